From an optimization exercise on the open Yosys and OpenROAD flow, aimed at a short achievable clock period and few clock cycles per item; shortcuts taken in it are not production practice.
Only simulation tests tie the RTL to the original design; equivalence was not proved.
Order is by start time. A run may have started before the one above it ended, and the first run may already hold edits.
Some runs may be left out. An edit can pass the tests and still lose a function that they never use.
Power and IR drop assume default switching activity.

**design/flow/run.sh**
```bash
#!/bin/bash
# synth_recipe.tcl (not shown) runs the flow's synth.tcl, then flattens the netlist and writes it again
# the make line also repeats each setting of config.mk as NAME=value (left out here)
make -C /OpenROAD-flow-scripts/flow DESIGN_CONFIG=/design/flow/config.mk WORK_HOME=/design/flow/orfs CLKGATE_MAP_FILE= SYNTH_SCRIPT=/design/flow/synth_recipe.tcl finish
```
**design/flow/config.mk**
```make
export PLATFORM = sky130hd
export DESIGN_NAME = keyed_dirty_point_store_top
export DESIGN_NICKNAME = keyed_dirty_point_store_top
export VERILOG_FILES = /design/flow/design.v
export SDC_FILE = /design/flow/constraint.sdc
export NUM_CORES = 4
export LEC_CHECK = 0
export ABC_CLOCK_PERIOD_IN_PS = 2000
export CAP_MARGIN = 20
export CORE_MARGIN = 2
export CORE_UTILIZATION = 40
export SETUP_SLACK_MARGIN = 4.6
export SLEW_MARGIN = 20
export TNS_END_PERCENT = 100
```
**design/flow/constraint.sdc**
```tcl
create_clock -name core_clock -period 7.0 [get_ports {clk}]
set_input_delay 1.4000 -clock core_clock [delete_from_list [all_inputs] [get_ports {clk}]]
set_output_delay 1.4000 -clock core_clock [all_outputs]
set_load 0.01 [all_outputs]
```
**design/flow/design.v**
```verilog
module keyed_dirty_point_store_top (
  input  logic        clk,
  input  logic        rst,
  input  logic        in_valid,
  output logic        in_stall,
  input  logic [2:0]  op,
  input  logic [31:0] key,
  input  logic [3:0]  byte_count,
  input  logic [63:0] value,
  output logic        out_valid,
  input  logic        out_stall,
  output logic [1:0]  status,
  output logic [63:0] read_value,
  output logic [3:0]  read_size,
  output logic [31:0] dirty_key,
  input  logic        cfg_valid,
  output logic        cfg_ready,
  input  logic [8:0]  buffer_bytes_in_use
);
  localparam int NP  = 16;
  localparam int CAP = 4;    
  localparam int FD  = 4;    
  assign cfg_ready = 1'b1;
  logic        take;
  logic        s0_v;
  logic [2:0]  s0_op;
  logic [31:0] s0_key;
  logic [3:0]  s0_cnt;
  logic [63:0] s0_val;
  assign take = in_valid && !in_stall;
  always_ff @(posedge clk) begin
    if (rst) s0_v <= 1'b0;
    else     s0_v <= take;
    s0_op  <= op;
    s0_key <= key;
    s0_cnt <= byte_count;
    s0_val <= value;
  end
  logic [31:0] pkey  [NP];
  logic [3:0]  psize [NP];
  logic [7:0]  pmask [NP];
  logic [63:0] pval  [NP];
  logic [NP-1:0] vld;        
  logic [NP-1:0] dirty;
  logic [31:0] last_key;
  logic [8:0]  used;         
  logic [8:0]  lim;          
  logic [8:0]  room;         
  logic        cfg_d;
  logic [NP-1:0] eqk;
  logic [NP-1:0] nxt;
  logic          hit;
  logic          is_def, is_set, is_get, is_clr1, is_clra, is_fd;
  logic          cnt_ok, fits, gt, def_try, def_ok;
  always_comb begin
    for (int j = 0; j < NP; j++) begin
      eqk[j] = vld[j] && (pkey[j] == s0_key);
      nxt[j] = !vld[j] && ((j == 0) ? 1'b1 : vld[j-1]);
    end
  end
  assign hit     = |eqk;
  assign is_def  = (s0_op == 3'd0);
  assign is_set  = (s0_op == 3'd1);
  assign is_get  = (s0_op == 3'd2);
  assign is_clr1 = (s0_op == 3'd3);
  assign is_clra = (s0_op == 3'd4);
  assign is_fd   = (s0_op == 3'd5);
  assign cnt_ok  = (s0_cnt != 4'd0) && (s0_cnt <= 4'd8);
  assign fits    = (room[8:3] != 6'd0) || (s0_cnt <= {1'b0, room[2:0]});
  assign gt      = (s0_key > last_key);
  assign def_try = s0_v && is_def;
  assign def_ok  = def_try && !vld[NP-1] && (!vld[0] || gt)
                && (s0_key != 32'hFFFF_FFFF) && cnt_ok && fits;
  always_ff @(posedge clk) begin
    for (int j = 0; j < NP; j++) begin
      if (def_try && nxt[j]) begin
        pkey[j]  <= s0_key;
        psize[j] <= s0_cnt;
        for (int b = 0; b < 8; b++) pmask[j][b] <= (4'(b) < s0_cnt);
      end
    end
  end
  always_ff @(posedge clk) begin
    if (rst) begin
      vld   <= '0;
      used  <= '0;
      lim   <= 9'd256;
      room  <= 9'd256;
      cfg_d <= 1'b0;
    end else begin
      cfg_d <= cfg_valid;
      if (cfg_valid) lim <= buffer_bytes_in_use;
      if (cfg_d) begin
        if (lim >= 9'd256)
          room <= (used >= 9'd256) ? 9'd0 : 9'd256 - used;
        else
          room <= (used >= lim) ? 9'd0 : lim - used;
      end else if (def_ok) begin
        room <= room - {5'd0, s0_cnt};
      end
      if (def_ok) begin
        vld  <= {vld[NP-2:0], 1'b1};
        used <= used + {5'd0, s0_cnt};
      end
    end
  end
  always_ff @(posedge clk) begin
    if (def_ok) last_key <= s0_key;
  end
  logic          s1_v;
  logic [NP-1:0] s1_seq, s1_geq, s1_ceq;
  logic          s1_set, s1_clra, s1_fd;
  logic [1:0]    s1_st;      
  logic [63:0]   s1_val;
  always_ff @(posedge clk) begin
    if (rst) begin
      s1_v    <= 1'b0;
      s1_seq  <= '0;
      s1_ceq  <= '0;
      s1_clra <= 1'b0;
    end else begin
      s1_v    <= s0_v;
      s1_seq  <= (s0_v && is_set)  ? eqk : '0;
      s1_ceq  <= (s0_v && is_clr1) ? eqk : '0;
      s1_clra <= s0_v && is_clra;
    end
    s1_geq <= is_get ? eqk : '0;
    s1_set <= is_set;
    s1_fd  <= is_fd;
    s1_val <= s0_val;
    if (is_def)
      s1_st <= def_ok ? 2'd0 : 2'd2;
    else if (is_set || is_get || is_clr1)
      s1_st <= hit ? 2'd0 : 2'd1;
    else
      s1_st <= 2'd0;
  end
  always_ff @(posedge clk) begin
    for (int j = 0; j < NP; j++) begin
      if (rst) begin
        pval[j] <= '0;
      end else if (s1_seq[j]) begin
        for (int b = 0; b < 8; b++)
          pval[j][8*b +: 8] <= pmask[j][b] ? s1_val[8*b +: 8] : 8'd0;
      end
    end
  end
  always_ff @(posedge clk) begin
    if (rst || s1_clra) begin
      dirty <= '0;
    end else begin
      dirty <= (dirty | s1_seq) & ~s1_ceq;
    end
  end
  logic [NP-1:0] fdoh;
  logic          anyd;
  logic [63:0]   rv;
  logic [3:0]    rs;
  logic [31:0]   dk;
  logic [1:0]    st;
  always_comb begin
    fdoh = '0;
    for (int j = NP-1; j >= 0; j--) begin
      if (dirty[j]) fdoh = NP'(1) << j;
    end
    anyd = |dirty;
    rv = '0;
    rs = '0;
    dk = '0;
    for (int j = 0; j < NP; j++) begin
      rv = rv | (s1_geq[j] ? pval[j] : 64'd0);
      rs = rs | (s1_geq[j] ? psize[j] : 4'd0);
      dk = dk | (fdoh[j] ? pkey[j] : 32'd0);
    end
    if (!(s1_fd && anyd)) dk = 32'hFFFF_FFFF;
    st = s1_fd ? (anyd ? 2'd0 : 2'd1) : s1_st;
  end
  logic [1:0]  fq_st [FD];
  logic [63:0] fq_rv [FD];
  logic [3:0]  fq_rs [FD];
  logic [31:0] fq_dk [FD];
  logic [$clog2(FD)-1:0] fq_wp, fq_rp;
  logic [$clog2(FD):0]   fq_n;
  logic        out_free, fq_ne, fq_push, fq_pop;
  logic [2:0]  occ;
  logic [2:0]  occ_next;
  logic        deliver;
  assign out_free = !out_valid || !out_stall;
  assign fq_ne    = (fq_n != '0);
  assign fq_pop   = out_free && fq_ne;
  assign fq_push  = s1_v && !(out_free && !fq_ne);
  always_ff @(posedge clk) begin
    if (rst) begin
      out_valid <= 1'b0;
    end else if (out_free) begin
      out_valid <= fq_ne || s1_v;
    end
    if (out_free) begin
      if (fq_ne) begin
        status     <= fq_st[fq_rp];
        read_value <= fq_rv[fq_rp];
        read_size  <= fq_rs[fq_rp];
        dirty_key  <= fq_dk[fq_rp];
      end else begin
        status     <= st;
        read_value <= rv;
        read_size  <= rs;
        dirty_key  <= dk;
      end
    end
  end
  always_ff @(posedge clk) begin
    if (fq_push) begin
      fq_st[fq_wp] <= st;
      fq_rv[fq_wp] <= rv;
      fq_rs[fq_wp] <= rs;
      fq_dk[fq_wp] <= dk;
    end
  end
  always_ff @(posedge clk) begin
    if (rst) begin
      fq_wp <= '0;
      fq_rp <= '0;
      fq_n  <= '0;
    end else begin
      if (fq_push) fq_wp <= fq_wp + 1'b1;
      if (fq_pop)  fq_rp <= fq_rp + 1'b1;
      fq_n <= fq_n + (fq_push ? 1'b1 : 1'b0) - (fq_pop ? 1'b1 : 1'b0);
    end
  end
  assign deliver  = out_valid && !out_stall;
  assign occ_next = occ + (take ? 3'd1 : 3'd0) - (deliver ? 3'd1 : 3'd0);
  always_ff @(posedge clk) begin
    if (rst) begin
      occ      <= '0;
      in_stall <= 1'b0;
    end else begin
      occ      <= occ_next;
      in_stall <= (occ_next >= 3'(CAP));
    end
  end
endmodule
```
==> results of run 1 <==
## power groups by stage
stage / combinational [mW] / sequential [mW] / clock [mW]
6_report: 3.35 / 16.5 / 15.4
5_1_grt: 3.49 / 16.5 / 16.1
4_1_cts: 3.25 / 16.5 / 15.5
3_5_place_dp: 2.91 / 16.9 / 0
3_3_place_gp: 2.89 / 16.9 / 0
2_1_floorplan: 1.67 / 16.6 / 0
## final timing paths
kind / end / slack, ns
hold / removal: s1_val[45] / 0.33
hold reg to reg: s1_val[45] / 0.33
setup reg to reg: dirty_key[2] / 3.83
setup / recovery: read_value[49] / 3.80
## metal layers
metal  track usage (%)  routed length, um
met5                 0                 20
met4              16.5              25600
met3              5.71              44300
met2              44.7             179000
met1              38.1             152000
## state kept, by name, indices dropped and copies added, names as in the netlist, 16 cells and up, named ones only
name,count
psize,48
s0_key,32
vld,16
pmask,128
last_key,32
fq_rs,16
s1_val,64
read_value,64
s0_val,64
s1_geq,16
s1_seq,16
fq_dk,128
pval,1024
dirty,16
dirty_key,32
s1_ceq,16
pkey,512
fq_rv,256
## layout by cell type (no fill, tap or decap), drive strengths merged, types with 12 or more instances in the layout
| cell | count |
|---|---|
| dfxtp | 1318 |
| mux4 | 102 |
| o22ai | 33 |
| nand2 | 216 |
| nor2 | 190 |
| mux2 | 83 |
| xor2 | 313 |
| bufbuf | 19 |
| nor2b | 81 |
| clkbuf | 407 |
| mux2i | 26 |
| nand2b | 968 |
| bufinv | 28 |
| and3 | 82 |
| diode | 27 |
| ha | 62 |
| a22o | 185 |
| and2 | 12 |
| clkinv | 72 |
| clkdlybuf4s50 | 114 |
| nand4 | 171 |
| a221o | 34 |
| xnor2 | 217 |
| buf | 646 |
| a21oi | 1055 |
| nand3 | 1005 |
| a211oi | 33 |
| nor4 | 85 |
| nor3 | 37 |
| a22oi | 355 |
| a221oi | 144 |
| nor3b | 18 |
| o21ai | 84 |
| or3 | 43 |
| edfxtp | 1230 |
| inv | 79 |
| or4 | 12 |
## per-stage QoR
stage	setup WS [ns]	cell area [sq um]	util, %	std cells	hold slack [ns]
2_1_floorplan	3.65	106000	-	9231	0.310
3_3_place_gp	2.17	110000	42.3	12200	0.313
3_5_place_dp	2.12	110000	42.3	12200	0.312
4_1_cts	3.75	125000	48.1	13000	0.324
5_1_grt	3.81	127000	48.7	13200	0.331
6_report	3.80	127000	48.7	13200	0.325
## layout make-up
cell class	count	area, sq um	share of cell area (%)
Antenna cell	27	67.6	0.0534
Clock buffer	405	8170	6.45
Clock inverter	109	1370	1.08
Inverter	77	300	0.237
Multi-Input combinational cell	5722	39700	31.4
Sequential cell	2548	63600	50.2
Tap cell	3496	4370	3.46
Timing Repair Buffer	781	8990	7.10
Timing Repair inverter	2	15.0	0.0119
## logic make-up after synthesis
group	count (synthesis)
AOI/OAI and AO/OA	1966
xor gates and xnor gates	530
adders and majority gates	67
buffers and inverters	971
DFF	2548
muxes	211
other	1
and+or+nand+nor	2937
## repair_timing
item                       in CTS  in global routing
setup endpoints to repair    1783                919
setup buffers                 287                 97
gates cloned                   48                  2
resized for setup             894                148
pin swaps                     191                 98
==> flow_summary.yaml, run 1 <==
logic_synthesis:
  synth_adder_area_share_pct: 0.837
  synth_comb_area_leader: "simple AND/OR/NAND/NOR gates"
  synth.mux.area_fraction_pct: 3.34
  synthArstFlopShare_pct: 0
  ys_seq_area_share_pct: 60.5
  syn_inst: 9231
  yosys.area.top_type: "edfxtp_1"
  ys_types: 72
  synth.net_count: 9415
  syn_area_sq_mm: 0.105
  synthFlopType: "dfxtp_1"
  synth_warnings: 5
  synth_most_common_cell: "dfxtp_1"
  avgSynthCellArea_sq_um: 11.3
  synth_edf_count: 1230
  synth-compound-area-share_pct: 11.8
  synth_xor_xnor_area_share_pct: 4.44
  yosysTopAreaCellShare_pct: 35.3
  synth_simple_gate_area_share_pct: 15.5
  yosys-top-cells-count: "dfxtp_1, edfxtp_1, a21oi_1"
  synthTopCellsByArea: "edfxtp_1, dfxtp_1, nand2b_1"
  ys_ff_latch: 2548
worst_setup_path:
  end_kind: "primary output"
  cp_top_family: "flip-flops"
  crit_path_cell_trace: "buf_2"
  path_class: "reg2out"
  critical_path_required_ns: 5.60
  path_buf_inv: 1
  cp_num_cells: 1
  crit_fanout: 1
  worstPathArrival_ns: 1.80
  worstRegToRegCells: 12
  r2r-start: "dirty[1]"
  startpoint_type: "flip-flop"
  slowest_stage: "edfxtp_1"
  cpPeakStageDelay_ns: 0.68
  critPathLaunch: "read_value[49]"
power_and_ir_drop:
  ir_worst_vdd_v: 0.000235
  p_comb_share_pct: 9.5
  clockPowerShare_pct: 43.7
  power_density_mw_per_mm2: 278
  seqPwrFrac_pct: 46.8
  intPower_mw: 26.7
  p_leak_nw: 41.7
  p_sw_mw: 8.53
  swShare_pct: 24.2
  total_power_mw: 35.2
routing:
  firstDrtPassIters: 6
  routed_wirelength_um: 402000
  wl_per_cell_um: 30.5
  drt_iter0_drc: 12500
  num_vias: 80900
  vias_per_cell: 6.14
  ant_nets: 0
  drc: 0
grt:
  antenna_found_initial: 27
  grt_pass1_vias: 76200
  grt_start_max_net_pins: 115
  track_usage_pct: 29.0
  grt-ovfl-total: 0
  grt_pass1_wl_um: 559000
worst_hold_path:
  hold_path.startpoint: "s0_val[45]"
  hold_path_class: "reg2reg"
  holdPathStages: 0
sta:
  finalHoldViolCount: 0
  finalSetupTns_ns: 0
  finalSetupViolCount: 0
  fin_worst_skew_ns: 0.0605
  fmax_mhz: 313
  worst_pin_slew_ns: 1.24
  drv_slew: 0
  grt_setup_unrepaired: "yes"
  fin_crit_sh_pct: 45.7
  finalCriticalPeriod_ns: 3.20
  maxSlewHeadroom_pct: 17.5
clock_tree:
  cts.sinks: 2548
  clockBufferDepth: 4
  insertion_delay_ns: 0.88
  tritoncts: "built"
  cts_root_buf: "clkbuf_16"
  hold_buffers: 0
  clkTransAtPathRegs_ns: 0.06
  cts_buffers: 285
  htreeDepth: 5
floorplan:
  dieHeight_um: 516
  placementRows: 187
  ios: 222
  start_util_pct: 40.3
  die_area_sq_mm: 0.266
  die_w_um: 516
  core_area_sq_mm: 0.260
final_layout:
  drive_gt1_share_pct: 17.1
  fillers: 22600
  nets: 9601
  area_delta_synth_final_pct: 20.9
placed_design:
  hpwl_um: 211000
  place.gp.congestion: 0.867
  io_buffers: 220
run_status:
  outcome: "no timing/DRC/antenna violations"
flow_run:
  drv_cap: 0
Testbench counts, summed over its fixed seeds: cycles 4,127, items 4,103.
==> run 2: changes to the inputs <==
--- a/design/flow/design.v
+++ b/design/flow/design.v
@@ -21,19 +21,4 @@
   localparam int CAP = 4;    
-  localparam int FD  = 4;    
+  localparam int FD  = 3;    
   assign cfg_ready = 1'b1;
-  logic        take;
-  logic        s0_v;
-  logic [2:0]  s0_op;
-  logic [31:0] s0_key;
-  logic [3:0]  s0_cnt;
-  logic [63:0] s0_val;
-  assign take = in_valid && !in_stall;
-  always_ff @(posedge clk) begin
-    if (rst) s0_v <= 1'b0;
-    else     s0_v <= take;
-    s0_op  <= op;
-    s0_key <= key;
-    s0_cnt <= byte_count;
-    s0_val <= value;
-  end
   logic [31:0] pkey  [NP];
@@ -49,10 +34,43 @@
   logic        cfg_d;
+  logic        take;
+  logic        s0_v;
+  logic [31:0] s0_key;
+  logic [3:0]  s0_cnt;
+  logic [63:0] s0_val;
+  logic [NP-1:0] s0_eq;      
+  logic        s0_eqp;       
+  logic        s0_gtl;       
+  logic        s0_gtp;       
+  logic        s0_dpre;      
+  logic        s0_def, s0_set, s0_get, s0_clr1, s0_clra, s0_fd;
+  assign take = in_valid && !in_stall;
+  always_ff @(posedge clk) begin
+    if (rst) s0_v <= 1'b0;
+    else     s0_v <= take;
+    s0_key <= key;
+    s0_cnt <= byte_count;
+    s0_val <= value;
+    for (int j = 0; j < NP; j++) s0_eq[j] <= (key == pkey[j]);
+    s0_eqp   <= (key == s0_key);
+    s0_gtl   <= (key > last_key);
+    s0_gtp   <= (key > s0_key);
+    s0_dpre  <= take && (op == 3'd0) && (key != 32'hFFFF_FFFF)
+             && (byte_count != 4'd0) && (byte_count <= 4'd8);
+    s0_def   <= (op == 3'd0);
+    s0_set   <= (op == 3'd1);
+    s0_get   <= (op == 3'd2);
+    s0_clr1  <= (op == 3'd3);
+    s0_clra  <= (op == 3'd4);
+    s0_fd    <= (op == 3'd5);
+  end
   logic [NP-1:0] eqk;
   logic [NP-1:0] nxt;
+  logic [NP-1:0] fwd;        
+  logic          fwd_any;
   logic          hit;
   logic          is_def, is_set, is_get, is_clr1, is_clra, is_fd;
-  logic          cnt_ok, fits, gt, def_try, def_ok;
+  logic          fits, gt, def_try, def_ok;
   always_comb begin
     for (int j = 0; j < NP; j++) begin
-      eqk[j] = vld[j] && (pkey[j] == s0_key);
+      eqk[j] = vld[j] && (fwd[j] ? s0_eqp : s0_eq[j]);
       nxt[j] = !vld[j] && ((j == 0) ? 1'b1 : vld[j-1]);
@@ -61,14 +79,12 @@
   assign hit     = |eqk;
-  assign is_def  = (s0_op == 3'd0);
-  assign is_set  = (s0_op == 3'd1);
-  assign is_get  = (s0_op == 3'd2);
-  assign is_clr1 = (s0_op == 3'd3);
-  assign is_clra = (s0_op == 3'd4);
-  assign is_fd   = (s0_op == 3'd5);
-  assign cnt_ok  = (s0_cnt != 4'd0) && (s0_cnt <= 4'd8);
+  assign is_def  = s0_def;
+  assign is_set  = s0_set;
+  assign is_get  = s0_get;
+  assign is_clr1 = s0_clr1;
+  assign is_clra = s0_clra;
+  assign is_fd   = s0_fd;
   assign fits    = (room[8:3] != 6'd0) || (s0_cnt <= {1'b0, room[2:0]});
-  assign gt      = (s0_key > last_key);
+  assign gt      = fwd_any ? s0_gtp : s0_gtl;
   assign def_try = s0_v && is_def;
-  assign def_ok  = def_try && !vld[NP-1] && (!vld[0] || gt)
-                && (s0_key != 32'hFFFF_FFFF) && cnt_ok && fits;
+  assign def_ok  = s0_dpre && !vld[NP-1] && (!vld[0] || gt) && fits;
   always_ff @(posedge clk) begin
@@ -85,2 +101,4 @@
       vld   <= '0;
+      fwd   <= '0;
+      fwd_any <= 1'b0;
       used  <= '0;
@@ -91,2 +109,4 @@
       cfg_d <= cfg_valid;
+      fwd   <= def_ok ? nxt : '0;
+      fwd_any <= def_ok;
       if (cfg_valid) lim <= buffer_bytes_in_use;
@@ -147,9 +167,4 @@
   end
-  always_ff @(posedge clk) begin
-    if (rst || s1_clra) begin
-      dirty <= '0;
-    end else begin
-      dirty <= (dirty | s1_seq) & ~s1_ceq;
-    end
-  end
+  logic [NP-1:0] dirty_nx;
+  logic [NP-1:0] fd_nx;
   logic [NP-1:0] fdoh;
@@ -161,7 +176,20 @@
   always_comb begin
-    fdoh = '0;
+    dirty_nx = s1_clra ? '0 : ((dirty | s1_seq) & ~s1_ceq);
+    fd_nx = '0;
     for (int j = NP-1; j >= 0; j--) begin
-      if (dirty[j]) fdoh = NP'(1) << j;
-    end
-    anyd = |dirty;
+      if (dirty_nx[j]) fd_nx = NP'(1) << j;
+    end
+  end
+  always_ff @(posedge clk) begin
+    if (rst) begin
+      dirty <= '0;
+      fdoh  <= '0;
+      anyd  <= 1'b0;
+    end else begin
+      dirty <= dirty_nx;
+      fdoh  <= fd_nx;
+      anyd  <= |dirty_nx;
+    end
+  end
+  always_comb begin
     rv = '0;
@@ -181,4 +209,4 @@
   logic [31:0] fq_dk [FD];
-  logic [$clog2(FD)-1:0] fq_wp, fq_rp;
-  logic [$clog2(FD):0]   fq_n;
+  logic [1:0]  fq_wp, fq_rp;
+  logic [1:0]  fq_n;
   logic        out_free, fq_ne, fq_push, fq_pop;
@@ -193,7 +221,9 @@
     if (rst) begin
-      out_valid <= 1'b0;
+      out_valid  <= 1'b0;
+      status     <= '0;
+      read_value <= '0;
+      read_size  <= '0;
+      dirty_key  <= '0;
     end else if (out_free) begin
       out_valid <= fq_ne || s1_v;
-    end
-    if (out_free) begin
       if (fq_ne) begin
@@ -212,7 +242,9 @@
   always_ff @(posedge clk) begin
-    if (fq_push) begin
-      fq_st[fq_wp] <= st;
-      fq_rv[fq_wp] <= rv;
-      fq_rs[fq_wp] <= rs;
-      fq_dk[fq_wp] <= dk;
+    for (int i = 0; i < FD; i++) begin
+      if (s1_v && (fq_wp == 2'(i))) begin
+        fq_st[i] <= st;
+        fq_rv[i] <= rv;
+        fq_rs[i] <= rs;
+        fq_dk[i] <= dk;
+      end
     end
@@ -225,5 +257,5 @@
     end else begin
-      if (fq_push) fq_wp <= fq_wp + 1'b1;
-      if (fq_pop)  fq_rp <= fq_rp + 1'b1;
-      fq_n <= fq_n + (fq_push ? 1'b1 : 1'b0) - (fq_pop ? 1'b1 : 1'b0);
+      if (fq_push) fq_wp <= (fq_wp == 2'(FD-1)) ? 2'd0 : fq_wp + 2'd1;
+      if (fq_pop)  fq_rp <= (fq_rp == 2'(FD-1)) ? 2'd0 : fq_rp + 2'd1;
+      fq_n <= fq_n + (fq_push ? 2'd1 : 2'd0) - (fq_pop ? 2'd1 : 2'd0);
     end
--- a/design/flow/config.mk
+++ b/design/flow/config.mk
@@ -10,3 +10,5 @@
 export CORE_MARGIN = 2
-export CORE_UTILIZATION = 40
+export CORE_UTILIZATION = 55
+export CTS_CLUSTER_DIAMETER = 90
+export CTS_CLUSTER_SIZE = 25
 export SETUP_SLACK_MARGIN = 4.6
==> run 2 against run 1 <==
Cell count shrank 9.1%. Clock power shrank 45%. Die area shrank 29%. Core utilization grew 13 points. Register-to-register slack gained 0.65 ns. Critical path type unchanged. Largest cell class unchanged.
==> flow_summary.yaml, run 2 <==
run_status:
  outcome: "no timing/DRC/antenna violations"
worst_setup_path:
  path_buf_inv: 1
  crit_fanout: 2
  cpPeakStageDelay_ns: 0.47
  path_class: "reg2out"
  slowest_stage: "dfxtp_4"
  crit_path_cell_trace: "buf_6"
  startpoint_type: "flip-flop"
  worstPathArrival_ns: 1.45
  cp_top_family: "flip-flops"
  end_kind: "primary output"
  critical_path_required_ns: 5.60
final_layout:
  final_cell_mix: "dfxtp_1, a21oi_1, edfxtp_1"
  fillers: 15100
  regArea_sq_mm: 0.0607
  area_delta_synth_final_pct: 11.4
  nets: 9594
  reg_top3: "pval: 1024 flops, pkey: 512 flops, fq_rv: 192 flops"
  final_common_cell: "dfxtp_1"
  drive_gt1_share_pct: 11.1
  regMostFlops: "pval"
  multi_input_area_sq_mm: 0.0394
  largest_register_ffs: 1024
  fin_area_sq_mm: 0.114
sta:
  maxSlewHeadroom_pct: 23.9
  grt_setup_unrepaired: "yes"
  finalSetupViolCount: 0
  drv_slew: 0
  fin_crit_sh_pct: 40.6
  fmax_mhz: 351
  finalCriticalPeriod_ns: 2.85
  finalSetupTns_ns: 0
  finalHoldViolCount: 0
  fin_worst_skew_ns: 0.0381
  worst_pin_slew_ns: 1.14
logic_synthesis:
  ys_seq_area_share_pct: 58.8
  synth.net_count: 9839
  syn_area_sq_mm: 0.102
  yosysTopAreaCellShare_pct: 30.1
  ys_ff_latch: 2499
  synthTopCellsByArea: "edfxtp_1, dfxtp_1, nand2b_1"
  ys_types: 73
  avgSynthCellArea_sq_um: 10.6
  yosys-top-cells-count: "dfxtp_1, a21oi_1, nand3_1"
  syn_inst: 9624
  synthFlopType: "dfxtp_1"
  synth_edf_count: 1026
  yosys.area.top_type: "edfxtp_1"
  synthArstFlopShare_pct: 0
  synth_most_common_cell: "dfxtp_1"
  synth_warnings: 9
placed_design:
  place.gp.congestion: 1.15
  post_dp_cell_area_sq_mm: 0.106
  io_buffers: 220
  hpwl_um: 246000
floorplan:
  start_util_pct: 55.3
  core_area_sq_mm: 0.185
  dieHeight_um: 436
  die_area_sq_mm: 0.190
  placementRows: 158
  die_w_um: 436
  ios: 222
power_and_ir_drop:
  intPower_mw: 20.5
  p_leak_nw: 37.3
  seqPwrFrac_pct: 56.1
  ir_worst_vdd_v: 0.000313
  clockPowerShare_pct: 29.6
  p_sw_mw: 8.00
  p_comb_share_pct: 14.4
  swShare_pct: 28.1
  power_density_mw_per_mm2: 250
grt:
  grt_pass1_wl_um: 577000
  grt-ovfl-total: 0
  gr-usage-met2_pct: 61.6
  met1_usage_pct: 55.3
  track_usage_pct: 42.4
  grt-busiest-layer: "met2"
  grt_pass1_vias: 75400
  antenna_found_initial: 27
  met3_usage_pct: 14.1
  grt_start_max_net_pins: 214
clock_tree:
  cts_buffers: 118
  tritoncts: "built"
  cts.sinks: 2499
  hold_buffers: 0
  htreeDepth: 3
  clkTransAtPathRegs_ns: 0.10
  insertion_delay_ns: 0.86
  cts_root_buf: "clkbuf_16"
  clockBufferDepth: 3
routing:
  vias_per_cell: 6.94
  firstDrtPassIters: 10
  drt_iter0_drc: 14000
  num_vias: 83100
  routed_wirelength_um: 424000
  drc: 0
  ant_nets: 0
  wl_per_cell_um: 35.4
flow_run:
  drv_cap: 0
worst_hold_path:
  hold_path_class: "reg2reg"
==> run 2: cell types whose count changed after synthesis, sizes merged, moves of 78 or more <==
cell,previous run,this run
a211oi,33,179
a21oi,1055,1133
a221oi,144,279
a22o,185,272
clkbuf,710,801
dfxtp,1318,1473
edfxtp,1230,1026
mux4,102,0
nand2,214,91
nor2,189,463
xnor2,217,16
xor2,313,519
==> run 2: layout make-up <==
class                   count  share of cell area (%)
clock inverters            33                   0.305
flip-flops and latches   2499                    53.2
inverters                  98                   0.334
well taps                2480                    2.72
clock buffers             185                    2.95
diodes                     11                  0.0241
multi-input cells        6073                    34.5
repair buffers            589                    5.96
==> run 2: power groups by stage <==
stage / combinational [mW] / clock, mW / sequential, mW
2_1_floorplan: 1.77 / 0 / 16.0
3_3_place_gp: 3.24 / 0 / 16.2
3_5_place_dp: 3.28 / 0 / 16.2
4_1_cts: 3.81 / 8.41 / 15.9
5_1_grt: 4.26 / 8.92 / 16.0
6_report: 4.09 / 8.42 / 16.0
==> run 2: path summary, 6_finish.rpt <==
path,start,to,slack (ns),depth (start not counted)
max,read_value[44],read_value[44],4.15,1
min,s0_val[27],s1_val[27],0.33,0
max reg2reg,fdoh[3],dirty_key[29],4.48,7
min reg2reg,s0_val[27],s1_val[27],0.33,0
==> run 2: logic make-up after synthesis <==
logic type               count (synthesis)  share of synthesized area [%]
AND/OR/NAND/NOR                       3085                           16.2
flip-flops                            2499                           58.8
AO/OA/AOI/OAI                         2309                           14.8
buffers and inverters                 1055                           3.94
XOR/XNOR                               535                           4.57
adder cells (fa/ha/maj)                 98                           1.23
multiplexers                            42                          0.430
other                                    1                        0.00366
==> run 2: through the flow <==
step                      setup WS, ns  std cells  total power [mW]  hold WS (ns)  utilization (%)
after floorplan                   3.61       9624              17.8         0.310                -
after global placement            2.41      11500              19.4         0.309             57.2
after detailed placement          2.60      11500              19.5         0.312             57.2
after CTS                         4.17      11900              28.2         0.335             61.1
after global routing              4.14      12000              29.2         0.338             61.6
final                             4.15      12000              28.5         0.331             61.6
==> run 2: repair_timing <==
| item | in CTS | in global routing |
|---|---|---|
| setup buffers | 142 | 37 |
| gates resized for setup | 1099 | 130 |
| pin swaps | 88 | 28 |
| endpoints found under the setup margin | 1410 | 268 |
| gates cloned | 26 | 5 |
==> run 2: per-layer routing <==
metal,vias up,part of all wire [%]
li1,34300,-
met1,41100,37
met2,6185,42
met3,1460,14
met4,20,7.1
met5,-,0.11
Testbench counts for the RTL of run 2, summed over its fixed seeds: cycles 4,127, items 4,103.
==> run 3: changes to the inputs <==
--- a/design/flow/config.mk
+++ b/design/flow/config.mk
@@ -10,5 +10,3 @@
 export CORE_MARGIN = 2
-export CORE_UTILIZATION = 55
-export CTS_CLUSTER_DIAMETER = 90
-export CTS_CLUSTER_SIZE = 25
+export CORE_UTILIZATION = 50
 export SETUP_SLACK_MARGIN = 4.6
==> run 3 against run 2 <==
Sequential cell count is the same. Synthesized cell count is the same. Count of clock-buffer cells in the layout grew 225. Worst setup slack lost 0.034 ns. Cell count grew 4.2%. Critical endpoint is now read_value[27]. Highest routed layer unchanged.
==> flow_summary.yaml, run 3 <==
run_status:
  outcome: "no timing/DRC/antenna violations"
clock_tree:
  tritoncts: "built"
  hold_buffers: 0
  insertion_delay_ns: 0.94
  htreeDepth: 5
  cts_buffers: 284
  cts_root_buf: "clkbuf_16"
  clkTransAtPathRegs_ns: 0.06
  clockBufferDepth: 4
  cts.sinks: 2499
sta:
  whs_ns: 0.310
  fin_worst_skew_ns: 0.0641
  finalCriticalPeriod_ns: 2.88
  grt_setup_unrepaired: "yes"
  drv_slew: 0
  fmax_mhz: 347
  maxSlewHeadroom_pct: 20.5
  finalSetupViolCount: 0
  worst_pin_slew_ns: 1.18
  finalHoldViolCount: 0
  fin_crit_sh_pct: 41.1
  finalSetupTns_ns: 0
logic_synthesis:
  yosys.area.top_type: "edfxtp_1"
  synthTopCellsByArea: "edfxtp_1, dfxtp_1, nand2b_1"
  ys_ff_latch: 2499
  synthArstFlopShare_pct: 0
  synth_most_common_cell: "dfxtp_1"
  syn_area_sq_mm: 0.102
  synthFlopType: "dfxtp_1"
  ys_seq_area_share_pct: 58.8
  syn_inst: 9624
  avgSynthCellArea_sq_um: 10.6
  ys_types: 73
  yosysTopAreaCellShare_pct: 30.1
  yosys-top-cells-count: "dfxtp_1, a21oi_1, nand3_1"
  synth.net_count: 9839
  synth_edf_count: 1026
  synth_warnings: 9
flow_run:
  drv_cap: 0
grt:
  grt_start_max_net_pins: 208
  grt-ovfl-total: 0
  antenna_found_initial: 22
  grt_pass1_wl_um: 588000
  grt_pass1_vias: 77000
  track_usage_pct: 39.4
placed_design:
  io_buffers: 220
  place.gp.congestion: 1.06
  hpwl_um: 245000
routing:
  ant_nets: 0
  vias_per_cell: 6.65
  drt_iter0_drc: 13000
  firstDrtPassIters: 9
  routed_wirelength_um: 428000
  num_vias: 83000
  wl_per_cell_um: 34.3
  drc: 0
final_layout:
  regArea_sq_mm: 0.0606
  regMostFlops: "pval"
  final_common_cell: "dfxtp_1"
  fillers: 16700
  multi_input_area_sq_mm: 0.0397
  drive_gt1_share_pct: 13.8
  area_delta_synth_final_pct: 17.7
  nets: 9790
  largest_register_ffs: 1024
  reg_top3: "pval: 1024 flops, pkey: 512 flops, fq_rv: 192 flops"
  final_cell_mix: "dfxtp_1, a21oi_1, edfxtp_1"
power_and_ir_drop:
  power_density_mw_per_mm2: 290
  ir_worst_vdd_v: 0.000324
  p_leak_nw: 40.2
worst_setup_path:
  cp_num_cells: 1
  path_class: "reg2out"
  cp_top_family: "flip-flops"
  crit_fanout: 2
  worstPathArrival_ns: 1.48
  worstRegToRegCells: 6
  slowest_stage: "dfxtp_4"
  critical_path_required_ns: 5.60
  startpoint_type: "flip-flop"
  crit_path_cell_trace: "buf_6"
  ff2ff_setup_slack_ns: 4.55
  path_buf_inv: 1
  end_kind: "primary output"
  cpPeakStageDelay_ns: 0.42
floorplan:
  start_util_pct: 50.2
  placementRows: 166
  core_area_sq_mm: 0.204
  dieHeight_um: 457
  ios: 222
  die_w_um: 457
  die_area_sq_mm: 0.209
worst_hold_path:
  holdPathStages: 0
  hold_path_class: "reg2reg"
-- run 3: through the flow --
stage | utilization [%] | area (sq um) | cells | power (mW) | setup slack (ns)
3_5_place_dp | 52.0 | 106000 | 11700 | 19.5 | 2.74
5_1_grt | 59.1 | 121000 | 12500 | 35.8 | 4.09
6_report | 59.1 | 121000 | 12500 | 35.0 | 4.12
4_1_cts | 58.5 | 119000 | 12400 | 34.8 | 4.09
2_1_floorplan | - | 103000 | 9624 | 17.8 | 3.61
3_3_place_gp | 52.0 | 106000 | 11700 | 19.5 | 1.54
-- run 3: power breakdown --
part | total (mW) | switching, mW | internal (mW) | leakage, nW
sequential | 15.9 | 0.414 | 15.5 | 21.3
clock | 14.9 | 6.04 | 8.87 | 4.52
combinational | 4.13 | 2.58 | 1.55 | 14.5
-- run 3: layout make-up --
class	instances	area share [%]
Clock inverter	83	0.766
Multi-Input combinational cell	6071	32.9
Antenna cell	6	0.0124
Inverter	98	0.320
Tap cell	2688	2.79
Sequential cell	2499	50.3
Timing Repair Buffer	621	6.08
Clock buffer	410	6.84
-- run 3: routing by layer --
metal	track usage, %	wire length [um]
met1	50.0	158000
met2	58.7	185000
met3	10.9	51700
met4	26.2	33300
met5	0	330
-- run 3: cells by family after synthesis --
| logic type | after synthesis | synth area share [%] |
|---|---|---|
| mux | 42 | 0.430 |
| fa+ha+maj | 98 | 1.23 |
| simple gates | 3085 | 16.2 |
| compound gates | 2309 | 14.8 |
| flops | 2499 | 58.8 |
| xor+xnor | 535 | 4.57 |
| other cells | 1 | 0.00366 |
| buf+inv | 1055 | 3.94 |
-- run 3: worst paths after layout --
| kind | from | to |
|---|---|---|
| worst min-delay path | s0_fd | s1_fd |
| worst max-delay path | read_value[27] | read_value[27] |
| worst min register to register | s0_fd | s1_fd |
| worst max register to register | s1_geq[11] | read_value[54] |
-- run 3: repair_timing --
item	in CTS	in global routing
endpoints found under the setup margin	1480	510
pin swaps	95	52
gates cloned	30	3
gates resized for setup	1140	137
setup buffers	139	64
==> run 4: changes to the inputs <==
--- a/design/flow/config.mk
+++ b/design/flow/config.mk
@@ -10,3 +10,6 @@
 export CORE_MARGIN = 2
-export CORE_UTILIZATION = 50
+export CORE_UTILIZATION = 65
+export CTS_CLUSTER_DIAMETER = 90
+export CTS_CLUSTER_SIZE = 25
+export PLACE_DENSITY = 0.72
 export SETUP_SLACK_MARGIN = 4.6
==> run 4 against run 3 <==
Still clean. Worst setup slack better by 0.16 ns. Cell count shrank 7.3%. Sequential cell count stayed put. Non-clock buffer count fell by 12. Count of clock-buffer cells in the layout decreased by 224. Sequential share of layout area up 3.0 points. Routed wire length fell by 6.4%. Area after synthesis is the same. Hold slack gained 0.011 ns. Core utilization grew 14 points. Via count increased by 2.1%. Critical endpoint is now read_value[36].
==> flow_summary.yaml, run 4 <==
placed_design:
  hpwl_um: 227000
  post_dp_cell_area_sq_mm: 0.105
  pre_cts_slack_ns: 2.71
  place.gp.congestion: 1.15
  io_buffers: 220
sta:
  fin_worst_skew_ns: 0.0358
  finalHoldViolCount: 0
  setup_slack_ns: 4.28
  finalCriticalPeriod_ns: 2.72
  drv_slew: 0
  fmax_mhz: 368
  maxSlewHeadroom_pct: 20.9
  worst_pin_slew_ns: 1.18
  finalSetupTns_ns: 0
  fin_crit_sh_pct: 38.9
  grt_setup_unrepaired: "yes"
  finalSetupViolCount: 0
final_layout:
  area_delta_synth_final_pct: 11.0
  drive_gt1_share_pct: 11.3
  fillers: 11000
  nets: 9608
  final_common_cell: "dfxtp_1"
  reg_top3: "pval: 1024 flops, pkey: 512 flops, fq_rv: 192 flops"
  largest_register_ffs: 1024
  fin_area_sq_mm: 0.114
  fin_util_pct: 72.7
  final_cell_mix: "dfxtp_1, a21oi_1, edfxtp_1"
  regMostFlops: "pval"
power_and_ir_drop:
  p_sw_mw: 7.58
  ir_worst_vdd_v: 0.000252
  power_density_mw_per_mm2: 244
  clockPowerShare_pct: 28.0
  swShare_pct: 27.3
  seqPwrFrac_pct: 57.4
  intPower_mw: 20.2
  p_leak_nw: 37.2
  p_comb_share_pct: 14.7
logic_synthesis:
  syn_area_sq_mm: 0.102
  ys_seq_area_share_pct: 58.8
  synthArstFlopShare_pct: 0
  synth.net_count: 9839
  synth.mux.area_fraction_pct: 0.430
  synth_edf_count: 1026
  synth_simple_gate_area_share_pct: 16.2
  synth_xor_xnor_area_share_pct: 4.57
  synth_adder_area_share_pct: 1.23
  synth_most_common_cell: "dfxtp_1"
  synthTopCellsByArea: "edfxtp_1, dfxtp_1, nand2b_1"
  yosys.area.top_type: "edfxtp_1"
  synth_warnings: 9
  yosys-top-cells-count: "dfxtp_1, a21oi_1, nand3_1"
  yosysTopAreaCellShare_pct: 30.1
  avgSynthCellArea_sq_um: 10.6
  ys_types: 73
  ys_ff_latch: 2499
  synth_comb_area_leader: "simple AND/OR/NAND/NOR gates"
  synthFlopType: "dfxtp_1"
  synth-compound-area-share_pct: 14.8
  syn_inst: 9624
routing:
  vias_per_cell: 7.33
  routed_wirelength_um: 400000
  wl_per_cell_um: 34.6
  ant_nets: 0
  firstDrtPassIters: 13
  drc: 0
  drt_iter0_drc: 16000
  num_vias: 84700
run_status:
  outcome: "no timing/DRC/antenna violations"
worst_setup_path:
  crit_fanout: 2
  worstRegToRegCells: 5
  critPathLaunch: "read_value[36]"
  r2r-end: "dirty_key[28]"
  crit_path_cell_trace: "buf_6"
  path_class: "reg2out"
  startpoint_type: "flip-flop"
  path_buf_inv: 1
  worstPathArrival_ns: 1.32
  end_kind: "primary output"
  ff2ff_setup_slack_ns: 4.39
  cp_num_cells: 1
  cp_top_family: "flip-flops"
  endpoint: "read_value[36]"
  slowest_stage: "dfxtp_4"
  r2r-start: "anyd"
  critical_path_required_ns: 5.60
  cpPeakStageDelay_ns: 0.41
floorplan:
  core_area_sq_mm: 0.156
  ios: 222
  dieHeight_um: 401
  die_w_um: 401
  placementRows: 145
  die_area_sq_mm: 0.161
  start_util_pct: 65.5
grt:
  antenna_found_initial: 32
  grt_start_max_net_pins: 140
  grt-ovfl-total: 0
  track_usage_pct: 47.5
  grt_pass1_wl_um: 552000
  grt_pass1_vias: 76900
flow_run:
  drv_cap: 0
clock_tree:
  tritoncts: "built"
  htreeDepth: 3
  insertion_delay_ns: 0.81
  cts_root_buf: "clkbuf_16"
  clockBufferDepth: 3
  hold_buffers: 0
  cts.sinks: 2499
  clkTransAtPathRegs_ns: 0.10
  cts_buffers: 111
worst_hold_path:
  hold_path_class: "reg2reg"
## run 4: cell count changes in the layout (fill, tap and decap cells not counted), moves of 24 or more
| cell | delta |
|---|---|
| clkinv_2 | -39 |
| buf_4 | +25 |
| clkbuf_16 | -180 |
| buf_12 | -24 |
| diode_2 | +25 |
| clkbuf_8 | -45 |
## run 4: routing by layer
layer	wire [um]	share of wire, %	global-route usage [%]
met3	68500	17	20.8
met5	987	0.25	2.82
met1	137000	34	60.5
met4	30400	7.6	27.3
met2	163000	41	66.8
## run 4: cell type report
class                      instances  area (sq um)  share of cell area [%]
tap                             2058          2570                    2.26
inverter                          98           389                   0.342
clock inverter                    12           151                   0.133
sequential                      2499         60700                    53.3
timing repair buffer             609          7050                    6.20
multi-input combinational       6074         39800                    35.0
antenna                           31          77.6                  0.0682
clock buffer                     186          3090                    2.72
## run 4: per-stage QoR
stage          power [mW]  instances  hold WS (ns)
6_report             27.8      11600         0.321
5_1_grt              28.3      11500         0.336
4_1_cts              27.3      11500         0.325
3_5_place_dp         19.3      11100         0.312
3_3_place_gp         19.2      11100         0.310
2_1_floorplan        17.8       9624         0.310
## run 4: worst min-delay path by stage
stage	from	endpoint	slack, ns	cells past startpoint
floorplan	s0_fd	s1_fd	0.31	0
global placement	s0_val[32]	s1_val[32]	0.31	0
detailed placement	s0_val[10]	s1_val[10]	0.31	0
CTS	s0_val[35]	s1_val[35]	0.33	0
global route	s0_val[35]	s1_val[35]	0.34	0
finish	s0_val[35]	s1_val[35]	0.32	0
## run 4: power by group through the flow
stage / Clock, mW / Combinational (mW) / Sequential (mW)
after floorplan: 0 / 1.77 / 16.0
after global placement: 0 / 3.06 / 16.1
after detailed placement: 0 / 3.13 / 16.1
after CTS: 7.70 / 3.72 / 15.9
after global routing: 8.19 / 4.20 / 16.0
final: 7.76 / 4.07 / 15.9
## run 4: kinds of logic after synthesis
logic type | after synthesis
AND/OR/NAND/NOR | 3085
flip-flops | 2499
AO/OA/AOI/OAI | 2309
buffers and inverters | 1055
XOR/XNOR | 535
adder cells (fa/ha/maj) | 98
multiplexers | 42
other | 1
## run 4: what timing repair did
action | 4_1_cts | 5_1_grt
endpoints found under the setup margin | 1249 | 688
hold endpoints to repair | 0 | 0
gates cloned | 35 | 6
resized for setup | 1077 | 164
setup buffers | 122 | 76
pin swaps | 65 | 55
==> run 5: changes to the inputs <==
--- a/design/flow/config.mk
+++ b/design/flow/config.mk
@@ -10,6 +10,6 @@
 export CORE_MARGIN = 2
-export CORE_UTILIZATION = 65
+export CORE_UTILIZATION = 60
 export CTS_CLUSTER_DIAMETER = 90
 export CTS_CLUSTER_SIZE = 25
-export PLACE_DENSITY = 0.72
+export PLACE_DENSITY = 0.65
 export SETUP_SLACK_MARGIN = 4.6
==> run 5 against run 4 <==
Clock power rose by 6.3%. Cell count rose by 1.4%. Count of clock-buffer cells in the layout fell by 1. Routed wire length rose by 3.3%. Core utilization fell by 5.2 points. Non-clock buffer count rose by 6. First-iteration DRC count fell by 3.7%. Sequential cell count did not move. Die area rose by 8.2%. Largest power group unchanged. Highest routed layer unchanged.
==> flow_summary.yaml, run 5 <==
sta:
  maxSlewHeadroom_pct: 19.1
  finalSetupTns_ns: 0
  finalSetupViolCount: 0
  drv_slew: 0
  fin_worst_skew_ns: 0.0425
  fin_crit_sh_pct: 39.6
  finalCriticalPeriod_ns: 2.77
  grt_setup_unrepaired: "yes"
  fmax_mhz: 361
  worst_pin_slew_ns: 1.21
  finalHoldViolCount: 0
floorplan:
  die_area_sq_mm: 0.174
  ios: 222
  core_area_sq_mm: 0.169
  placementRows: 151
  start_util_pct: 60.5
  dieHeight_um: 417
  die_w_um: 417
power_and_ir_drop:
  ir_worst_vdd_v: 0.000265
  power_density_mw_per_mm2: 250
  p_leak_nw: 37.4
  total_power_mw: 28.6
logic_synthesis:
  yosysTopAreaCellShare_pct: 30.1
  synth_warnings: 9
  yosys-top-cells-count: "dfxtp_1, a21oi_1, nand3_1"
  yosys.area.top_type: "edfxtp_1"
  synth.mux.area_fraction_pct: 0.430
  synth_xor_xnor_area_share_pct: 4.57
  ys_seq_area_share_pct: 58.8
  synth_adder_area_share_pct: 1.23
  synthTopCellsByArea: "edfxtp_1, dfxtp_1, nand2b_1"
  synth_edf_count: 1026
  synth-compound-area-share_pct: 14.8
  synth_simple_gate_area_share_pct: 16.2
  synth_most_common_cell: "dfxtp_1"
  ys_ff_latch: 2499
  synth.net_count: 9839
  syn_area_sq_mm: 0.102
  synth_comb_area_leader: "simple AND/OR/NAND/NOR gates"
  avgSynthCellArea_sq_um: 10.6
  synthFlopType: "dfxtp_1"
  ys_types: 73
  synthArstFlopShare_pct: 0
  syn_inst: 9624
grt:
  antenna_found_initial: 24
  grt_pass1_wl_um: 569000
  track_usage_pct: 45.5
  grt-ovfl-total: 0
  grt_pass1_vias: 76200
  grt_start_max_net_pins: 212
routing:
  wl_per_cell_um: 35.3
  ant_nets: 0
  vias_per_cell: 7.13
  routed_wirelength_um: 414000
  drt_iter0_drc: 15500
  num_vias: 83600
  drc: 0
  firstDrtPassIters: 10
worst_setup_path:
  cp_top_family: "flip-flops"
  worstPathArrival_ns: 1.37
  path_buf_inv: 1
  slowest_stage: "dfxtp_4"
  end_kind: "primary output"
  critical_path_required_ns: 5.60
  startpoint_type: "flip-flop"
  cp_num_cells: 1
  cpPeakStageDelay_ns: 0.44
  path_class: "reg2out"
  crit_fanout: 2
  crit_path_cell_trace: "buf_6"
  worstRegToRegCells: 7
final_layout:
  fillers: 12800
  largest_register_ffs: 1024
  final_common_cell: "dfxtp_1"
  area_delta_synth_final_pct: 11.7
  reg_top3: "pval: 1024 flops, pkey: 512 flops, fq_rv: 192 flops"
  fin_util_pct: 67.5
  final_cell_mix: "dfxtp_1, a21oi_1, edfxtp_1"
  nets: 9615
  multi_input_area_sq_mm: 0.0398
  regMostFlops: "pval"
  regArea_sq_mm: 0.0607
  drive_gt1_share_pct: 11.4
clock_tree:
  clkTransAtPathRegs_ns: 0.10
  insertion_delay_ns: 0.82
  clockBufferDepth: 3
  tritoncts: "built"
  htreeDepth: 3
  cts_buffers: 115
  cts_root_buf: "clkbuf_16"
  cts.sinks: 2499
placed_design:
  io_buffers: 220
  hpwl_um: 239000
  place.gp.congestion: 1.12
run_status:
  outcome: "no timing/DRC/antenna violations"
flow_run:
  drv_cap: 0
worst_hold_path:
  holdPathStages: 0
  hold_path_class: "reg2reg"
==> run 5: cell counts after synthesis <==
No cell type changed its count.
==> run 5: timing repair <==
| item | in CTS | in global routing |
|---|---|---|
| pin swaps | 64 | 63 |
| setup buffers | 129 | 71 |
| cloned | 31 | 2 |
| endpoints found under the setup margin | 1137 | 660 |
| resized for setup | 1133 | 176 |
| hold buffers | 0 | 0 |
==> run 5: cells by family after synthesis <==
logic type,after synthesis
AO/OA/AOI/OAI,2309
XOR/XNOR,535
adder cells (fa/ha/maj),98
buffers and inverters,1055
flip-flops,2499
multiplexers,42
other,1
AND/OR/NAND/NOR,3085
==> run 5: final timing paths <==
| kind | slack (ns) | startpoint | to |
|---|---|---|---|
| worst min register to register | 0.33 | s0_fd | s1_fd |
| worst max register to register | 4.42 | fdoh[5] | dirty_key[30] |
| worst min-delay path | 0.33 | s0_fd | s1_fd |
| worst max-delay path | 4.23 | read_value[37] | read_value[37] |
==> run 5: cell type report <==
type,count,area share (%)
inverters,98,0.352
repair buffers,615,6.28
diodes,18,0.0394
clock buffers,185,2.83
clock inverters,23,0.284
well taps,2218,2.42
flip-flops and latches,2499,53.0
multi-input cells,6071,34.8
==> run 5: power breakdown <==
part | switching, mW | internal [mW]
registers | 0.462 | 15.5
clock network | 4.82 | 3.43
logic | 2.74 | 1.64
==> run 5: per-layer routing <==
layer	vias to the layer above	track usage, %	part of all wire, %
met4	24	25.8	6.8
met3	1428	17.0	16
li1	34300	-	-
met5	-	0	0.12
met2	6778	64.6	42
met1	41100	59.8	36
==> run 5: metrics by stage <==
stage / cell area, sq um / std cells / hold WS, ns / setup slack [ns]
2_1_floorplan: 103000 / 9624 / 0.310 / 3.61
3_3_place_gp: 106000 / 11300 / 0.310 / 2.67
3_5_place_dp: 106000 / 11300 / 0.312 / 2.71
4_1_cts: 113000 / 11600 / 0.333 / 4.21
5_1_grt: 114000 / 11700 / 0.336 / 4.22
6_report: 114000 / 11700 / 0.328 / 4.23
==> run 6: changes to the inputs <==
--- a/design/flow/design.v
+++ b/design/flow/design.v
@@ -21,3 +21,3 @@
   localparam int CAP = 4;    
-  localparam int FD  = 3;    
+  localparam int FD  = 4;    
   assign cfg_ready = 1'b1;
@@ -209,5 +209,5 @@
   logic [31:0] fq_dk [FD];
-  logic [1:0]  fq_wp, fq_rp;
-  logic [1:0]  fq_n;
-  logic        out_free, fq_ne, fq_push, fq_pop;
+  logic [1:0]  fq_wp, fq_rp, fq_rp1;
+  logic [2:0]  fq_n;
+  logic        fq_e0, fq_e1;     
   logic [2:0]  occ;
@@ -215,16 +215,30 @@
   logic        deliver;
-  assign out_free = !out_valid || !out_stall;
-  assign fq_ne    = (fq_n != '0);
-  assign fq_pop   = out_free && fq_ne;
-  assign fq_push  = s1_v && !(out_free && !fq_ne);
-  always_ff @(posedge clk) begin
-    if (rst) begin
-      out_valid  <= 1'b0;
-      status     <= '0;
-      read_value <= '0;
-      read_size  <= '0;
-      dirty_key  <= '0;
-    end else if (out_free) begin
-      out_valid <= fq_ne || s1_v;
-      if (fq_ne) begin
+  assign fq_e0   = (fq_n == 3'd0);
+  assign fq_e1   = (fq_n == 3'd1);
+  assign fq_rp1  = fq_rp + 2'd1;
+  always_ff @(posedge clk) begin
+    if (rst) begin
+      out_valid <= 1'b0;
+    end else begin
+      out_valid <= !(fq_e0 && !s1_v) && !(fq_e1 && deliver && !s1_v);
+    end
+    if (deliver) begin
+      if (fq_e1) begin
+        status     <= st;
+        read_value <= rv;
+        read_size  <= rs;
+        dirty_key  <= dk;
+      end else begin
+        status     <= fq_st[fq_rp1];
+        read_value <= fq_rv[fq_rp1];
+        read_size  <= fq_rs[fq_rp1];
+        dirty_key  <= fq_dk[fq_rp1];
+      end
+    end else begin
+      if (fq_e0) begin
+        status     <= st;
+        read_value <= rv;
+        read_size  <= rs;
+        dirty_key  <= dk;
+      end else begin
         status     <= fq_st[fq_rp];
@@ -233,7 +247,2 @@
         dirty_key  <= fq_dk[fq_rp];
-      end else begin
-        status     <= st;
-        read_value <= rv;
-        read_size  <= rs;
-        dirty_key  <= dk;
       end
@@ -257,5 +266,5 @@
     end else begin
-      if (fq_push) fq_wp <= (fq_wp == 2'(FD-1)) ? 2'd0 : fq_wp + 2'd1;
-      if (fq_pop)  fq_rp <= (fq_rp == 2'(FD-1)) ? 2'd0 : fq_rp + 2'd1;
-      fq_n <= fq_n + (fq_push ? 2'd1 : 2'd0) - (fq_pop ? 2'd1 : 2'd0);
+      if (s1_v)    fq_wp <= fq_wp + 2'd1;
+      if (deliver) fq_rp <= fq_rp + 2'd1;
+      fq_n <= fq_n + (s1_v ? 3'd1 : 3'd0) - (deliver ? 3'd1 : 3'd0);
     end
==> run 6 against run 5 <==
Die area is 6.1% higher. Cell count rose by 4.5%. Core utilization shrank 1.1 points. Count of clock-buffer cells in the layout is 2 higher. Routed wire length is 7.7% higher. Final area rose by 4.9%. Critical path type unchanged. Register-to-register slack worse by 0.08 ns. Still clean on timing, DRC and antenna. Clock skew decreased by 0.011 ns. Hold slack better by 0.0056 ns.
==> flow_summary.yaml, run 6 <==
run_status:
  outcome: "no timing/DRC/antenna violations"
sta:
  fmax_mhz: 359
  grt_setup_unrepaired: "yes"
  finalHoldViolCount: 0
  whs_ns: 0.334
  finalSetupTns_ns: 0
  fin_crit_sh_pct: 39.8
  finalCriticalPeriod_ns: 2.78
  finalSetupViolCount: 0
  fin_worst_skew_ns: 0.0313
  maxSlewHeadroom_pct: 16.3
  drv_slew: 0
  worst_pin_slew_ns: 1.26
worst_setup_path:
  crit_fanout: 1
  critical_path_required_ns: 5.60
  slowest_stage: "dfxtp_4"
  cpPeakStageDelay_ns: 0.42
  path_buf_inv: 1
  path_class: "reg2out"
  startpoint_type: "flip-flop"
  crit_path_cell_trace: "buf_6"
  worstPathArrival_ns: 1.38
  cp_top_family: "flip-flops"
  end_kind: "primary output"
grt:
  grt_pass1_vias: 81700
  grt_pass1_wl_um: 603000
  grt_start_max_net_pins: 226
  grt-ovfl-total: 0
  antenna_found_initial: 31
  track_usage_pct: 45.4
logic_synthesis:
  synth.net_count: 10400
  avgSynthCellArea_sq_um: 10.7
  syn_inst: 10100
  synthTopCellsByArea: "edfxtp_1, dfxtp_1, nand2b_1"
  synth_most_common_cell: "dfxtp_1"
  yosys.area.top_type: "edfxtp_1"
  synth_edf_count: 1128
  yosysTopAreaCellShare_pct: 31.1
  ys_types: 64
  synthFlopType: "dfxtp_1"
  syn_area_sq_mm: 0.109
  synthArstFlopShare_pct: 0
  ys_ff_latch: 2602
  yosys-top-cells-count: "dfxtp_1, a21oi_1, edfxtp_1"
  ys_seq_area_share_pct: 58.3
  synth_warnings: 9
floorplan:
  die_area_sq_mm: 0.185
  ios: 222
  placementRows: 156
  die_w_um: 430
  core_area_sq_mm: 0.181
  dieHeight_um: 430
  start_util_pct: 60.3
worst_hold_path:
  hold_path_class: "reg2reg"
routing:
  drt-met1-wl_um: 156000
  top_layer: "met5"
  drt_iter0_drc: 18100
  dr_wl_met3_um: 69900
  drc: 0
  firstDrtPassIters: 10
  routed_wirelength_um: 445000
  ant_nets: 0
  met2_length_um: 183000
  vias_per_cell: 7.32
  num_vias: 89600
  wl_per_cell_um: 36.4
clock_tree:
  hold_buffers: 0
  clockBufferDepth: 3
  cts_buffers: 118
  cts.sinks: 2602
  tritoncts: "built"
  insertion_delay_ns: 0.87
  clkTransAtPathRegs_ns: 0.10
  cts_root_buf: "clkbuf_16"
  htreeDepth: 3
final_layout:
  finalNonFillerCells: 12300
  final_cell_mix: "dfxtp_1, a21oi_1, edfxtp_1"
  reg_top3: "pval: 1024 flops, pkey: 512 flops, fq_rv: 256 flops"
  regMostFlops: "pval"
  largest_register_ffs: 1024
  final_common_cell: "dfxtp_1"
  nets: 9999
  area_delta_synth_final_pct: 10.3
  drive_gt1_share_pct: 10.0
  fin_area_sq_mm: 0.120
power_and_ir_drop:
  ir_worst_vdd_v: 0.000218
  p_leak_nw: 39.8
  total_power_mw: 29.0
  power_density_mw_per_mm2: 242
flow_run:
  drv_cap: 0
placed_design:
  hpwl_um: 248000
  post_dp_cell_area_sq_mm: 0.112
  place.gp.congestion: 1.07
  io_buffers: 220
  dp_cells: 11900
[run 6: cell count changes in the layout (fill, tap and decap cells not counted), moves of 70 or more]
cell      before   now
nor3_1        87    17
a222oi_1      32   236
a21oi_1     1118  1195
o211a_1        0   101
o221ai_1       0   100
edfxtp_1    1026  1128
inv_1         90   181
nand2_1       88   204
a22oi_1      287   186
a211oi_1     143     6
buf_4        257   139
[run 6: layout make-up]
| cell class | instances | area [sq um] |
|---|---|---|
| clock buffer | 187 | 3270 |
| fill | 13600 | 60500 |
| clock inverter | 24 | 320 |
| multi-input combinational | 6336 | 42300 |
| inverter | 191 | 779 |
| timing repair inverter | 4 | 35.0 |
| sequential | 2602 | 63800 |
| timing repair buffer | 524 | 6600 |
| tap | 2370 | 2970 |
| antenna | 14 | 35.0 |
[run 6: final timing paths]
check	from	endpoint	slack [ns]	cells past startpoint
worst max-delay path	read_value[6]	read_value[6]	4.22	1
worst min-delay path	s0_val[11]	s1_val[11]	0.33	0
worst max register to register	fdoh[1]	fq_dk[1][18]	4.34	5
worst min register to register	s0_val[11]	s1_val[11]	0.33	0
[run 6: cells by family (layout without fill, tap and decap cells)]
group                      Yosys count  count (layout)  share of synthesized area [%]
AOI/OAI and AO/OA                 2590            2591                           16.5
xor gates and xnor gates           542             542                           4.36
adders and majority gates          105             105                           1.24
muxes                               30              30                          0.294
buffers and inverters             1216             930                           4.23
other                                1              15                        0.00345
and+or+nand+nor                   3060            3067                           15.2
DFF                               2602            2602                           58.3
[run 6: repair_timing]
action,in CTS,in global routing
resized for setup,1018,210
pin swaps,39,54
setup buffers,56,65
cloned,30,14
setup endpoints to repair,1758,603
[run 6: per-stage QoR]
| step | worst slack (ns) | util (%) |
|---|---|---|
| floorplan | 3.81 | - |
| global placement | 2.56 | 62.0 |
| detailed placement | 2.71 | 62.0 |
| CTS | 4.19 | 65.5 |
| global route | 4.20 | 66.5 |
| finish | 4.22 | 66.5 |
[run 6: report_power, final]
part           switching [mW]  internal [mW]  total, mW  leakage [nW]
sequential              0.559           16.3       16.8          22.4
clock                    5.03           3.37       8.40          1.71
combinational            2.16           1.59       3.75          15.6
total                    7.75           21.2       29.0          39.8
[run 6: metal layers]
metal / global-route usage (%) / vias up
met4: 29.6 / 24
li1: - / 36500
met1: 59.5 / 43800
met5: 0 / -
met2: 64.3 / 7745
met3: 15.0 / 1625
Testbench counts for the RTL of run 6, summed over its fixed seeds: cycles 4,127, items 4,103.
==> run 7: changes to the inputs <==
--- a/design/flow/design.v
+++ b/design/flow/design.v
@@ -21,3 +21,3 @@
   localparam int CAP = 4;    
-  localparam int FD  = 4;    
+  localparam int FD  = 3;    
   assign cfg_ready = 1'b1;
@@ -209,5 +209,5 @@
   logic [31:0] fq_dk [FD];
-  logic [1:0]  fq_wp, fq_rp, fq_rp1;
-  logic [2:0]  fq_n;
-  logic        fq_e0, fq_e1;     
+  logic [1:0]  fq_wp, fq_rp;
+  logic [1:0]  fq_n;
+  logic        out_free, fq_ne, fq_push, fq_pop;
   logic [2:0]  occ;
@@ -215,13 +215,21 @@
   logic        deliver;
-  assign fq_e0   = (fq_n == 3'd0);
-  assign fq_e1   = (fq_n == 3'd1);
-  assign fq_rp1  = fq_rp + 2'd1;
-  always_ff @(posedge clk) begin
-    if (rst) begin
-      out_valid <= 1'b0;
-    end else begin
-      out_valid <= !(fq_e0 && !s1_v) && !(fq_e1 && deliver && !s1_v);
-    end
-    if (deliver) begin
-      if (fq_e1) begin
+  assign out_free = !out_valid || !out_stall;
+  assign fq_ne    = (fq_n != '0);
+  assign fq_pop   = out_free && fq_ne;
+  assign fq_push  = s1_v && !(out_free && !fq_ne);
+  always_ff @(posedge clk) begin
+    if (rst) begin
+      out_valid  <= 1'b0;
+      status     <= '0;
+      read_value <= '0;
+      read_size  <= '0;
+      dirty_key  <= '0;
+    end else if (out_free) begin
+      out_valid <= fq_ne || s1_v;
+      if (fq_ne) begin
+        status     <= fq_st[fq_rp];
+        read_value <= fq_rv[fq_rp];
+        read_size  <= fq_rs[fq_rp];
+        dirty_key  <= fq_dk[fq_rp];
+      end else begin
         status     <= st;
@@ -230,19 +238,2 @@
         dirty_key  <= dk;
-      end else begin
-        status     <= fq_st[fq_rp1];
-        read_value <= fq_rv[fq_rp1];
-        read_size  <= fq_rs[fq_rp1];
-        dirty_key  <= fq_dk[fq_rp1];
-      end
-    end else begin
-      if (fq_e0) begin
-        status     <= st;
-        read_value <= rv;
-        read_size  <= rs;
-        dirty_key  <= dk;
-      end else begin
-        status     <= fq_st[fq_rp];
-        read_value <= fq_rv[fq_rp];
-        read_size  <= fq_rs[fq_rp];
-        dirty_key  <= fq_dk[fq_rp];
       end
@@ -266,5 +257,5 @@
     end else begin
-      if (s1_v)    fq_wp <= fq_wp + 2'd1;
-      if (deliver) fq_rp <= fq_rp + 2'd1;
-      fq_n <= fq_n + (s1_v ? 3'd1 : 3'd0) - (deliver ? 3'd1 : 3'd0);
+      if (fq_push) fq_wp <= (fq_wp == 2'(FD-1)) ? 2'd0 : fq_wp + 2'd1;
+      if (fq_pop)  fq_rp <= (fq_rp == 2'(FD-1)) ? 2'd0 : fq_rp + 2'd1;
+      fq_n <= fq_n + (fq_push ? 2'd1 : 2'd0) - (fq_pop ? 2'd1 : 2'd0);
     end
--- a/design/flow/config.mk
+++ b/design/flow/config.mk
@@ -10,6 +10,6 @@
 export CORE_MARGIN = 2
-export CORE_UTILIZATION = 60
+export CORE_UTILIZATION = 62
 export CTS_CLUSTER_DIAMETER = 90
 export CTS_CLUSTER_SIZE = 25
-export PLACE_DENSITY = 0.65
+export PLACE_DENSITY = 0.7
 export SETUP_SLACK_MARGIN = 4.6
==> run 7 against run 6 <==
Final area shrank 4.8%. Sequential power shrank 5%. Largest power group unchanged. Global-route usage is essentially flat. Combinational power grew about 10%. Register-to-register slack gained 0.13 ns. Clock power shrank 5.6%. Largest cell class unchanged. Worst setup slack gained 0.084 ns. Sequential share of layout area is essentially flat. Now fails the layout checks on max-capacitance violations, max-slew violations. Routed wire length shrank 10%. Cell count shrank 4.5%.
==> flow_summary.yaml, run 7 <==
run_status:
  outcome: "complete, but fails checks"
  failed_checks: "max-capacitance violations, max-slew violations"
logic_synthesis:
  synth_most_common_cell: "dfxtp_1"
  synth_warnings: 9
  yosys-top-cells-count: "dfxtp_1, a21oi_1, nand3_1"
  synthFlopType: "dfxtp_1"
  synth-compound-area-share_pct: 14.8
  syn_inst: 9624
  synth_edf_count: 1026
  synth_xor_xnor_area_share_pct: 4.57
  yosys.area.top_type: "edfxtp_1"
  synth_simple_gate_area_share_pct: 16.2
  synth_comb_area_leader: "simple AND/OR/NAND/NOR gates"
  synth_adder_area_share_pct: 1.23
  ys_types: 73
  synth.net_count: 9839
  syn_area_sq_mm: 0.102
  synthTopCellsByArea: "edfxtp_1, dfxtp_1, nand2b_1"
  ys_ff_latch: 2499
  ys_seq_area_share_pct: 58.8
  yosysTopAreaCellShare_pct: 30.1
  synth.mux.area_fraction_pct: 0.430
  synthArstFlopShare_pct: 0
  avgSynthCellArea_sq_um: 10.6
worst_hold_path:
  hold_end: "s1_val[17]"
  hold_path_class: "reg2reg"
  holdPathStages: 0
  hold_path.startpoint: "s0_val[17]"
sta:
  maxSlewHeadroom_pct: -1.96
  fin_worst_skew_ns: 0.0467
  fmax_mhz: 370
  finalSetupTns_ns: 0
  setup_slack_ns: 4.30
  finalSetupViolCount: 0
  worst_pin_slew_ns: 1.53
  whs_ns: 0.333
  finalHoldViolCount: 0
  fin_crit_sh_pct: 38.6
  finalCriticalPeriod_ns: 2.70
  drv_slew: 51
  grt_setup_unrepaired: "yes"
power_and_ir_drop:
  swShare_pct: 27.5
  p_comb_share_pct: 14.8
  ir_worst_vdd_v: 0.000285
  power_density_mw_per_mm2: 245
  clockPowerShare_pct: 28.4
  seqPwrFrac_pct: 56.8
  p_sw_mw: 7.70
  p_leak_nw: 37.4
  intPower_mw: 20.3
clock_tree:
  clockBufferDepth: 3
  htreeDepth: 3
  tritoncts: "built"
  clkTransAtPathRegs_ns: 0.10
  hold_buffers: 0
  cts_root_buf: "clkbuf_16"
  cts_buffers: 112
  cts.sinks: 2499
  insertion_delay_ns: 0.82
routing:
  drc: 0
  firstDrtPassIters: 12
  vias_per_cell: 7.17
  drt_iter0_drc: 15600
  num_vias: 84000
  ant_nets: 0
  wl_per_cell_um: 34.1
  routed_wirelength_um: 400000
grt:
  grt_pass1_wl_um: 553000
  antenna_found_initial: 42
  track_usage_pct: 45.4
  grt_start_max_net_pins: 171
  grt_pass1_vias: 76500
  grt-ovfl-total: 0
worst_setup_path:
  crit_fanout: 2
  worstRegToRegCells: 7
  ff2ff_setup_slack_ns: 4.47
  worstPathArrival_ns: 1.30
  r2r-end: "dirty_key[25]"
  critical_path_required_ns: 5.60
  cpPeakStageDelay_ns: 0.40
  critPathLaunch: "read_value[4]"
  path_buf_inv: 1
  end_kind: "primary output"
  path_class: "reg2out"
  cp_top_family: "flip-flops"
  startpoint_type: "flip-flop"
  slowest_stage: "dfxtp_4"
  crit_path_cell_trace: "buf_6"
  cp_num_cells: 1
  r2r-start: "fdoh[5]"
placed_design:
  io_buffers: 220
  pre_cts_slack_ns: 2.85
  dp_cells: 11200
  place.gp.congestion: 1.16
  hpwl_um: 226000
final_layout:
  area_delta_synth_final_pct: 11.5
  nets: 9619
  finalNonFillerCells: 11700
  final_cell_mix: "dfxtp_1, a21oi_1, edfxtp_1"
  final_common_cell: "dfxtp_1"
  largest_register_ffs: 1024
  regMostFlops: "pval"
  reg_top3: "pval: 1024 flops, pkey: 512 flops, fq_rv: 192 flops"
  drive_gt1_share_pct: 11.4
floorplan:
  placementRows: 149
  die_w_um: 411
  dieHeight_um: 411
  die_area_sq_mm: 0.169
  core_area_sq_mm: 0.165
  ios: 222
  start_util_pct: 62.3
flow_run:
  drv_cap: 2
-- run 7: timing repair --
action	in CTS	in global routing
resized for setup	1086	177
setup endpoints to repair	1307	753
setup buffers	130	85
pin swaps	73	48
cloned	31	8
-- run 7: per-layer routing --
| layer | GRT usage, % | wire length [um] | vias to the layer above |
|---|---|---|---|
| li1 | - | - | 34400 |
| met1 | 59.7 | 143000 | 40900 |
| met3 | 18.6 | 64600 | 1661 |
| met5 | 0.763 | 695 | - |
| met2 | 63.2 | 163000 | 6974 |
| met4 | 25.5 | 28300 | 46 |
-- run 7: worst max-delay path by stage --
stage                         end  slack (ns)
floorplan             fq_dk[0][0]        3.61
finish              read_value[4]        4.30
detailed placement         s0_gtl        2.85
global placement           s0_gtl        2.77
global route        read_value[4]        4.27
CTS                 read_value[5]        4.28
-- run 7: power groups by stage --
stage / Combinational (mW) / Sequential (mW) / Clock [mW]
final: 4.14 / 15.9 / 7.93
after global routing: 4.31 / 15.9 / 8.36
after CTS: 3.81 / 15.9 / 7.88
after detailed placement: 3.18 / 16.1 / 0
after global placement: 3.14 / 16.1 / 0
after floorplan: 1.77 / 16.0 / 0
-- run 7: through the flow --
step / total power [mW] / utilization [%] / cell area [sq um]
after floorplan: 17.8 / - / 103000
after global placement: 19.2 / 64.1 / 105000
after detailed placement: 19.3 / 64.1 / 105000
after CTS: 27.6 / 68.4 / 113000
after global routing: 28.6 / 69.4 / 114000
final: 28.0 / 69.4 / 114000
-- run 7: kinds of logic after synthesis --
| family | after synthesis |
|---|---|
| buf+inv | 1055 |
| mux | 42 |
| xor+xnor | 535 |
| simple gates | 3085 |
| flops | 2499 |
| fa+ha+maj | 98 |
| compound gates | 2309 |
| other cells | 1 |
-- run 7: layout make-up --
| class | instances | area (sq um) |
|---|---|---|
| Antenna cell | 24 | 60.1 |
| Clock buffer | 190 | 3240 |
| Clock inverter | 11 | 108 |
| Fill cell | 12100 | 50400 |
| Inverter | 98 | 392 |
| Multi-Input combinational cell | 6074 | 39800 |
| Sequential cell | 2499 | 60600 |
| Tap cell | 2189 | 2740 |
| Timing Repair Buffer | 619 | 7230 |
Testbench counts for the RTL of run 7, summed over its fixed seeds: cycles 4,127, items 4,103.

[port drivers added, routing unchanged]
The flow's constraints put no driver on any port. The routed layouts listed below were extracted and timed again, unchanged, in two steps. Step 1: set_driving_cell puts a clkbuf_16 on clk and a buf_2 on each other input, an assumption about the parent block. Step 2 moves the port delays by t, midway between the first and last clock arrival at a register: inputs arrive t later, outputs are due t later. That takes back most of the time a late clock gives input paths. a / b / c = ideal / step 1 / step 2; a / b = the first two.
| run | t, ns | setup WS [ns] | worst hold slack (ns) | latest minus earliest clock arrival (ns) | worst data-port slew with drivers (ns) |
|---|---|---|---|---|---|
| run 1 | 0.956 | 3.803 / 3.701 / 3.670 | 0.325 / 0.325 / 0.325 | 0.061 / 0.061 | 0.08 |
| run 2 | 0.936 | 4.155 / 4.059 / 3.606 | 0.331 / 0.331 / 0.331 | 0.043 / 0.043 | 0.10 |
| run 3 | 1.002 | 4.121 / 4.030 / 3.564 | 0.310 / 0.310 / 0.310 | 0.064 / 0.065 | 0.11 |
| run 4 | 0.876 | 4.280 / 4.193 / 3.584 | 0.321 / 0.321 / 0.321 | 0.041 / 0.042 | 0.09 |
| run 5 | 0.890 | 4.228 / 4.137 / 3.625 | 0.328 / 0.328 / 0.328 | 0.044 / 0.044 | 0.15 |
| run 6 | 0.943 | 4.216 / 4.122 / 3.621 | 0.334 / 0.334 / 0.334 | 0.037 / 0.037 | 0.13 |
| run 7 | 0.881 | 4.300 / 4.217 / 3.628 | 0.333 / 0.333 / 0.333 | 0.049 / 0.049 | 0.15 |
For run 4, which loses most, drivers alone change the setup slack by -0.087 ns; drivers and shift together by -0.696 ns.
